This is an optimization exercise on Yosys and OpenROAD, whose aim is small area, a short achievable clock period and few clock cycles per item, not a production implementation.
In this exercise RTL edits were held to simulation tests only and were not proved equivalent to the original.
Runs are listed by start time; runs that overlapped did not see each other's results, and the first one shown may already differ from the original design.
Some runs may be left out. An edit can pass the tests and still lose a function that they never use.
Power figures rest on the tool's default switching activity, not on a simulated workload.

--- flow/design.v ---
`default_nettype none
package axi_tb_pkg;
    localparam logic [1:0] AXI_BURST_INCR  = 2'b01;
    localparam logic [1:0] AXI_RESP_OKAY   = 2'b00;
    localparam logic [1:0] AXI_RESP_SLVERR = 2'b10;
    localparam int unsigned AXI_PAGE_BYTES = 4096;
    typedef enum logic [2:0] {
        ST_IDLE = 3'd0,
        ST_CHK  = 3'd1,
        ST_AR   = 3'd2,
        ST_R    = 3'd3,
        ST_AW   = 3'd4,
        ST_W    = 3'd5,
        ST_B    = 3'd6,
        ST_DONE = 3'd7
    } copy_state_e;
    function automatic logic [2:0] axi_size_of(input int unsigned data_wth);
        axi_size_of = $clog2(data_wth / 8);
    endfunction
endpackage
`default_nettype wire
`default_nettype none
module tb_beat_buf #(
    parameter int unsigned DEPTH  = 16,
    parameter int unsigned WIDTH  = 256,
    parameter int unsigned ADDR_W = 4
) (
    input  logic              clk_i,
    input  logic              we_i,
    input  logic [ADDR_W-1:0] waddr_i,
    input  logic [WIDTH-1:0]  wdata_i,
    input  logic [ADDR_W-1:0] raddr_i,
    output logic [WIDTH-1:0]  rdata_o
);
    logic [WIDTH-1:0] mem_q [DEPTH];
    always_ff @(posedge clk_i) begin
        if (we_i) begin
            mem_q[waddr_i] <= wdata_i;
        end
    end
    assign rdata_o = mem_q[raddr_i];
endmodule
`default_nettype wire
`default_nettype none
module axi_copy_master
#(
    parameter int unsigned ADDR_WTH  = 32,
    parameter int unsigned DATA_WTH  = 256,
    parameter int unsigned ID_WIDTH  = 4,
    parameter int unsigned BUF_DEPTH = 16,
    parameter int unsigned AXI_ID    = 0
) (
    input  logic                  clk_i,
    input  logic                  rst_i,
    input  logic                  cmd_valid,
    output logic                  cmd_ready,
    input  logic [ADDR_WTH-1:0]   cmd_src,
    input  logic [ADDR_WTH-1:0]   cmd_dst,
    input  logic [7:0]            cmd_len,
    output logic                  done,
    output logic                  err,
    output logic [ADDR_WTH-1:0]   awaddr,
    output logic [1:0]            awburst,
    output logic [3:0]            awcache,
    output logic [7:0]            awlen,
    output logic [ID_WIDTH-1:0]   awid,
    output logic                  awlock,
    output logic [2:0]            awprot,
    output logic [3:0]            awqos,
    output logic [3:0]            awregion,
    output logic [2:0]            awsize,
    output logic                  awvalid,
    input  logic                  awready,
    output logic [DATA_WTH-1:0]   wdata,
    output logic                  wlast,
    output logic [DATA_WTH/8-1:0] wstrb,
    output logic                  wvalid,
    input  logic                  wready,
    input  logic [1:0]            bresp,
    input  logic [ID_WIDTH-1:0]   bid,
    input  logic                  bvalid,
    output logic                  bready,
    output logic [ADDR_WTH-1:0]   araddr,
    output logic [1:0]            arburst,
    output logic [3:0]            arcache,
    output logic [7:0]            arlen,
    output logic [ID_WIDTH-1:0]   arid,
    output logic                  arlock,
    output logic [2:0]            arprot,
    output logic [3:0]            arqos,
    output logic [3:0]            arregion,
    output logic [2:0]            arsize,
    output logic                  arvalid,
    input  logic                  arready,
    input  logic [DATA_WTH-1:0]   rdata,
    input  logic                  rlast,
    input  logic [1:0]            rresp,
    input  logic [ID_WIDTH-1:0]   rid,
    input  logic                  rvalid,
    output logic                  rready
);
    localparam int unsigned   c_beat_bytes = DATA_WTH / 8;
    localparam int unsigned   c_lsb        = $clog2(c_beat_bytes);       
    localparam int unsigned   c_ba_w       = ADDR_WTH - c_lsb;           
    localparam int unsigned   c_pg_w       = 12 - c_lsb;                 
    localparam int unsigned   c_len_w      = $clog2(BUF_DEPTH);          
    localparam int unsigned   c_slots      = BUF_DEPTH - 2;              
    localparam logic [2:0]    c_axsize     = axi_tb_pkg::axi_size_of(DATA_WTH);
    logic                  busy_q;         
    logic [c_ba_w-1:0]     src_q, dst_q;   
    logic [c_len_w-1:0]    len_q;          
    logic                  arvalid_q, awvalid_q;
    logic                  err_q;
    logic                  hz_q;           
    logic                  wait_b_q;       
    logic                  w_unused;
    assign w_unused = ^{bid, rid};
    logic [c_pg_w:0]       w_s_end, w_d_end;
    logic                  w_reject;
    assign w_s_end  = {1'b0, cmd_src[11:c_lsb]} + {{(c_pg_w+1-c_len_w){1'b0}}, cmd_len[c_len_w-1:0]};
    assign w_d_end  = {1'b0, cmd_dst[11:c_lsb]} + {{(c_pg_w+1-c_len_w){1'b0}}, cmd_len[c_len_w-1:0]};
    assign w_reject = (cmd_len[7:c_len_w] != '0) | w_s_end[c_pg_w] | w_d_end[c_pg_w];
    logic w_accept;
    assign w_accept = cmd_valid & ~busy_q;
    logic                  rready_q;
    logic [c_len_w-1:0]    rcnt_q;         
    logic                  rdone_q;        
    logic                  w_r_hs;
    logic                  w_r_last;
    assign w_r_hs   = rvalid & rready_q;
    assign w_r_last = (rcnt_q == len_q);
    logic [DATA_WTH-1:0]   slot_q [c_slots];
    logic [c_slots-1:0]    hp_q, tp_q;     
    logic [c_len_w-1:0]    cnt_q;          
    logic [DATA_WTH-1:0]   out_q;
    logic                  oval_q;         
    logic                  wvalid_q;
    logic                  wlast_q;
    logic [c_len_w-1:0]    wcnt_q;         
    logic                  w_w_hs;
    logic                  w_full;         
    logic                  w_ring_ne;      
    logic                  w_load;         
    logic                  w_pop, w_push;
    logic [DATA_WTH-1:0]   w_head;
    assign w_w_hs    = wvalid_q & wready;
    assign w_full    = (cnt_q == c_len_w'(c_slots));
    assign w_ring_ne = (cnt_q != '0);
    assign w_load    = ~oval_q | w_w_hs;
    assign w_pop     = w_load & w_ring_ne;
    assign w_push    = w_r_hs & ~(w_load & ~w_ring_ne);
    always_comb begin
        w_head = '0;
        for (int i = 0; i < c_slots; i++) begin
            w_head = w_head | ({DATA_WTH{hp_q[i]}} & slot_q[i]);
        end
    end
    for (genvar g = 0; g < c_slots; g++) begin : g_slot
        always_ff @(posedge clk_i) begin
            if (tp_q[g] & ~w_full) begin
                slot_q[g] <= rdata;
            end
        end
    end
    always_ff @(posedge clk_i) begin
        if (w_load) begin
            out_q <= w_ring_ne ? w_head : rdata;
        end
    end
    logic [c_len_w-1:0]    cnt_d, rcnt_d, wcnt_d;
    logic                  oval_d, rdone_d, wvalid_d, awvalid_d, busy_d;
    logic                  w_all_in;
    always_comb begin
        cnt_d = cnt_q;
        if (w_push & ~w_pop) cnt_d = cnt_q + 1'b1;
        if (~w_push & w_pop) cnt_d = cnt_q - 1'b1;
    end
    assign oval_d    = w_load ? (w_ring_ne | w_r_hs) : 1'b1;
    assign rcnt_d    = w_accept ? '0 : rcnt_q + c_len_w'(w_r_hs);
    assign rdone_d   = w_accept ? 1'b0 : (rdone_q | (w_r_hs & w_r_last));
    assign wcnt_d    = w_accept ? '0 : wcnt_q + c_len_w'(w_w_hs);
    assign awvalid_d = (w_accept & ~w_reject) | (awvalid_q & ~awready);
    assign busy_d    = (w_accept & ~w_reject) | (busy_q & ~(bvalid & wait_b_q));
    assign w_all_in  = rdone_d | ((rcnt_d == len_q) & rvalid & ~rready_q);
    assign wvalid_d  = busy_q & oval_d & ~awvalid_d & (~hz_q | w_all_in) & ~wait_b_q;
    always_ff @(posedge clk_i or negedge rst_i) begin
        if (!rst_i) begin
            busy_q    <= 1'b0;
            arvalid_q <= 1'b0;
            awvalid_q <= 1'b0;
            err_q     <= 1'b0;
            wait_b_q  <= 1'b0;
            rready_q  <= 1'b0;
            rcnt_q    <= '0;
            rdone_q   <= 1'b0;
            hp_q      <= c_slots'(1);
            tp_q      <= c_slots'(1);
            cnt_q     <= '0;
            oval_q    <= 1'b0;
            wvalid_q  <= 1'b0;
            wcnt_q    <= '0;
        end else begin
            busy_q    <= busy_d;
            arvalid_q <= (w_accept & ~w_reject) | (arvalid_q & ~arready);
            awvalid_q <= awvalid_d;
            if (w_accept) begin
                err_q <= w_reject;
            end else begin
                err_q <= err_q
                       | (w_r_hs & ((rresp != axi_tb_pkg::AXI_RESP_OKAY) | (rlast != w_r_last)))
                       | (bvalid & wait_b_q & (bresp != axi_tb_pkg::AXI_RESP_OKAY));
            end
            wait_b_q  <= busy_q & ~(bvalid & wait_b_q) & (wait_b_q | (w_w_hs & wlast_q));
            rready_q  <= ~(oval_d & (cnt_d == c_len_w'(c_slots)));
            rcnt_q    <= rcnt_d;
            rdone_q   <= rdone_d;
            if (w_pop)  hp_q <= {hp_q[c_slots-2:0], hp_q[c_slots-1]};
            if (w_push) tp_q <= {tp_q[c_slots-2:0], tp_q[c_slots-1]};
            cnt_q     <= cnt_d;
            oval_q    <= oval_d;
            wvalid_q  <= wvalid_d;
            wcnt_q    <= wcnt_d;
        end
    end
    always_ff @(posedge clk_i) begin
        if (w_accept) begin
            src_q <= cmd_src[ADDR_WTH-1:c_lsb];
            dst_q <= cmd_dst[ADDR_WTH-1:c_lsb];
            len_q <= cmd_len[c_len_w-1:0];
        end
    end
    logic [c_ba_w-1:0] w_diff;
    assign w_diff = dst_q - src_q;
    always_ff @(posedge clk_i) begin
        hz_q    <= (w_diff[c_ba_w-1:c_len_w] == '0) & (w_diff[c_len_w-1:0] != '0)
                 & (w_diff[c_len_w-1:0] <= len_q);
        wlast_q <= (wcnt_d == (w_accept ? cmd_len[c_len_w-1:0] : len_q));
    end
    logic rej_q;
    always_ff @(posedge clk_i or negedge rst_i) begin
        if (!rst_i) rej_q <= 1'b0;
        else        rej_q <= w_accept & w_reject;
    end
    assign cmd_ready = ~busy_q;
    assign done      = rej_q | (bvalid & wait_b_q);
    assign err       = err_q | (wait_b_q & (bresp != axi_tb_pkg::AXI_RESP_OKAY));
    assign bready    = 1'b1;
    assign rready    = rready_q;
    assign araddr   = {src_q, {c_lsb{1'b0}}};
    assign arlen    = 8'(len_q);
    assign arsize   = c_axsize;
    assign arburst  = axi_tb_pkg::AXI_BURST_INCR;
    assign arid     = ID_WIDTH'(AXI_ID);
    assign arcache  = 4'd0;
    assign arlock   = 1'b0;
    assign arprot   = 3'd0;
    assign arqos    = 4'd0;
    assign arregion = 4'd0;
    assign arvalid  = arvalid_q;
    assign awaddr   = {dst_q, {c_lsb{1'b0}}};
    assign awlen    = 8'(len_q);
    assign awsize   = c_axsize;
    assign awburst  = axi_tb_pkg::AXI_BURST_INCR;
    assign awid     = ID_WIDTH'(AXI_ID);
    assign awcache  = 4'd0;
    assign awlock   = 1'b0;
    assign awprot   = 3'd0;
    assign awqos    = 4'd0;
    assign awregion = 4'd0;
    assign awvalid  = awvalid_q;
    assign wdata    = out_q;
    assign wstrb    = '1;
    assign wlast    = wlast_q;
    assign wvalid   = wvalid_q;
endmodule
`default_nettype wire
--- flow/run.sh ---
#!/bin/bash
# synth_recipe.tcl (not shown) runs the flow's synth.tcl, then flattens the netlist and writes it again
# the make line also repeats each setting of config.mk as NAME=value (left out here)
make -C /OpenROAD-flow-scripts/flow DESIGN_CONFIG=/design/flow/config.mk WORK_HOME=/design/flow/orfs CLKGATE_MAP_FILE= SYNTH_SCRIPT=/design/flow/synth_recipe.tcl finish
--- flow/config.mk ---
export PLATFORM = sky130hd
export DESIGN_NAME = axi_copy_master
export DESIGN_NICKNAME = axi_copy_master
export VERILOG_FILES = /design/flow/design.v
export SDC_FILE = /design/flow/constraint.sdc
export NUM_CORES = 4
export LEC_CHECK = 0
export CAP_MARGIN = 20
export CORE_MARGIN = 2
export CORE_UTILIZATION = 40
export SLEW_MARGIN = 20
--- flow/constraint.sdc ---
create_clock -name core_clock -period 6.0 [get_ports {clk_i}]
set_input_delay 1.2000 -clock core_clock [delete_from_list [all_inputs] [get_ports {clk_i}]]
set_output_delay 1.2000 -clock core_clock [all_outputs]
set_load 0.01 [all_outputs]
==> notes.md, run 1 <==
status=complete, no violations; P per Cell Area=356 nW/um2; leak pwr=~53 nW; drt first pass iters=8; Setup-failing EPs final=0; post-layout instance area=between 150,000 and 200,000 um2; final setup TNS=0 ns; Worst EP required=4.80 ns; synth cell count leaders=edfxtp_1, a221oi_1, a22o_1; Num CTS Buffers=a little under 400; DIE HEIGHT=602 um; Vias=approximately 80,000; # rows=~220; clk slew on worst S/H paths=around 0.060 ns; Avg WL per Cell=approximately 31 um; sequential area share after synthesis=0.827; core area=~360,000 um2; total track usage=0.224; crit path max fanout=3; H-tree depth=5; clk root buf=clkbuf_16; crit share post-route=0.616; # Max-Cap Violations=0; vias per cell=6.00; Final Total Pwr=roughly 60 mW; die area=approximately 360,000 um2; number of global-route vias before repair=about 78,000; initial drt markers=roughly 10,000; Distinct cells, synth=between 70 and 80; first-pass GRT wire length=between 500,000 and 600,000 um; fraction of registers with async set/reset=0.0127; Post-DP Area=~160,000 um2; final-report max-slew violation count=0; clock buffer depth=4; initial antenna violation count=97; Cell Area, Synth=approximately 140,000 um2; Slew @ Worst Pin=roughly 1.1 ns; global route overflow=0; Layout area overhead=17.9%; post_cts resized=0; synth top area cells=edfxtp_1, a221oi_1, a22o_1; CTS tree=built; drc violations=0; syn_area_per_cell=19.1 um2; CTS Sinks=3,950; Post-Synthesis Cells=7,505; HPWL Detailed=~210,000 um; Hold Crit Class=input port to async pin; die extent in x=approximately 600 um; input/output buffers=approximately 660; CP Class=input port to output port; Post-synth EDFFs=3,894; unrepaired setup endpoints after global routing=no; Max Fclk=271 MHz; VDD IR max=roughly 0.26 mV; Worst slew margin=0.257; R2R Setup Slk=about 2.8 ns; fillers=~29,000; Synth Flop Type=edfxtp_1; Initial Utilization=0.402; number of synthesized register bits=between 3,000 and 4,000; top cell type by total area after synthesis=edfxtp_1; most common cell in the synthesized netlist=edfxtp_1; Critical Path End Type=output port; Setup Fix Bufs, Post-CTS=0; Synth top area share=0.818; largest net degree at the start of global routing=~150; Post-Route WL=421,000 um; Post-CTS Hold Buffers=0; Fin. Hold Viols=0; layout cell share with drive strength beyond 1=0.0965; routability congestion estimate=~0.82; Syn. warnings=2; I/O pins=776; antenna viol nets, final=0; worst path arrival time=around 2.5 ns; element type at the critical path start=input port; NumNets Final=8,658; Clk Latency, worst-skew pair=1.00 ns; post-route minimum period=approximately 3.7 ns; clock skew=0.0928 ns
==> flip-flops by register name, summed over array words and instances, names as in the netlist, 4 cells and up <==
register / count
slot_q: 3584
out_q: 256
dst_q: 27
src_q: 27
hp_q: 14
tp_q: 14
cnt_q: 4
len_q: 4
rcnt_q: 4
wcnt_q: 4
==> metal layers <==
layer	wire, um	GRT usage
met3	41100	0.0535
met1	168000	0.299
met2	200000	0.364
met5	491	0
met4	11700	0.0685
==> critical path, stage by stage <==
cell	delay, ns
clkdlybuf4s50_1	0.50
nand2_1	0.09
nand2b_1	0.14
clkdlybuf4s50_1	0.56
==> kinds of logic after synthesis <==
kind of cell | count (synthesis) | synth area share
muxes | 31 | 0.00242
adders and majority gates | 44 | 0.00390
xor gates and xnor gates | 27 | 0.00165
AOI/OAI and AO/OA | 2160 | 0.126
other | 2 | 0.0000525
and+or+nand+nor | 662 | 0.0189
DFF | 3950 | 0.827
buffers and inverters | 629 | 0.0194
==> path summary, 6_finish.rpt <==
| path | start | endpoint | cells after the start |
|---|---|---|---|
| max | bvalid | done | 4 |
| min | rst_i | rdone_q | 2 |
| max reg2reg | cnt_q[0] | slot_q[10][96] | 5 |
| min reg2reg | wlast_q | wait_b_q | 2 |
| max in group asynchronous | rst_i | hp_q[12] | 2 |
| min in group core_clock | wlast_q | wait_b_q | 2 |
==> final cells by class <==
| class | instances | area [um2] | share of cell area |
|---|---|---|---|
| sequential | 3950 | 118000 | 0.702 |
| clock buffer | 472 | 10300 | 0.0610 |
| multi-input combinational | 3025 | 22300 | 0.133 |
| antenna | 37 | 92.6 | 0.000549 |
| timing repair buffer | 840 | 8860 | 0.0525 |
| clock inverter | 258 | 2540 | 0.0150 |
| inverter | 52 | 199 | 0.00118 |
| tap | 4751 | 5940 | 0.0353 |
==> report_power, final <==
part	switching, mW	internal, mW	leakage (nW)
clock	10.7	13.7	6.23
combinational	2.55	1.63	10.9
sequential	0.350	31.1	35.9
==> layout by cell type (no fill, tap or decap), drive strengths merged, types with 4 or more instances in the layout <==
cell type and n:
a41oi 257, xor2 14, o21ai 25, a31oi 4, dfxtp 6, diode 37
edfxtp 3894, and2 17, nand2 293, nor4 4, nor3 8, xnor2 13
a22oi 512, clkdlybuf4s50 655, ha 43, o211ai 4, a21oi 36, conb 101
clkinvlp 16, mux2 29, a22o 513, nand2b 10, nand4 6, a221oi 769
dfrtp 48, nand3 12, nor2b 9, o22ai 4, clkbuf 472, a21o 7
inv 61, nor2 287, clkinv 202, nand3b 4, buf 185, bufinv 31
a211o 4
==> per-stage QoR <==
step | utilization | hold slack (ns) | setup WS, ns | cells
global placement | 0.437 | 0.489 | 2.28 | 12600
detailed placement | 0.437 | 0.484 | 2.27 | 12600
global route | 0.474 | 0.385 | 2.26 | 13400
floorplan | - | 0.466 | -1.48 | 7604
CTS | 0.473 | 0.313 | 2.29 | 13300
finish | 0.474 | 0.352 | 2.31 | 13400
Testbench counts, summed over its fixed seeds: cycles 8,617, items 512.
==> run 2: changes to the inputs <==
--- a/flow/design.v
+++ b/flow/design.v
@@ -121,7 +121,7 @@
     assign w_d_end  = {1'b0, cmd_dst[11:c_lsb]} + {{(c_pg_w+1-c_len_w){1'b0}}, cmd_len[c_len_w-1:0]};
     assign w_reject = (cmd_len[7:c_len_w] != '0) | w_s_end[c_pg_w] | w_d_end[c_pg_w];
     logic w_accept;
-    assign w_accept = cmd_valid & ~busy_q;
+    assign w_accept = cmd_valid & ready_q;
     logic                  rready_q;
     logic [c_len_w-1:0]    rcnt_q;         
     logic                  rdone_q;        
@@ -131,6 +131,7 @@
     assign w_r_last = (rcnt_q == len_q);
     logic [DATA_WTH-1:0]   slot_q [c_slots];
     logic [c_slots-1:0]    hp_q, tp_q;     
+    logic [c_slots-1:0]    we_q;           
     logic [c_len_w-1:0]    cnt_q;          
     logic [DATA_WTH-1:0]   out_q;
     logic                  oval_q;         
@@ -138,13 +139,11 @@
     logic                  wlast_q;
     logic [c_len_w-1:0]    wcnt_q;         
     logic                  w_w_hs;
-    logic                  w_full;         
     logic                  w_ring_ne;      
     logic                  w_load;         
     logic                  w_pop, w_push;
     logic [DATA_WTH-1:0]   w_head;
     assign w_w_hs    = wvalid_q & wready;
-    assign w_full    = (cnt_q == c_len_w'(c_slots));
     assign w_ring_ne = (cnt_q != '0);
     assign w_load    = ~oval_q | w_w_hs;
     assign w_pop     = w_load & w_ring_ne;
@@ -157,7 +156,7 @@
     end
     for (genvar g = 0; g < c_slots; g++) begin : g_slot
         always_ff @(posedge clk_i) begin
-            if (tp_q[g] & ~w_full) begin
+            if (we_q[g]) begin
                 slot_q[g] <= rdata;
             end
         end
@@ -170,11 +169,13 @@
     logic [c_len_w-1:0]    cnt_d, rcnt_d, wcnt_d;
     logic                  oval_d, rdone_d, wvalid_d, awvalid_d, busy_d;
     logic                  w_all_in;
+    logic [c_slots-1:0]    tp_d;
     always_comb begin
         cnt_d = cnt_q;
         if (w_push & ~w_pop) cnt_d = cnt_q + 1'b1;
         if (~w_push & w_pop) cnt_d = cnt_q - 1'b1;
     end
+    assign tp_d      = w_push ? {tp_q[c_slots-2:0], tp_q[c_slots-1]} : tp_q;
     assign oval_d    = w_load ? (w_ring_ne | w_r_hs) : 1'b1;
     assign rcnt_d    = w_accept ? '0 : rcnt_q + c_len_w'(w_r_hs);
     assign rdone_d   = w_accept ? 1'b0 : (rdone_q | (w_r_hs & w_r_last));
@@ -195,6 +196,7 @@
             rdone_q   <= 1'b0;
             hp_q      <= c_slots'(1);
             tp_q      <= c_slots'(1);
+            we_q      <= c_slots'(1);
             cnt_q     <= '0;
             oval_q    <= 1'b0;
             wvalid_q  <= 1'b0;
@@ -215,7 +217,8 @@
             rcnt_q    <= rcnt_d;
             rdone_q   <= rdone_d;
             if (w_pop)  hp_q <= {hp_q[c_slots-2:0], hp_q[c_slots-1]};
-            if (w_push) tp_q <= {tp_q[c_slots-2:0], tp_q[c_slots-1]};
+            tp_q      <= tp_d;
+            we_q      <= tp_d & {c_slots{cnt_d != c_len_w'(c_slots)}};
             cnt_q     <= cnt_d;
             oval_q    <= oval_d;
             wvalid_q  <= wvalid_d;
@@ -229,21 +232,31 @@
             len_q <= cmd_len[c_len_w-1:0];
         end
     end
-    logic [c_ba_w-1:0] w_diff;
-    assign w_diff = dst_q - src_q;
-    always_ff @(posedge clk_i) begin
-        hz_q    <= (w_diff[c_ba_w-1:c_len_w] == '0) & (w_diff[c_len_w-1:0] != '0)
-                 & (w_diff[c_len_w-1:0] <= len_q);
+    logic [c_pg_w:0] w_pdiff;
+    logic            w_hz;
+    assign w_pdiff = {1'b0, cmd_dst[11:c_lsb]} - {1'b0, cmd_src[11:c_lsb]};
+    assign w_hz    = (cmd_dst[ADDR_WTH-1:12] == cmd_src[ADDR_WTH-1:12])
+                   & (w_pdiff[c_pg_w:c_len_w] == '0) & (w_pdiff[c_len_w-1:0] != '0)
+                   & (w_pdiff[c_len_w-1:0] <= cmd_len[c_len_w-1:0]);
+    always_ff @(posedge clk_i) begin
+        if (w_accept) hz_q <= w_hz;
+    end
+    always_ff @(posedge clk_i) begin
         wlast_q <= (wcnt_d == (w_accept ? cmd_len[c_len_w-1:0] : len_q));
     end
-    logic rej_q;
+    logic done_q, ready_q;
     always_ff @(posedge clk_i or negedge rst_i) begin
-        if (!rst_i) rej_q <= 1'b0;
-        else        rej_q <= w_accept & w_reject;
-    end
-    assign cmd_ready = ~busy_q;
-    assign done      = rej_q | (bvalid & wait_b_q);
-    assign err       = err_q | (wait_b_q & (bresp != axi_tb_pkg::AXI_RESP_OKAY));
+        if (!rst_i) begin
+            done_q  <= 1'b0;
+            ready_q <= 1'b1;
+        end else begin
+            done_q  <= (w_accept & w_reject) | (bvalid & wait_b_q);
+            ready_q <= ~busy_d;
+        end
+    end
+    assign cmd_ready = ready_q;
+    assign done      = done_q;
+    assign err       = err_q;
     assign bready    = 1'b1;
     assign rready    = rready_q;
     assign araddr   = {src_q, {c_lsb{1'b0}}};
==> flow/flow/run.sh (new file) <==
#!/bin/bash
set -euo pipefail
export BUFFER_PORTS_ARGS="-buffer_cell sky130_fd_sc_hd__buf_2"
bash standard.sh > standard.log 2>&1
==> flow/standard.sh (new file) <==
#!/bin/bash
# synth_recipe.tcl (not shown) runs the flow's synth.tcl, then flattens the netlist and writes it again
# the make line also repeats each setting of config.mk as NAME=value (left out here)
make -C /OpenROAD-flow-scripts/flow DESIGN_CONFIG=/design/flow/config.mk WORK_HOME=/design/flow/orfs CLKGATE_MAP_FILE= SYNTH_SCRIPT=/design/flow/synth_recipe.tcl "${@:-finish}"
--- a/flow/config.mk
+++ b/flow/config.mk
@@ -5,7 +5,9 @@
 export SDC_FILE = /design/flow/constraint.sdc
 export NUM_CORES = 4
 export LEC_CHECK = 0
+export ABC_CLOCK_PERIOD_IN_PS = 2500
 export CAP_MARGIN = 20
 export CORE_MARGIN = 2
-export CORE_UTILIZATION = 40
-export SLEW_MARGIN = 20
+export CORE_UTILIZATION = 55
+export SETUP_SLACK_MARGIN = 3.3
+export SLEW_MARGIN = 40
removed: flow/run.sh
==> run 2 against run 1 <==
Still clean on timing, DRC and antenna. Critical endpoint is now wdata[42]. Synthesized area is 0.43% lower. Via count is 1.6% lower. Setup slack better by 0.79 ns. Critical path type is now flop to output port.
==> notes.md, run 2 <==
first-pass GRT wire length=~560,000 um; final-report max-slew violation count=0; NumNets Final=around 8,500; Critical Path End Type=output port; Synth Flop Type=edfxtp_1; XOR/XNOR share of the synthesized area=0.00227; most common cell after layout, fill and taps aside=edfxtp_1; Final Total Pwr=approximately 59 mW; adder-cell share of the synthesized area=0.00216; core area=about 260,000 um2; DIE HEIGHT=between 500 and 600 um; synth top area cells=edfxtp_1, a221oi_1, a22o_1; largest net degree at the start of global routing=approximately 130; Distinct cells, synth=65; vias per cell=6.67; die extent in x=513 um; worst path arrival time=1.71 ns; global route overflow=0; Initial Utilization=0.554; CTS tree=built; I/O pins=about 780; final setup TNS=0 ns; Post-Synthesis Cells=between 7,000 and 8,000; worst path bufs/invs=1; Worst EP required=4.80 ns; top cell type by total area after synthesis=edfxtp_1; status=complete, no violations; # Max-Cap Violations=0; Post-synth EDFFs=around 3,900; unrepaired setup endpoints after global routing=yes; initial drt markers=a little over 10,000; Post-Route WL=approximately 400,000 um; Post-DP Area=150,000 um2; Hold WS=around 0.34 ns; Cell Area, Synth=about 140,000 um2; sequential area share after synthesis=0.834; CTS Sinks=just under 4,000; final non-filler cell total=11,800; clock skew=about 0.057 ns; clk root buf=clkbuf_16; most frequent cells in the layout=edfxtp_1, a221oi_1, buf_2; syn_area_per_cell=around 19 um2; Post-Place Setup Slack=2.40 ns; die area=about 260,000 um2; Setup-failing EPs final=0; VDD IR max=0.326 mV; DP Cell Count=between 10,000 and 15,000; max FFs per register=between 3,000 and 4,000; crit path max fanout=1; Vias=between 70,000 and 80,000; Fin. Hold Viols=0; leak pwr=between 50 and 60 nW; Avg WL per Cell=roughly 34 um; Layout Utilization=0.636; largest registers=slot_q: 3584 flops, out_q: 256 flops; total track usage=0.298; clock buffer depth=4; largest family of logic cells by synthesized area=compound AO/OA/AOI/OAI gates; Slew @ Worst Pin=1.03 ns; most common cell in the synthesized netlist=edfxtp_1; fraction of registers with async set/reset=0.0164; Hold Crit Class=input port to async pin; initial antenna violation count=about 130; # rows=about 190; Worst slew margin=0.311; top cell family by delay on the critical path=flip-flops; input/output buffers=approximately 660; crit share post-route=0.484; Biggest register=slot_q; post-route minimum period=about 2.9 ns; Worst path slowest cell=edfxtp_1; CP cell instances=buf_2; routability congestion estimate=0.777; post-layout instance area=about 160,000 um2; HPWL Detailed=roughly 190,000 um; CP Class=flop to output port; Syn. warnings=2; Layout area overhead=14.8%; mux cell area share after synthesis=0.00235; element type at the critical path start=flop; Max Fclk=about 340 MHz; clk slew on worst S/H paths=0.06 ns; synth cell count leaders=edfxtp_1, a221oi_1, a22o_1, a22oi_1, clkbuf_1; simple-gate share of the synthesized area=0.0172; number of global-route vias before repair=between 70,000 and 80,000; Synth top area share=0.821; drt first pass iters=5; worst setup margin=~3.1 ns; CP max stage delay=between 0.5 and 0.6 ns; P per Cell Area=around 360 nW/um2; layout cell share with drive strength beyond 1=0.175; Num CTS Buffers=approximately 410; compound-cell area share of the yosys netlist=0.124; H-tree depth=5; drc violations=0; number of synthesized register bits=3,965; antenna viol nets, final=0; Clk Latency, worst-skew pair=between 0.9 and 1 ns
[run 2: final timing paths]
| path | start | depth (start not counted) | slack (ns) | endpoint |
|---|---|---|---|---|
| worst max-delay path | out_q[42] | 1 | 3.09 | wdata[42] |
| worst min-delay path | rst_i | 2 | 0.34 | wcnt_q[0] |
| worst max register to register | hp_q[10] | 5 | 3.29 | out_q[237] |
| worst min register to register | rdone_q | 2 | 0.49 | rdone_q |
| max in group asynchronous | rst_i | 2 | 5.13 | hp_q[5] |
| min in group core_clock | cmd_src[29] | 1 | 0.45 | src_q[24] |
[run 2: final cells by class]
| cell class | instances | area (um2) |
|---|---|---|
| Antenna cell | 54 | 135 |
| Clock buffer | 489 | 10600 |
| Clock inverter | 231 | 1950 |
| Fill cell | 17600 | 93600 |
| Inverter | 27 | 110 |
| Multi-Input combinational cell | 2885 | 21500 |
| Sequential cell | 3965 | 119000 |
| Tap cell | 3384 | 4230 |
| Timing Repair Buffer | 813 | 6180 |
[run 2: cells by family after synthesis]
kind of cell / Yosys count
buffers and inverters: 600
AND/OR/NAND/NOR: 599
flip-flops: 3965
adder cells (fa/ha/maj): 24
AO/OA/AOI/OAI: 2095
multiplexers: 30
XOR/XNOR: 36
other: 2
[run 2: power breakdown]
| group | internal, mW | leakage [nW] | switching [mW] |
|---|---|---|---|
| logic | 0.974 | 10.5 | 2.01 |
| clock network | 13.9 | 6.18 | 10.2 |
| registers | 31.1 | 36.0 | 0.320 |
| total | 45.9 | 52.7 | 12.6 |
[run 2: repair_timing]
action | CTS | global route
gates cloned | 1 | 0
hold buffers | 0 | 0
setup buffers | 9 | 3
pin swaps | 1 | 0
gates resized for setup | 133 | 26
setup endpoints to repair | 459 | 349
[run 2: metal layers]
metal	wire, um	GRT usage
met2	193000	0.481
met3	38500	0.0604
met1	158000	0.417
met5	522	0
met4	9940	0.0801
Testbench counts for the RTL of run 2, summed over its fixed seeds: cycles 8,625, items 512.
==> run 3: changes to the inputs <==
--- a/flow/design.v
+++ b/flow/design.v
@@ -161,10 +161,16 @@
             end
         end
     end
-    always_ff @(posedge clk_i) begin
-        if (w_load) begin
-            out_q <= w_ring_ne ? w_head : rdata;
-        end
+    logic [DATA_WTH-1:0] w_out_d;
+    logic w_sel_head, w_sel_rdata, w_sel_hold;
+    assign w_sel_head  = w_load & w_ring_ne;
+    assign w_sel_rdata = w_load & ~w_ring_ne;
+    assign w_sel_hold  = oval_q & ~w_w_hs;
+    assign w_out_d = ({DATA_WTH{w_sel_head}}  & w_head)
+                   | ({DATA_WTH{w_sel_rdata}} & rdata)
+                   | ({DATA_WTH{w_sel_hold}}  & out_q);
+    always_ff @(posedge clk_i) begin
+        out_q <= w_out_d;
     end
     logic [c_len_w-1:0]    cnt_d, rcnt_d, wcnt_d;
     logic                  oval_d, rdone_d, wvalid_d, awvalid_d, busy_d;
==> run 3 against run 2 <==
Still clean. Sequential share of layout area decreased by 1.7 points. First-iteration DRC count increased by 5.2%. Combinational power increased by 74%. Power increased by 5.6%. Global-route usage increased by 0.27 points. Cell count increased by 4.9%. Non-clock buffer count increased by 25. Setup slack improved by 0.16 ns. Critical path type unchanged. Largest cell class unchanged. Largest power group unchanged. Highest routed layer unchanged.
==> notes.md, run 3 <==
status=complete, no violations; clock buffer depth=4; Post-synth EDFFs=between 3,000 and 4,000; Cell Area, Synth=between 100,000 and 150,000 um2; Post-Synthesis Cells=7,942; Syn. warnings=2; leak pwr=52.8 nW; crit path max fanout=2; Hold Crit Class=input port to async pin; Worst path slowest cell=dfstp_2; worst path bufs/invs=1; Synth Flop Type=edfxtp_1; DP Cell Count=around 12,000; Critical Path End Type=output port; Distinct cells, synth=62; max FFs per register=approximately 3,600; Max Fclk=~360 MHz; DIE HEIGHT=513 um; Worst EP required=approximately 4.8 ns; most common cell in the synthesized netlist=edfxtp_1; Layout area overhead=14.9%; Fin. Hold Viols=0; global route overflow=0; fillers=between 15,000 and 20,000; final non-filler cell total=~12,000; syn_area_per_cell=18.0 um2; most frequent cells in the layout=edfxtp_1, a22oi_1, buf_2; clk root buf=clkbuf_16; # rows=between 150 and 200; number of synthesized register bits=slightly below 4,000; die extent in x=513 um; Setup-failing EPs final=0; initial antenna violation count=110; I/O pins=between 700 and 800; CP Class=flop to output port; P per Cell Area=about 380 nW/um2; antenna viol nets, final=0; CTS tree=built; most common cell after layout, fill and taps aside=edfxtp_1; Num CTS Buffers=between 300 and 400; largest registers=slot_q: 3584 flops, out_q: 256 flops; Vias=slightly above 80,000; synth cell count leaders=edfxtp_1, a22oi_1, a221oi_1; die area=approximately 260,000 um2; CP cell instances=buf_6; layout cell share with drive strength beyond 1=0.171; unrepaired setup endpoints after global routing=yes; HPWL Detailed=190,000 um; Synth top area share=0.766; crit share post-route=0.457; clock skew=between 0.05 and 0.06 ns; Initial Utilization=0.554; sequential area share after synthesis=0.814; post-route minimum period=approximately 2.7 ns; Worst slew margin=0.374; drc violations=0; input/output buffers=around 660; H-tree depth=5; largest net degree at the start of global routing=147; element type at the critical path start=flop; Biggest register=slot_q; CP max stage delay=~0.54 ns; number of global-route vias before repair=79,600; Avg WL per Cell=between 30 and 40 um; clk slew on worst S/H paths=roughly 0.060 ns; routability congestion estimate=between 0.7 and 0.8; worst path arrival time=1.54 ns; final setup TNS=0 ns; synth top area cells=edfxtp_1, a22oi_1, dfxtp_1; fraction of registers with async set/reset=0.0164; first-pass GRT wire length=between 500,000 and 600,000 um; total track usage=0.300; VDD IR max=about 0.44 mV; Post-Route WL=approximately 400,000 um; Slew @ Worst Pin=0.939 ns; initial drt markers=about 11,000; Clk Latency, worst-skew pair=approximately 0.9 ns; top cell family by delay on the critical path=flip-flops; final-report max-slew violation count=0; top cell type by total area after synthesis=edfxtp_1; vias per cell=roughly 6.6; NumNets Final=about 9,000; drt first pass iters=6; core area=around 260,000 um2; # Max-Cap Violations=0; CTS Sinks=3,965
[run 3: changes by cell type after synthesis, moves of 257 or more]
cell	before	now
a21oi_1	9	273
a41oi_1	257	0
and3_1	0	257
nand2_1	272	6
nand4_1	9	267
[run 3: cells by family (layout without fill, tap and decap cells)]
group | Yosys count | in the layout | share of synthesized area
xor gates and xnor gates | 35 | 35 | 0.00215
adders and majority gates | 24 | 24 | 0.00216
other | 2 | 156 | 0.0000526
buffers and inverters | 670 | 1614 | 0.0225
AOI/OAI and AO/OA | 2366 | 2366 | 0.124
and+or+nand+nor | 847 | 849 | 0.0324
muxes | 33 | 33 | 0.00246
DFF | 3965 | 3965 | 0.814
[run 3: what timing repair did]
action / in CTS / in global routing
hold buffers: 0 / 0
setup endpoints to repair: 246 / 133
pin swaps: 0 / 13
cloned: 3 / 3
setup buffers: 9 / 7
gates resized for setup: 83 / 39
[run 3: path summary, 6_finish.rpt]
kind | start | end | slack (ns) | cells after the start
hold reg to reg | out_q[45] | out_q[45] | 0.48 | 2
setup / recovery | ready_q | cmd_ready | 3.26 | 1
setup reg to reg | cnt_q[1] | out_q[166] | 3.29 | 7
hold / removal | rst_i | awvalid_q | 0.23 | 1
max in group asynchronous | rst_i | hp_q[3] | 4.64 | 2
min in group core_clock | out_q[45] | out_q[45] | 0.48 | 2
[run 3: metal layers]
layer / global-route usage / vias up / share of wire
li1: - / 34400 / -
met1: 0.425 / 43100 / 0.40
met2: 0.486 / 3916 / 0.48
met3: 0.0530 / 641 / 0.091
met4: 0.0785 / 76 / 0.024
met5: 0 / - / 0.0011
[run 3: cell type report]
type,instances,area [um2],share of cell area
Sequential cell,3965,116000,0.710
Timing Repair Buffer,838,6290,0.0384
Inverter,39,149,0.000909
Clock buffer,539,11000,0.0671
Clock inverter,198,1940,0.0118
Antenna cell,55,138,0.000840
Multi-Input combinational cell,3408,23800,0.145
Tap cell,3384,4230,0.0258
[run 3: stage by stage]
| step | hold slack [ns] | power, mW | area (um2) | util | setup WS (ns) |
|---|---|---|---|---|---|
| after detailed placement | 0.474 | 37.4 | 150000 | 0.583 | 2.34 |
| after global routing | 0.222 | 63.6 | 164000 | 0.636 | 3.21 |
| final | 0.233 | 61.8 | 164000 | 0.637 | 3.26 |
| after global placement | 0.458 | 37.3 | 149000 | 0.580 | 2.27 |
| after CTS | 0.183 | 61.9 | 163000 | 0.635 | 3.20 |
| after floorplan | 0.462 | 34.8 | 143000 | - | 2.39 |
[run 3: power by group]
group	leakage, nW	internal (mW)	total, mW	switching [mW]
registers	35.7	31.3	32.0	0.718
logic	10.7	1.73	5.18	3.45
clock network	6.36	14.3	24.6	10.3
total	52.8	47.3	61.8	14.5
Testbench counts for the RTL of run 3, summed over its fixed seeds: cycles 8,625, items 512.
==> run 4: changes to the inputs <==
--- a/flow/config.mk
+++ b/flow/config.mk
@@ -9,5 +9,7 @@
 export CAP_MARGIN = 20
 export CORE_MARGIN = 2
 export CORE_UTILIZATION = 55
+export CTS_CLUSTER_DIAMETER = 100
+export CTS_CLUSTER_SIZE = 30
 export SETUP_SLACK_MARGIN = 3.3
 export SLEW_MARGIN = 40
==> run 4 against run 3 <==
Still clean. Combinational power up 0.8%. Synthesized cell count unchanged. Flip-flop and latch count unchanged. Critical path type unchanged.
==> notes.md, run 4 <==
status=complete, no violations; Slew @ Worst Pin=slightly below 0.9 ns; element type at the critical path start=flop; antenna viol nets, final=0; crit share post-route=0.453; VDD IR max=0.430 mV; NumNets Final=8,778; unrepaired setup endpoints after global routing=yes; total track usage=0.296; CTS Sinks=3,965; fillers=roughly 19,000; drt first pass iters=6; CTS tree=built; fraction of registers with async set/reset=0.0164; core area=about 260,000 um2; CP cell instances=buf_6; most common cell in the synthesized netlist=edfxtp_1; largest registers=slot_q: 3584 flops, out_q: 256 flops; Vias=80,200; worst path arrival time=about 1.5 ns; number of synthesized register bits=roughly 4,000; Worst path slowest cell=dfstp_2; most frequent cells in the layout=edfxtp_1, a22oi_1, buf_2; Worst EP required=about 4.8 ns; initial antenna violation count=112; global route overflow=0; final-report max-slew violation count=0; synth cell count leaders=edfxtp_1, a22oi_1, a221oi_1; clock buffer depth=3; H-tree depth=4; # Max-Cap Violations=0; crit path max fanout=2; top cell family by delay on the critical path=flip-flops; input/output buffers=656; final non-filler cell total=12,000; layout cell share with drive strength beyond 1=0.133; Post-Synthesis Cells=between 7,000 and 8,000; Max Fclk=between 300 and 400 MHz; max FFs per register=3,584; final setup TNS=0 ns; Post-Route WL=between 400,000 and 500,000 um; Biggest register=slot_q; post-route minimum period=2.72 ns; Critical Path End Type=output port; Clk Latency, worst-skew pair=roughly 0.9 ns; Initial Utilization=0.554; vias per cell=approximately 6.7; Syn. warnings=2; Avg WL per Cell=~34 um; synth top area cells=edfxtp_1, a22oi_1, dfxtp_1; Setup-failing EPs final=0; die area=about 260,000 um2; Post-DP Area=150,000 um2; Post-CTS Hold Buffers=0; Worst slew margin=0.405; DIE HEIGHT=approximately 510 um; syn_area_per_cell=18.0 um2; I/O pins=776; number of global-route vias before repair=between 70,000 and 80,000; CP max stage delay=about 0.56 ns; Synth top area share=0.766; Num CTS Buffers=~150; post-layout instance area=approximately 160,000 um2; first-pass GRT wire length=about 560,000 um; DP Cell Count=~12,000; Hold Crit Class=input port to async pin; Distinct cells, synth=62; Cell Area, Synth=143,000 um2; Fin. Hold Viols=0; # rows=about 190; sequential area share after synthesis=0.814; Synth Flop Type=edfxtp_1; largest net degree at the start of global routing=between 100 and 150; initial drt markers=10,800; CP Class=flop to output port; Layout area overhead=9.01%; die extent in x=~500 um; clk root buf=clkbuf_16; P per Cell Area=about 320 nW/um2; Post-synth EDFFs=between 3,000 and 4,000; Final Total Pwr=50.4 mW; worst path bufs/invs=1; clock skew=0.0391 ns; leak pwr=around 49 nW; most common cell after layout, fill and taps aside=edfxtp_1; HPWL Detailed=between 150,000 and 200,000 um; drc violations=0; routability congestion estimate=0.774; top cell type by total area after synthesis=edfxtp_1; clk slew on worst S/H paths=between 0.1 and 0.15 ns
==> run 4: cell counts after synthesis <==
No cell type changed its count.
==> run 4: routing by layer <==
layer,track usage,vias up,share of wire
met4,0.0649,96,0.020
met2,0.482,3708,0.48
met1,0.421,42300,0.41
met3,0.0525,501,0.089
li1,-,33600,-
met5,0,-,0.0015
==> run 4: kinds of logic after synthesis <==
| group | after synthesis | synth area share |
|---|---|---|
| DFF | 3965 | 0.814 |
| AOI/OAI and AO/OA | 2366 | 0.124 |
| and+or+nand+nor | 847 | 0.0324 |
| buffers and inverters | 670 | 0.0225 |
| xor gates and xnor gates | 35 | 0.00215 |
| muxes | 33 | 0.00246 |
| adders and majority gates | 24 | 0.00216 |
| other | 2 | 0.0000526 |
==> run 4: final cells by class <==
type	count	area [um2]	area share
Clock inverter	17	191	0.00123
Clock buffer	266	4390	0.0282
Inverter	39	149	0.000957
Sequential cell	3965	116000	0.748
Tap cell	3384	4230	0.0272
Timing Repair Buffer	838	6330	0.0407
Multi-Input combinational cell	3409	23800	0.153
Antenna cell	43	108	0.000692
==> run 4: path summary, 6_finish.rpt <==
path	startpoint	to	slack [ns]	cells after the start
max reg2reg	cnt_q[1]	out_q[122]	3.30	7
max	ready_q	cmd_ready	3.28	1
min	rst_i	done_q	0.26	1
max in group asynchronous	rst_i	hp_q[10]	4.62	2
min reg2reg	out_q[45]	out_q[45]	0.49	2
min in group core_clock	out_q[45]	out_q[45]	0.49	2
==> run 4: per-stage QoR <==
step	worst slack, ns	hold WS, ns	util
global placement	2.27	0.458	0.580
finish	3.28	0.261	0.604
detailed placement	2.34	0.474	0.583
CTS	3.21	0.185	0.603
global route	3.23	0.245	0.604
floorplan	2.39	0.462	-
==> run 4: report_power, final <==
part / internal (mW) / switching [mW]
Sequential: 31.2 / 0.712
Clock: 5.14 / 8.12
Combinational: 1.77 / 3.45
Total: 38.1 / 12.3
==> run 4: repair_timing <==
item                                    4_1_cts  5_1_grt
endpoints found under the setup margin      262      108
pin swaps                                     1       13
setup buffers                                11        6
resized for setup                            99       40
hold endpoints to repair                      0        0
gates cloned                                  3        3
==> run 5: changes to the inputs <==
--- a/flow/design.v
+++ b/flow/design.v
@@ -121,7 +121,7 @@
     assign w_d_end  = {1'b0, cmd_dst[11:c_lsb]} + {{(c_pg_w+1-c_len_w){1'b0}}, cmd_len[c_len_w-1:0]};
     assign w_reject = (cmd_len[7:c_len_w] != '0) | w_s_end[c_pg_w] | w_d_end[c_pg_w];
     logic w_accept;
-    assign w_accept = cmd_valid & ready_q;
+    assign w_accept = cmd_valid & ~busy_q;
     logic                  rready_q;
     logic [c_len_w-1:0]    rcnt_q;         
     logic                  rdone_q;        
@@ -231,12 +231,13 @@
             wcnt_q    <= wcnt_d;
         end
     end
-    always_ff @(posedge clk_i) begin
-        if (w_accept) begin
-            src_q <= cmd_src[ADDR_WTH-1:c_lsb];
-            dst_q <= cmd_dst[ADDR_WTH-1:c_lsb];
-            len_q <= cmd_len[c_len_w-1:0];
-        end
+    logic [2*c_ba_w+c_len_w-1:0] w_cmd_d, w_cmd_q;
+    assign w_cmd_q = {src_q, dst_q, len_q};
+    assign w_cmd_d = ({(2*c_ba_w+c_len_w){w_accept}}
+                      & {cmd_src[ADDR_WTH-1:c_lsb], cmd_dst[ADDR_WTH-1:c_lsb], cmd_len[c_len_w-1:0]})
+                   | ({(2*c_ba_w+c_len_w){busy_q}} & w_cmd_q);
+    always_ff @(posedge clk_i) begin
+        {src_q, dst_q, len_q} <= w_cmd_d;
     end
     logic [c_pg_w:0] w_pdiff;
     logic            w_hz;
@@ -250,17 +251,12 @@
     always_ff @(posedge clk_i) begin
         wlast_q <= (wcnt_d == (w_accept ? cmd_len[c_len_w-1:0] : len_q));
     end
-    logic done_q, ready_q;
+    logic done_q;
     always_ff @(posedge clk_i or negedge rst_i) begin
-        if (!rst_i) begin
-            done_q  <= 1'b0;
-            ready_q <= 1'b1;
-        end else begin
-            done_q  <= (w_accept & w_reject) | (bvalid & wait_b_q);
-            ready_q <= ~busy_d;
-        end
-    end
-    assign cmd_ready = ready_q;
+        if (!rst_i) done_q <= 1'b0;
+        else        done_q <= (w_accept & w_reject) | (bvalid & wait_b_q);
+    end
+    assign cmd_ready = ~busy_q;
     assign done      = done_q;
     assign err       = err_q;
     assign bready    = 1'b1;
==> run 5 against run 4 <==
Still clean. Hold slack improved by 0.034 ns. Clock skew decreased by 0.0039 ns. Sequential power about the same. Synthesized area decreased by 0.14%. Critical path depth increased by 10. Cell area decreased by 0.15%. Combinational power increased by 15%. First-iteration DRC count increased by 1.2%. Via count increased by 0.68%. Critical endpoint is now hz_q. Highest routed layer unchanged.
==> notes.md, run 5 <==
status=complete, no violations; I/O pins=around 780; drc violations=0; Post-Route WL=404,000 um; DIE HEIGHT=513 um; Metal-1 WL=roughly 160,000 um; drt first pass iters=5; crit path max fanout=2; first-pass GRT wire length=between 500,000 and 600,000 um; post-layout instance area=roughly 160,000 um2; Num CTS Buffers=~150; initial drt markers=around 11,000; Biggest register=slot_q; syn_area_per_cell=approximately 18 um2; input/output buffers=between 600 and 700; Avg WL per Cell=33.6 um; max FFs per register=approximately 3,600; Synth top area share=0.756; CP max stage delay=between 0.5 and 0.6 ns; most common cell in the synthesized netlist=edfxtp_1; VDD IR max=roughly 0.28 mV; Layout Utilization=0.604; final setup TNS=0 ns; Cell Area, Synth=around 140,000 um2; initial antenna violation count=about 120; crit share post-route=0.476; H-tree depth=4; P per Cell Area=330 nW/um2; HPWL Detailed=~190,000 um; top cell type by total area after synthesis=edfxtp_1; synth top area cells=edfxtp_1, dfxtp_1, a22oi_1; global route overflow=0; clock buffer depth=3; CP Class=input port to flop; Slew @ Worst Pin=~1.1 ns; CTS tree=built; Max Fclk=between 300 and 400 MHz; total track usage=0.297; Vias=about 81,000; NumNets Final=~8,800; highest routed layer=met5; layout cell share with drive strength beyond 1=0.134; Layout area overhead=9.00%; worst path arrival time=between 3 and 4 ns; largest net degree at the start of global routing=roughly 150; Worst path slowest cell=or4_4; Hold Crit Class=input port to async pin; Syn. warnings=2; vias per cell=between 6 and 7; Setup-failing EPs final=0; unrepaired setup endpoints after global routing=yes; clock skew=approximately 0.035 ns; worst path bufs/invs=3; leak pwr=between 40 and 50 nW; final non-filler cell total=between 10,000 and 15,000; most frequent cells in the layout=edfxtp_1, a22oi_1, buf_2; clk slew on worst S/H paths=approximately 0.11 ns; die area=263,000 um2; Post-DP Area=about 150,000 um2; # rows=between 150 and 200; number of synthesized register bits=between 3,000 and 4,000; Initial Utilization=0.554; Critical Path End Type=flop; Hold WS=0.294 ns; most common cell after layout, fill and taps aside=edfxtp_1; routability congestion estimate=0.758; post-route minimum period=2.85 ns; Fin. Hold Viols=0; core area=about 260,000 um2; sequential area share after synthesis=0.811; Distinct cells, synth=between 60 and 70; largest registers=slot_q: 3584 flops, out_q: 256 flops; number of global-route vias before repair=around 77,000; synth cell count leaders=edfxtp_1, a22oi_1, a22o_1; CP cell instances=buf_6 -> inv_4 -> ha_4 -> inv_2 -> fa_1 -> ha_1 -> nor2b_4 -> o211ai_1 -> a21oi_1 -> or4_4 -> a2111oi_4; Worst EP required=6.66 ns; CTS Sinks=a little under 4,000; met2 wire len=around 190,000 um; fraction of registers with async set/reset=0.0161; element type at the critical path start=input port; Post-synth EDFFs=3,585; DP Cell Count=11,600; final-report max-slew violation count=0; top cell family by delay on the critical path=adder cells; Synth Flop Type=edfxtp_1; Worst slew margin=0.298; antenna viol nets, final=0; Clk Latency, worst-skew pair=around 0.86 ns; clk root buf=clkbuf_16; # Max-Cap Violations=0; DR WL met3=roughly 39,000 um; die extent in x=between 500 and 600 um; Post-Synthesis Cells=about 8,000
==> run 5: worst reg2reg max path: stages, from the launching register on <==
cell     delay (ns)
dfrtp_1        0.48
inv_1          0.15
ha_4           0.23
or3b_4         0.51
buf_12         0.19
buf_12         0.20
o21ai_0        0.69
a21oi_1        0.12
==> run 5: report_power, final <==
part	internal, mW	switching (mW)	leakage [nW]	total (mW)
logic	2.10	3.90	10.7	6.00
registers	31.2	0.864	35.7	32.1
clock network	5.08	8.05	2.14	13.1
total	38.4	12.8	48.5	51.2
==> run 5: cell type report <==
type	count	area [um2]
clock inverter	17	223
clock buffer	256	4270
fill	18900	102000
sequential	3964	116000
antenna	47	118
inverter	20	90.1
multi-input combinational	3470	24300
tap	3384	4230
timing repair buffer	846	6280
==> run 5: repair_timing <==
action	in CTS	in global routing
resized for setup	84	46
setup buffers	13	14
hold buffers	0	0
endpoints found under the setup margin	180	68
gates cloned	4	3
pin swaps	6	8
==> run 5: stage by stage <==
| stage | power (mW) | setup slack [ns] |
|---|---|---|
| floorplan | 35.3 | 2.39 |
| global placement | 38.1 | 2.01 |
| detailed placement | 38.2 | 2.08 |
| CTS | 51.2 | 3.09 |
| global route | 52.9 | 3.13 |
| finish | 51.2 | 3.15 |
==> run 5: final timing paths <==
check,endpoint,slack (ns),depth (start not counted),startpoint
min in group core_clock,src_q[3],0.47,2,src_q[3]
hold / removal,rcnt_q[0],0.29,1,rst_i
max in group asynchronous,hp_q[0],4.66,3,rst_i
setup / recovery,hz_q,3.15,11,cmd_dst[5]
setup reg to reg,out_q[143],3.29,7,cnt_q[0]
hold reg to reg,src_q[3],0.47,2,src_q[3]
==> run 5: kinds of logic after synthesis <==
kind of cell	Yosys count	share of synthesized area
muxes	28	0.00221
adders and majority gates	24	0.00216
AOI/OAI and AO/OA	2419	0.128
xor gates and xnor gates	37	0.00227
DFF	3964	0.811
and+or+nand+nor	860	0.0328
buffers and inverters	664	0.0215
other	2	0.0000527
==> run 5: per-layer routing <==
layer | vias up | global-route usage
met2 | 3840 | 0.469
met3 | 505 | 0.0629
met4 | 94 | 0.0781
li1 | 33800 | -
met5 | - | 0
met1 | 42500 | 0.424
Testbench counts for the RTL of run 5, summed over its fixed seeds: cycles 8,625, items 512.
==> run 6: changes to the inputs <==
--- a/flow/design.v
+++ b/flow/design.v
@@ -107,6 +107,7 @@
     localparam int unsigned   c_slots      = BUF_DEPTH - 2;              
     localparam logic [2:0]    c_axsize     = axi_tb_pkg::axi_size_of(DATA_WTH);
     logic                  busy_q;         
+    logic                  idle_q;         
     logic [c_ba_w-1:0]     src_q, dst_q;   
     logic [c_len_w-1:0]    len_q;          
     logic                  arvalid_q, awvalid_q;
@@ -121,18 +122,20 @@
     assign w_d_end  = {1'b0, cmd_dst[11:c_lsb]} + {{(c_pg_w+1-c_len_w){1'b0}}, cmd_len[c_len_w-1:0]};
     assign w_reject = (cmd_len[7:c_len_w] != '0) | w_s_end[c_pg_w] | w_d_end[c_pg_w];
     logic w_accept;
-    assign w_accept = cmd_valid & ~busy_q;
+    assign w_accept = cmd_valid & idle_q;
     logic                  rready_q;
     logic [c_len_w-1:0]    rcnt_q;         
     logic                  rdone_q;        
+    logic                  rlast_q;        
     logic                  w_r_hs;
     logic                  w_r_last;
     assign w_r_hs   = rvalid & rready_q;
-    assign w_r_last = (rcnt_q == len_q);
+    assign w_r_last = rlast_q;
     logic [DATA_WTH-1:0]   slot_q [c_slots];
     logic [c_slots-1:0]    hp_q, tp_q;     
     logic [c_slots-1:0]    we_q;           
     logic [c_len_w-1:0]    cnt_q;          
+    logic                  ring_ne_q;      
     logic [DATA_WTH-1:0]   out_q;
     logic                  oval_q;         
     logic                  wvalid_q;
@@ -144,7 +147,7 @@
     logic                  w_pop, w_push;
     logic [DATA_WTH-1:0]   w_head;
     assign w_w_hs    = wvalid_q & wready;
-    assign w_ring_ne = (cnt_q != '0);
+    assign w_ring_ne = ring_ne_q;
     assign w_load    = ~oval_q | w_w_hs;
     assign w_pop     = w_load & w_ring_ne;
     assign w_push    = w_r_hs & ~(w_load & ~w_ring_ne);
@@ -188,11 +191,12 @@
     assign wcnt_d    = w_accept ? '0 : wcnt_q + c_len_w'(w_w_hs);
     assign awvalid_d = (w_accept & ~w_reject) | (awvalid_q & ~awready);
     assign busy_d    = (w_accept & ~w_reject) | (busy_q & ~(bvalid & wait_b_q));
-    assign w_all_in  = rdone_d | ((rcnt_d == len_q) & rvalid & ~rready_q);
-    assign wvalid_d  = busy_q & oval_d & ~awvalid_d & (~hz_q | w_all_in) & ~wait_b_q;
+    assign w_all_in  = rdone_q | (rvalid & w_r_last);
+    assign wvalid_d  = oval_d & ~(awvalid_q & ~awready) & (~hz_q | w_all_in) & ~wait_b_q;
     always_ff @(posedge clk_i or negedge rst_i) begin
         if (!rst_i) begin
             busy_q    <= 1'b0;
+            idle_q    <= 1'b1;
             arvalid_q <= 1'b0;
             awvalid_q <= 1'b0;
             err_q     <= 1'b0;
@@ -200,15 +204,18 @@
             rready_q  <= 1'b0;
             rcnt_q    <= '0;
             rdone_q   <= 1'b0;
+            rlast_q   <= 1'b0;
             hp_q      <= c_slots'(1);
             tp_q      <= c_slots'(1);
             we_q      <= c_slots'(1);
             cnt_q     <= '0;
+            ring_ne_q <= 1'b0;
             oval_q    <= 1'b0;
             wvalid_q  <= 1'b0;
             wcnt_q    <= '0;
         end else begin
             busy_q    <= busy_d;
+            idle_q    <= ~busy_d;
             arvalid_q <= (w_accept & ~w_reject) | (arvalid_q & ~arready);
             awvalid_q <= awvalid_d;
             if (w_accept) begin
@@ -218,14 +225,16 @@
                        | (w_r_hs & ((rresp != axi_tb_pkg::AXI_RESP_OKAY) | (rlast != w_r_last)))
                        | (bvalid & wait_b_q & (bresp != axi_tb_pkg::AXI_RESP_OKAY));
             end
-            wait_b_q  <= busy_q & ~(bvalid & wait_b_q) & (wait_b_q | (w_w_hs & wlast_q));
+            wait_b_q  <= ~(bvalid & wait_b_q) & (wait_b_q | (w_w_hs & wlast_q));
             rready_q  <= ~(oval_d & (cnt_d == c_len_w'(c_slots)));
             rcnt_q    <= rcnt_d;
             rdone_q   <= rdone_d;
+            rlast_q   <= (rcnt_d == (w_accept ? cmd_len[c_len_w-1:0] : len_q));
             if (w_pop)  hp_q <= {hp_q[c_slots-2:0], hp_q[c_slots-1]};
             tp_q      <= tp_d;
             we_q      <= tp_d & {c_slots{cnt_d != c_len_w'(c_slots)}};
             cnt_q     <= cnt_d;
+            ring_ne_q <= (cnt_d != '0);
             oval_q    <= oval_d;
             wvalid_q  <= wvalid_d;
             wcnt_q    <= wcnt_d;
@@ -235,18 +244,18 @@
     assign w_cmd_q = {src_q, dst_q, len_q};
     assign w_cmd_d = ({(2*c_ba_w+c_len_w){w_accept}}
                       & {cmd_src[ADDR_WTH-1:c_lsb], cmd_dst[ADDR_WTH-1:c_lsb], cmd_len[c_len_w-1:0]})
-                   | ({(2*c_ba_w+c_len_w){busy_q}} & w_cmd_q);
+                   | ({(2*c_ba_w+c_len_w){~idle_q}} & w_cmd_q);
     always_ff @(posedge clk_i) begin
         {src_q, dst_q, len_q} <= w_cmd_d;
     end
     logic [c_pg_w:0] w_pdiff;
     logic            w_hz;
-    assign w_pdiff = {1'b0, cmd_dst[11:c_lsb]} - {1'b0, cmd_src[11:c_lsb]};
-    assign w_hz    = (cmd_dst[ADDR_WTH-1:12] == cmd_src[ADDR_WTH-1:12])
+    assign w_pdiff = {1'b0, dst_q[c_pg_w-1:0]} - {1'b0, src_q[c_pg_w-1:0]};
+    assign w_hz    = (dst_q[c_ba_w-1:c_pg_w] == src_q[c_ba_w-1:c_pg_w])
                    & (w_pdiff[c_pg_w:c_len_w] == '0) & (w_pdiff[c_len_w-1:0] != '0)
-                   & (w_pdiff[c_len_w-1:0] <= cmd_len[c_len_w-1:0]);
-    always_ff @(posedge clk_i) begin
-        if (w_accept) hz_q <= w_hz;
+                   & (w_pdiff[c_len_w-1:0] <= len_q);
+    always_ff @(posedge clk_i) begin
+        hz_q <= w_hz;
     end
     always_ff @(posedge clk_i) begin
         wlast_q <= (wcnt_d == (w_accept ? cmd_len[c_len_w-1:0] : len_q));
--- a/flow/config.mk
+++ b/flow/config.mk
@@ -11,5 +11,5 @@
 export CORE_UTILIZATION = 55
 export CTS_CLUSTER_DIAMETER = 100
 export CTS_CLUSTER_SIZE = 30
-export SETUP_SLACK_MARGIN = 3.3
+export SETUP_SLACK_MARGIN = 3.6
 export SLEW_MARGIN = 40
==> run 6 against run 5 <==
Power shrank 2.6%. Hold slack improved by 0.079 ns. Non-clock buffer count increased by 87. Combinational power down 3.7%. Global-route usage grew 1.1 points. Synthesized area is 0.26% higher. Synthesized cell count up 1.1%. Register-to-register slack improved by 0.33 ns. Sequential share of layout area down 1.5 points. Largest power group unchanged. Highest routed layer unchanged.
==> notes.md, run 6 <==
clk root buf=clkbuf_16; crit share post-route=0.434; Cell Area, Synth=approximately 140,000 um2; fraction of registers with async set/reset=0.0169; synth cell count leaders=edfxtp_1, a221oi_1, nand2_1; Max Fclk=approximately 380 MHz; critical path capture point=cmd_ready; Comb pwr share=0.116; Initial Utilization=0.552; Num CTS Buffers=between 150 and 200; RR Endpoint=out_q[119]; layout cell share with drive strength beyond 1=0.170; most common cell after layout, fill and taps aside=edfxtp_1; final setup TNS=0 ns; worst path arrival time=1.40 ns; CTS tree=built; Slew @ Worst Pin=roughly 0.93 ns; clock skew=~0.034 ns; largest registers=slot_q: 3584 flops, out_q: 256 flops; P per Cell Area=roughly 310 nW/um2; drt first pass iters=6; I/O pins=slightly below 800; synth top area cells=edfxtp_1, a221oi_1, dfxtp_1; Hold WS=0.374 ns; post-layout instance area=around 160,000 um2; die extent in x=about 510 um; Layout area overhead=11.5%; CP cell instances=inv_2 -> buf_6; R2R Setup Slk=around 3.6 ns; switch share=0.241; most common cell in the synthesized netlist=edfxtp_1; max FFs per register=3,584; clk slew on worst S/H paths=0.12 ns; Hold Crit Class=input port to async pin; clock buffer depth=3; input/output buffers=between 600 and 700; Pint=between 30 and 40 mW; CP Depth=2; initial antenna violation count=about 120; top cell family by delay on the critical path=flip-flops; antenna viol nets, final=0; Post-synth EDFFs=between 3,000 and 4,000; first-pass GRT wire length=around 580,000 um; HPWL Detailed=around 200,000 um; H-tree depth=4; CTS Sinks=between 3,000 and 4,000; Syn. warnings=2; Post-Synthesis Cells=between 8,000 and 9,000; Synth Flop Type=edfxtp_1; total track usage=0.308; core area=between 200,000 and 300,000 um2; R2R Path Start=hp_q[0]; Critical Path Start=busy_q; Post-CTS Hold Buffers=0; Fin. Hold Viols=0; initial drt markers=10,800; status=complete, no violations; # Max-Cap Violations=0; crit path max fanout=2; unrepaired setup endpoints after global routing=yes; routability congestion estimate=a little under 0.9; Post-Route WL=about 420,000 um; final-report max-slew violation count=0; Avg WL per Cell=between 30 and 40 um; Clk Latency, worst-skew pair=0.87 ns; Worst slew margin=0.379; NumNets Final=around 9,000; leak pwr=slightly above 50 nW; number of synthesized register bits=3,967; Distinct cells, synth=57; sequential area share after synthesis=0.809; largest net degree at the start of global routing=around 150; Worst EP required=4.80 ns; Vias=around 82,000; global route overflow=0; Setup-failing EPs final=0; clock share of power=0.262; Biggest register=slot_q; CP max stage delay=between 0.4 and 0.5 ns; worst path bufs/invs=2; post-route minimum period=about 2.6 ns; drc violations=0; Synth top area share=0.753; VDD IR max=about 0.3 mV; die area=~260,000 um2; Layout Utilization=0.615; R2R cell count=6; most frequent cells in the layout=edfxtp_1, a221oi_1, nand2_1; DIE HEIGHT=514 um; Reg power frac=0.622; Worst path slowest cell=dfrtp_1; top cell type by total area after synthesis=edfxtp_1; Post-DP Area=approximately 150,000 um2; NetSw=12.0 mW; syn_area_per_cell=~18 um2; # rows=roughly 190; Critical Path End Type=output port; vias per cell=roughly 6.7; number of global-route vias before repair=slightly below 80,000; CP Class=flop to output port; element type at the critical path start=flop
==> run 6: cell count changes in the layout (fill, tap and decap cells not counted), sizes merged, moves of 47 or more <==
| cell | delta |
|---|---|
| nand2 | +557 |
| a21oi | -259 |
| nand4 | -258 |
| a22oi | -257 |
| and3 | -257 |
| a221oi | +256 |
| a41o | +256 |
| buf | +85 |
| inv | +53 |
| a22o | -48 |
| o21ai | +47 |
==> run 6: cells by family (layout without fill, tap and decap cells) <==
kind of cell	after synthesis	in the layout	share of synthesized area
DFF	3967	3967	0.809
AOI/OAI and AO/OA	2416	2416	0.137
and+or+nand+nor	895	896	0.0243
buffers and inverters	713	1276	0.0224
xor gates and xnor gates	38	38	0.00238
muxes	29	29	0.00228
adders and majority gates	24	24	0.00215
other	2	150	0.0000526
==> run 6: layout make-up <==
type,count,area [um2]
Antenna cell,49,123
Inverter,70,263
Timing Repair Buffer,933,9300
Sequential cell,3967,116000
Tap cell,3402,4260
Fill cell,18800,99800
Clock buffer,259,4270
Clock inverter,14,164
Multi-Input combinational cell,3504,24500
==> run 6: power by group through the flow <==
| stage | logic [mW] | registers (mW) | clock network (mW) |
|---|---|---|---|
| finish | 5.78 | 31.1 | 13.1 |
| global route | 6.19 | 31.1 | 14.1 |
| CTS | 5.58 | 31.0 | 13.2 |
| detailed placement | 4.70 | 31.6 | 0 |
| global placement | 4.59 | 31.6 | 0 |
| floorplan | 2.68 | 31.5 | 0 |
==> run 6: worst register-to-register path: stages, from the launching register on <==
cell and delay (ns):
dfstp_4 1.02, buf_8 0.44, a22oi_1 0.22, nand2_1 0.10
a221oi_1 0.05, a41o_1 0.35, o21ai_1 0.14
==> run 6: how the worst min path moves through the flow <==
stage | to | slack (ns) | depth (start not counted)
global route | awvalid_q | 0.36 | 1
finish | busy_q | 0.37 | 1
CTS | awvalid_q | 0.35 | 1
detailed placement | out_q[193] | 0.43 | 2
global placement | out_q[61] | 0.43 | 2
floorplan | wvalid_q | 0.46 | 1
==> run 6: through the flow <==
step	instances	total power, mW	worst slack [ns]
final	12200	49.9	3.40
after floorplan	8183	34.2	3.52
after CTS	12100	49.8	3.33
after global placement	11700	36.1	2.69
after global routing	12200	51.4	3.32
after detailed placement	11700	36.3	2.80
==> run 6: per-layer routing <==
layer  global-route usage  part of all wire
met1                0.434              0.40
met5                    0            0.0013
met3               0.0576             0.091
met4               0.0682             0.022
met2                0.503              0.48
==> run 6: repair_timing <==
action	CTS	global route
endpoints found under the setup margin	676	444
gates resized for setup	800	46
pin swaps	7	10
cloned	5	9
setup buffers	88	23
Testbench counts for the RTL of run 6, summed over its fixed seeds: cycles 8,625, items 512.
==> run 7: changes to the inputs <==
--- a/flow/config.mk
+++ b/flow/config.mk
@@ -8,7 +8,7 @@
 export ABC_CLOCK_PERIOD_IN_PS = 2500
 export CAP_MARGIN = 20
 export CORE_MARGIN = 2
-export CORE_UTILIZATION = 55
+export CORE_UTILIZATION = 50
 export CTS_CLUSTER_DIAMETER = 100
 export CTS_CLUSTER_SIZE = 30
 export SETUP_SLACK_MARGIN = 3.6
==> run 7 against run 6 <==
Routed wire length grew 2.3%. Flip-flop and latch count stayed put. Count of clock-buffer cells in the layout increased by 4. Power is 1.3% higher. Maximum frequency fell by 4.1%. Utilization fell by 5.2 points. Global-route usage decreased by 2.0 points. Via count rose by 0.29%. Critical path type unchanged.
==> notes.md, run 7 <==
global route overflow=0; leak pwr=about 51 nW; Comb pwr share=0.121; R2R Setup Slk=approximately 3.6 ns; largest registers=slot_q: 3584 flops, out_q: 256 flops; HPWL Detailed=between 150,000 and 200,000 um; sequential area share after synthesis=0.809; syn_area_per_cell=approximately 18 um2; most common cell in the synthesized netlist=edfxtp_1; NetSw=around 12 mW; synth top area cells=edfxtp_1, a221oi_1, dfxtp_1; Num CTS Buffers=157; CP max stage delay=~0.47 ns; unrepaired setup endpoints after global routing=yes; VDD IR max=about 0.26 mV; Synth top area share=0.753; clock share of power=0.267; initial antenna violation count=around 130; # Max-Cap Violations=0; max FFs per register=3,584; worst path arrival time=1.51 ns; vias per cell=approximately 6.5; Avg WL per Cell=34.4 um; CP Class=flop to output port; crit path max fanout=2; Layout area overhead=12.1%; NumNets Final=around 9,000; Post-Route WL=~430,000 um; P per Cell Area=approximately 320 nW/um2; Slew @ Worst Pin=between 0.9 and 1 ns; die area=about 290,000 um2; I/O pins=776; Max Fclk=about 370 MHz; fraction of registers with async set/reset=0.0169; Initial Utilization=0.502; element type at the critical path start=flop; Critical Path End Type=output port; most frequent cells in the layout=edfxtp_1, a221oi_1, nand2_1; number of global-route vias before repair=about 78,000; DIE HEIGHT=around 540 um; worst path bufs/invs=1; switch share=0.245; Clk Latency, worst-skew pair=about 0.90 ns; post-route minimum period=between 2 and 3 ns; Reg power frac=0.613; drc violations=0; die extent in x=between 500 and 600 um; Syn. warnings=2; total track usage=0.288; layout cell share with drive strength beyond 1=0.172; CTS Sinks=~4,000; synth cell count leaders=edfxtp_1, a221oi_1, nand2_1; fillers=about 22,000; top cell family by delay on the critical path=flip-flops; Cell Area, Synth=roughly 140,000 um2; Hold Crit Class=input port to async pin; first-pass GRT wire length=~600,000 um; Worst EP required=roughly 4.8 ns; clk root buf=clkbuf_16; clock buffer depth=4; largest net degree at the start of global routing=around 110; final setup TNS=0 ns; Layout Utilization=0.563; Vias=about 82,000; clock skew=between 0.04 and 0.05 ns; status=complete, no violations; H-tree depth=4; drt first pass iters=5; CTS tree=built; clk slew on worst S/H paths=roughly 0.1 ns; routability congestion estimate=a little under 1; number of synthesized register bits=about 4,000; antenna viol nets, final=0; Distinct cells, synth=57; CP cell instances=buf_6; Biggest register=slot_q; crit share post-route=0.452; Post-synth EDFFs=3,584; # rows=approximately 200; input/output buffers=about 660; most common cell after layout, fill and taps aside=edfxtp_1; Synth Flop Type=edfxtp_1; final-report max-slew violation count=0; core area=~280,000 um2; Setup-failing EPs final=0; Post-Synthesis Cells=a little over 8,000; Fin. Hold Viols=0; top cell type by total area after synthesis=edfxtp_1; Pint=between 30 and 40 mW; Worst slew margin=0.387; initial drt markers=between 10,000 and 15,000; Worst path slowest cell=dfrtp_2
[run 7: cell types whose count changed in the layout (fill, tap and decap cells not counted), moves of 5 or more]
cell and change:
buf_12 +5, bufbuf_16 +9, diode_2 +8, dfxtp_2 +19, clkinv_8 +6, dfxtp_4 -19, buf_4 +10
[run 7: per-stage QoR]
step	total power [mW]	std cells	setup WS [ns]	instance area, um2	hold slack (ns)
2_1_floorplan	34.2	8183	3.52	143000	0.457
3_3_place_gp	36.3	12100	2.64	150000	0.432
3_5_place_dp	36.4	12100	2.59	151000	0.434
4_1_cts	50.6	12500	3.20	159000	0.351
5_1_grt	52.0	12600	3.25	160000	0.426
6_report	50.6	12600	3.29	160000	0.390
[run 7: area by class of cell]
class	instances	area, um2	share of cell area
antenna	57	143	0.000890
clock buffer	263	4410	0.0275
clock inverter	19	243	0.00152
inverter	70	265	0.00166
multi-input combinational	3504	24500	0.153
sequential	3967	116000	0.726
tap	3762	4710	0.0294
timing repair buffer	950	9680	0.0604
[run 7: timing repair]
| action | in CTS | in global routing |
|---|---|---|
| hold buffers | 0 | 0 |
| setup buffers | 92 | 41 |
| pin swaps | 1 | 9 |
| cloned | 15 | 3 |
| gates resized for setup | 815 | 24 |
| endpoints found under the setup margin | 637 | 511 |
[run 7: layer usage]
metal	GRT usage	part of all wire	vias to the layer above
met5	0	0.0013	-
met4	0.0709	0.024	88
met3	0.0584	0.10	541
met2	0.465	0.47	4206
met1	0.404	0.40	43100
li1	-	-	34200
[run 7: logic make-up after synthesis]
group / count (synthesis) / share of synthesized area
DFF: 3967 / 0.809
AOI/OAI and AO/OA: 2416 / 0.137
and+or+nand+nor: 895 / 0.0243
buffers and inverters: 713 / 0.0224
xor gates and xnor gates: 38 / 0.00238
muxes: 29 / 0.00228
adders and majority gates: 24 / 0.00215
other: 2 / 0.0000526
[run 7: worst paths after layout]
path,from,cells past startpoint,endpoint
setup / recovery,arvalid_q,1,arvalid
hold / removal,rst_i,2,done_q
setup reg to reg,wvalid_q,7,ring_ne_q
hold reg to reg,out_q[43],2,out_q[43]
max in group asynchronous,rst_i,2,hp_q[4]
min in group core_clock,out_q[43],2,out_q[43]
[run 7: power by group through the flow]
stage                     registers, mW  clock network (mW)  logic (mW)
after floorplan                    31.5                   0        2.68
after global placement             31.5                   0        4.73
after detailed placement           31.6                   0        4.86
after CTS                          31.0                13.7        5.93
after global routing               31.0                14.5        6.50
final                              31.0                13.5        6.11
==> run 8: changes to the inputs <==
--- a/flow/config.mk
+++ b/flow/config.mk
@@ -8,8 +8,8 @@
 export ABC_CLOCK_PERIOD_IN_PS = 2500
 export CAP_MARGIN = 20
 export CORE_MARGIN = 2
-export CORE_UTILIZATION = 50
+export CORE_UTILIZATION = 55
 export CTS_CLUSTER_DIAMETER = 100
 export CTS_CLUSTER_SIZE = 30
-export SETUP_SLACK_MARGIN = 3.6
+export SETUP_SLACK_MARGIN = 4.0
 export SLEW_MARGIN = 40
==> run 8 against run 7 <==
Sequential power is essentially flat. Combinational power increased by about 10%. Clock skew shrank 0.011 ns. Routed wire length increased by 18%. Critical path depth did not move. Flip-flop and latch count is the same. Clock power barely moved. Highest routed layer unchanged. Synthesized area is the same. Die area decreased by 9.0%. Cell count down 0.22%. Cell area up 6.2%.
==> notes.md, run 8 <==
CP Depth=1; VDD IR max=between 0.2 and 0.3 mV; most common cell in the synthesized netlist=edfxtp_1; Synth top area share=0.753; syn_area_per_cell=17.7 um2; synth top area cells=edfxtp_1, a221oi_1, dfxtp_1; Critical Path End Type=output port; die area=between 200,000 and 300,000 um2; CP Class=flop to output port; initial drt markers=around 14,000; worst path bufs/invs=1; top cell family by delay on the critical path=flip-flops; HPWL Detailed=between 150,000 and 200,000 um; total track usage=0.358; input/output buffers=656; # rows=~190; Critical Path Start=out_q[23]; core area=about 260,000 um2; Cell Area, Synth=around 140,000 um2; largest net degree at the start of global routing=roughly 100; drt first pass iters=6; CTS Sinks=about 4,000; P per Cell Area=between 200 and 300 nW/um2; crit share post-route=0.437; NumNets Final=9,356; Initial Utilization=0.552; clock share of power=0.260; Max Fclk=~380 MHz; first-pass GRT wire length=approximately 660,000 um; Vias=roughly 90,000; Biggest register=slot_q; Worst path slowest cell=dfxtp_4; Pint=around 38 mW; clock buffer depth=3; DIE HEIGHT=a little over 500 um; Distinct cells, synth=57; Syn. warnings=2; fillers=17,600; NetSw=approximately 13 mW; top cell type by total area after synthesis=edfxtp_1; Synth Flop Type=edfxtp_1; clk root buf=clkbuf_16; H-tree depth=4; Reg power frac=0.608; Post-synth EDFFs=between 3,000 and 4,000; synth cell count leaders=edfxtp_1, a221oi_1, nand2_1; Layout area overhead=19.1%; status=complete, no violations; final setup TNS=0 ns; Hold Crit Class=input port to async pin; global route overflow=0; CTS tree=built; switch share=0.249; number of global-route vias before repair=81,400; crit path max fanout=2; die extent in x=514 um; post-route minimum period=between 2 and 3 ns; sequential area share after synthesis=0.809; Num CTS Buffers=151; worst path arrival time=around 1.4 ns; R2R Path Start=dst_q[1]; Worst slew margin=0.346; CP cell instances=buf_6; Avg WL per Cell=about 40 um; # Max-Cap Violations=0; Comb pwr share=0.132; most frequent cells in the layout=edfxtp_1, nand2_1, a22o_1; fraction of registers with async set/reset=0.0169; vias per cell=7.03; Post-Place Setup Slack=about 2.8 ns; Setup-failing EPs final=0; initial antenna violation count=between 100 and 150; number of synthesized register bits=between 3,000 and 4,000; Slew @ Worst Pin=0.981 ns; sequential cell area=between 100,000 and 150,000 um2; Post-Synthesis Cells=roughly 8,000; largest registers=slot_q: 3584 flops, out_q: 256 flops; area occupied by multi-input gates=about 28,000 um2; R2R cell count=12; Post-Route WL=approximately 510,000 um; Final Total Pwr=between 50 and 60 mW; final-report max-slew violation count=0; element type at the critical path start=flop; most common cell after layout, fill and taps aside=edfxtp_1; antenna viol nets, final=0; unrepaired setup endpoints after global routing=yes; clk slew on worst S/H paths=about 0.12 ns; Clk Latency, worst-skew pair=around 0.88 ns; routability congestion estimate=roughly 0.86; max FFs per register=roughly 3,600; clock skew=0.0324 ns; CP max stage delay=about 0.43 ns; drc violations=0; layout cell share with drive strength beyond 1=0.269; worst setup margin=around 3.4 ns; Worst EP required=roughly 4.8 ns; Fin. Hold Viols=0; I/O pins=776; leak pwr=55.4 nW
[run 8: cell types whose count changed in the layout (fill, tap and decap cells not counted), moves of 19 or more]
cell / delta
a221oi_1: -407
a221oi_2: +383
a22oi_1: -160
a22oi_2: +160
buf_16: +126
buf_4: +62
buf_6: +48
clkbuf_16: +47
buf_12: +27
a221oi_4: +24
dfxtp_2: -19
dfxtp_4: +19
[run 8: final timing paths]
path                       slack, ns        end
setup / recovery                3.38  wdata[23]
hold / removal                  0.37     busy_q
setup reg to reg                3.68       hz_q
hold reg to reg                 0.46  out_q[48]
max in group asynchronous       4.46   hp_q[10]
min in group core_clock         0.46  out_q[48]
[run 8: power groups by stage]
stage / clock network (mW) / logic [mW] / registers, mW
CTS: 13.2 / 6.19 / 31.0
global route: 14.1 / 7.04 / 31.0
floorplan: 0 / 2.68 / 31.5
global placement: 0 / 4.59 / 31.6
finish: 13.2 / 6.73 / 31.0
detailed placement: 0 / 4.70 / 31.6
[run 8: final cells by class]
| cell class | count | share of cell area |
|---|---|---|
| flip-flops and latches | 3967 | 0.684 |
| diodes | 59 | 0.000868 |
| multi-input cells | 3506 | 0.167 |
| clock buffers | 259 | 0.0251 |
| inverters | 70 | 0.00157 |
| repair buffers | 1287 | 0.0962 |
| well taps | 3402 | 0.0250 |
| clock inverters | 14 | 0.000963 |
[run 8: metrics by stage]
| stage | std cells | instance area, um2 | utilization | hold slack (ns) |
|---|---|---|---|---|
| 3_3_place_gp | 11700 | 150000 | 0.578 | 0.431 |
| 3_5_place_dp | 11700 | 150000 | 0.580 | 0.435 |
| 4_1_cts | 12400 | 165000 | 0.636 | 0.346 |
| 6_report | 12600 | 170000 | 0.657 | 0.375 |
| 2_1_floorplan | 8183 | 143000 | - | 0.457 |
| 5_1_grt | 12500 | 170000 | 0.657 | 0.372 |
[run 8: repair_timing]
item                       in CTS  in global routing
gates cloned                  102                 69
hold buffers                    0                  0
resized for setup            1225                550
pin swaps                     177                360
setup buffers                 229                 84
setup endpoints to repair    2224                721
[run 8: routing by layer]
metal,track usage,wire [um],up-vias
met2,0.568,236000,6019
met3,0.0782,64000,951
met5,0,681,-
li1,-,-,35000
met1,0.497,190000,46300
met4,0.118,21100,110
[run 8: logic make-up (layout without fill, tap and decap cells)]
logic type | count (synthesis) | in the layout | share of synthesized area
AOI/OAI and AO/OA | 2416 | 2417 | 0.137
xor gates and xnor gates | 38 | 38 | 0.00238
adders and majority gates | 24 | 24 | 0.00215
buffers and inverters | 713 | 1630 | 0.0224
DFF | 3967 | 3967 | 0.809
muxes | 29 | 29 | 0.00228
other | 2 | 160 | 0.0000526
and+or+nand+nor | 895 | 897 | 0.0243
==> run 9: changes to the inputs <==
--- a/flow/config.mk
+++ b/flow/config.mk
@@ -8,8 +8,8 @@
 export ABC_CLOCK_PERIOD_IN_PS = 2500
 export CAP_MARGIN = 20
 export CORE_MARGIN = 2
-export CORE_UTILIZATION = 55
+export CORE_UTILIZATION = 58
 export CTS_CLUSTER_DIAMETER = 100
 export CTS_CLUSTER_SIZE = 30
-export SETUP_SLACK_MARGIN = 4.0
+export SETUP_SLACK_MARGIN = 3.6
 export SLEW_MARGIN = 40
==> run 9 against run 8 <==
Sequential share of layout area rose by 4.9 points. Setup slack got worse by 0.0078 ns. Routed wire length fell by 19%. Utilization fell by 1.1 points. Hold slack improved by 0.067 ns. Highest routed layer unchanged. Synthesized cell count did not move. Global-route usage fell by 3.9 points. Register-to-register slack got worse by 0.05 ns. Via count fell by 8.0%. Clock skew rose by 0.0026 ns. Power fell by 2.5%.
==> notes.md, run 9 <==
element type at the critical path start=flop; routability congestion estimate=0.770; max FFs per register=3,584; post-layout instance area=between 150,000 and 200,000 um2; synth top area cells=edfxtp_1, a221oi_1, dfxtp_1; Synth Flop Type=edfxtp_1; worst path arrival time=1.43 ns; largest registers=slot_q: 3584 flops, out_q: 256 flops; clock buffer depth=3; Hold WS=0.441 ns; syn_area_per_cell=between 15 and 20 um2; CTS tree=built; Avg WL per Cell=around 34 um; Fin. Hold Viols=0; Post-Place Setup Slack=2.61 ns; Layout Utilization=0.646; # rows=182; Slew @ Worst Pin=~1 ns; vias per cell=about 6.8; fraction of registers with async set/reset=0.0169; most common cell after layout, fill and taps aside=edfxtp_1; Hold Crit Class=input port to async pin; antenna viol nets, final=0; die area=~250,000 um2; most common cell in the synthesized netlist=edfxtp_1; final non-filler cell total=about 12,000; Syn. warnings=2; Comb pwr share=0.115; first-pass GRT wire length=573,000 um; most frequent cells in the layout=edfxtp_1, a221oi_1, nand2_1; crit share post-route=0.438; Reg power frac=0.624; # Max-Cap Violations=0; P per Cell Area=around 310 nW/um2; H-tree depth=4; Post-Route WL=a little over 400,000 um; Post-synth EDFFs=approximately 3,600; layout cell share with drive strength beyond 1=0.166; Post-Synthesis Cells=8,084; CP Class=flop to output port; VDD IR max=between 0.3 and 0.4 mV; Clk Latency, worst-skew pair=~0.87 ns; Critical Path End Type=output port; number of synthesized register bits=3,967; top cell family by delay on the critical path=flip-flops; Final Total Pwr=49.7 mW; sequential cell area=116,000 um2; drt first pass iters=5; switch share=0.238; core area=roughly 250,000 um2; Initial Utilization=0.582; CTS Sinks=between 3,000 and 4,000; number of global-route vias before repair=77,900; final-report max-slew violation count=0; initial drt markers=roughly 11,000; post-route minimum period=2.63 ns; HPWL Detailed=about 190,000 um; synth cell count leaders=edfxtp_1, a221oi_1, nand2_1; Synth top area share=0.753; initial antenna violation count=between 100 and 150; sequential area share after synthesis=0.809; Biggest register=slot_q; Vias=a little over 80,000; DIE HEIGHT=roughly 500 um; unrepaired setup endpoints after global routing=yes; Worst slew margin=0.329; Distinct cells, synth=57; Post-DP Area=150,000 um2; Max Fclk=between 300 and 400 MHz; Num CTS Buffers=150; CP cell instances=buf_2; NetSw=11.8 mW; drc violations=0; Layout area overhead=11.0%; CP max stage delay=between 0.4 and 0.5 ns; total track usage=0.320; I/O pins=a little under 800; final setup TNS=0 ns; crit path max fanout=2; worst path bufs/invs=1; largest net degree at the start of global routing=approximately 150; Post-CTS Hold Buffers=0; clock share of power=0.261; global route overflow=0; area occupied by multi-input gates=24,500 um2; Cell Area, Synth=~140,000 um2; worst setup margin=~3.4 ns; clk root buf=clkbuf_16; input/output buffers=656; clk slew on worst S/H paths=0.12 ns; top cell type by total area after synthesis=edfxtp_1; clock skew=around 0.035 ns; fillers=around 17,000; status=complete, no violations; Setup-failing EPs final=0; Worst path slowest cell=dfrtp_1; leak pwr=around 50 nW; Pint=around 38 mW; Worst EP required=about 4.8 ns; DP Cell Count=11,500; die extent in x=~500 um; NumNets Final=about 9,000
[run 9: changes by cell type in the layout (fill, tap and decap cells not counted), sizes merged]
cell,delta
clkbuf,-56
bufbuf,-11
diode,-14
inv,-6
bufinv,+1
clkinv,-2
and2,-2
buf,-315
o21ai,-1
[run 9: final timing paths]
path / from / endpoint / slack [ns] / cells after the start
setup / recovery: rready_q / rready / 3.37 / 1
hold / removal: rst_i / awvalid_q / 0.44 / 2
setup reg to reg: hp_q[8] / out_q[112] / 3.63 / 6
hold reg to reg: out_q[12] / out_q[12] / 0.46 / 2
max in group asynchronous: rst_i / hp_q[2] / 5.02 / 2
min in group core_clock: out_q[12] / out_q[12] / 0.46 / 2
[run 9: cell type report]
class / count / area share
Antenna cell: 45 / 0.000710
Clock buffer: 256 / 0.0270
Clock inverter: 7 / 0.000489
Inverter: 70 / 0.00166
Multi-Input combinational cell: 3503 / 0.154
Sequential cell: 3967 / 0.733
Tap cell: 3220 / 0.0254
Timing Repair Buffer: 908 / 0.0572
[run 9: logic make-up (layout without fill, tap and decap cells)]
kind of cell / count (synthesis) / in the layout / synth area share
buffers and inverters: 713 / 1241 / 0.0224
multiplexers: 29 / 29 / 0.00228
XOR/XNOR: 38 / 38 / 0.00238
adder cells (fa/ha/maj): 24 / 24 / 0.00215
other: 2 / 146 / 0.0000526
AND/OR/NAND/NOR: 895 / 895 / 0.0243
AO/OA/AOI/OAI: 2416 / 2416 / 0.137
flip-flops: 3967 / 3967 / 0.809
[run 9: repair_timing]
item | in CTS | in global routing
setup buffers | 70 | 33
cloned | 6 | 5
pin swaps | 3 | 3
setup endpoints to repair | 591 | 468
resized for setup | 798 | 25
[run 9: power by group through the flow]
stage / sequential (mW) / combinational, mW / clock (mW)
6_report: 31.0 / 5.73 / 13.0
5_1_grt: 31.0 / 6.15 / 14.0
4_1_cts: 31.0 / 5.53 / 13.1
3_3_place_gp: 31.5 / 4.59 / 0
3_5_place_dp: 31.5 / 4.69 / 0
2_1_floorplan: 31.5 / 2.68 / 0
[run 9: metal layers]
metal,vias up,GRT usage,share of wire
met3,508,0.0626,0.098
met5,-,0,0.0013
met2,3981,0.516,0.48
li1,34000,-,-
met1,42700,0.454,0.40
met4,90,0.0761,0.023
==> run 10: changes to the inputs <==
--- a/flow/design.v
+++ b/flow/design.v
@@ -122,7 +122,7 @@
     assign w_d_end  = {1'b0, cmd_dst[11:c_lsb]} + {{(c_pg_w+1-c_len_w){1'b0}}, cmd_len[c_len_w-1:0]};
     assign w_reject = (cmd_len[7:c_len_w] != '0) | w_s_end[c_pg_w] | w_d_end[c_pg_w];
     logic w_accept;
-    assign w_accept = cmd_valid & idle_q;
+    assign w_accept = cmd_valid & (idle_q | (bvalid & wait_b_q));
     logic                  rready_q;
     logic [c_len_w-1:0]    rcnt_q;         
     logic                  rdone_q;        
@@ -244,7 +244,7 @@
     assign w_cmd_q = {src_q, dst_q, len_q};
     assign w_cmd_d = ({(2*c_ba_w+c_len_w){w_accept}}
                       & {cmd_src[ADDR_WTH-1:c_lsb], cmd_dst[ADDR_WTH-1:c_lsb], cmd_len[c_len_w-1:0]})
-                   | ({(2*c_ba_w+c_len_w){~idle_q}} & w_cmd_q);
+                   | ({(2*c_ba_w+c_len_w){~idle_q & ~w_accept}} & w_cmd_q);
     always_ff @(posedge clk_i) begin
         {src_q, dst_q, len_q} <= w_cmd_d;
     end
@@ -263,11 +263,11 @@
     logic done_q;
     always_ff @(posedge clk_i or negedge rst_i) begin
         if (!rst_i) done_q <= 1'b0;
-        else        done_q <= (w_accept & w_reject) | (bvalid & wait_b_q);
+        else        done_q <= (w_accept & w_reject);
     end
-    assign cmd_ready = ~busy_q;
-    assign done      = done_q;
-    assign err       = err_q;
+    assign cmd_ready = ~busy_q | (bvalid & wait_b_q);
+    assign done      = done_q | (bvalid & wait_b_q);
+    assign err       = err_q | (wait_b_q & (bresp != 2'b00));
     assign bready    = 1'b1;
     assign rready    = rready_q;
     assign araddr   = {src_q, {c_lsb{1'b0}}};
--- a/flow/config.mk
+++ b/flow/config.mk
@@ -8,7 +8,7 @@
 export ABC_CLOCK_PERIOD_IN_PS = 2500
 export CAP_MARGIN = 20
 export CORE_MARGIN = 2
-export CORE_UTILIZATION = 58
+export CORE_UTILIZATION = 55
 export CTS_CLUSTER_DIAMETER = 100
 export CTS_CLUSTER_SIZE = 30
 export SETUP_SLACK_MARGIN = 3.6
==> run 10 against run 9 <==
Cell count increased by 1.8%. Setup slack worse by 0.18 ns. Sequential power up 5%. Global-route usage is 1.3 points lower. Synthesized area rose by 0.11%. Highest routed layer unchanged.
==> notes.md, run 10 <==
final setup TNS=0 ns; Distinct cells, synth=slightly below 60; VDD IR max=around 0.42 mV; Post-Place Setup Slack=2.64 ns; Num CTS Buffers=151; unrepaired setup endpoints after global routing=yes; element type at the critical path start=input port; most frequent cells in the layout=edfxtp_1, a221oi_1, nand2_1; sequential area share after synthesis=0.809; core area=259,000 um2; Post-Route WL=approximately 420,000 um; HPWL Detailed=around 190,000 um; number of synthesized register bits=between 3,000 and 4,000; Setup-failing EPs final=0; first-pass GRT wire length=just under 600,000 um; # Max-Cap Violations=0; Initial Utilization=0.552; initial drt markers=10,700; CTS tree=built; H-tree depth=4; top cell type by total area after synthesis=edfxtp_1; NumNets Final=between 8,000 and 9,000; Post-synth EDFFs=roughly 3,600; Post-Synthesis Cells=roughly 8,100; clk root buf=clkbuf_16; Slew @ Worst Pin=~0.97 ns; Biggest register=slot_q; Final Total Pwr=53.7 mW; most common cell in the synthesized netlist=edfxtp_1; drt first pass iters=6; clock skew=0.0358 ns; Synth Flop Type=edfxtp_1; Vias=slightly above 80,000; post-route minimum period=~2.8 ns; synth top area cells=edfxtp_1, a221oi_1, dfxtp_1; die area=264,000 um2; DIE HEIGHT=about 510 um; most common cell after layout, fill and taps aside=edfxtp_1; leak pwr=51.1 nW; Avg WL per Cell=roughly 34 um; Hold Crit Class=input port to async pin; P per Cell Area=between 300 and 400 nW/um2; synth cell count leaders=edfxtp_1, a221oi_1, nand2_1; clock buffer depth=3; Critical Path End Type=output port; layout cell share with drive strength beyond 1=0.168; total track usage=0.307; Max Fclk=356 MHz; crit path max fanout=3; CP Class=input port to output port; Layout area overhead=11.3%; I/O pins=between 700 and 800; fillers=about 19,000; antenna viol nets, final=0; worst path arrival time=about 1.6 ns; vias per cell=between 6 and 7; R2R cell count=6; max FFs per register=around 3,600; status=complete, no violations; worst setup margin=approximately 3.2 ns; drc violations=0; number of global-route vias before repair=between 70,000 and 80,000; Syn. warnings=2; die extent in x=514 um; syn_area_per_cell=between 15 and 20 um2; fraction of registers with async set/reset=0.0169; Fin. Hold Viols=0; initial antenna violation count=120; Worst EP required=~4.8 ns; final-report max-slew violation count=0; crit share post-route=0.468; largest net degree at the start of global routing=about 140; routability congestion estimate=0.769; Synth top area share=0.753; largest registers=slot_q: 3584 flops, out_q: 256 flops; global route overflow=0; Clk Latency, worst-skew pair=between 0.8 and 0.9 ns; input/output buffers=approximately 660; Worst slew margin=0.356; clk slew on worst S/H paths=0.12 ns; Cell Area, Synth=around 140,000 um2; # rows=187; CTS Sinks=about 4,000
-- run 10: cell count changes after synthesis, moves of 3 or more --
cell,previous run,this run
o21ai_0,63,6
inv_1,69,20
nand2_1,581,629
nand3b_1,0,48
clkbuf_1,412,435
buf_2,94,72
o31ai_1,0,10
buf_1,30,36
nand4_1,7,10
-- run 10: logic make-up (layout without fill, tap and decap cells) --
| group | Yosys count | count (layout) | synth area share |
|---|---|---|---|
| flip-flops | 3967 | 3967 | 0.809 |
| buffers and inverters | 670 | 1216 | 0.0210 |
| AND/OR/NAND/NOR | 992 | 992 | 0.0281 |
| AO/OA/AOI/OAI | 2369 | 2369 | 0.135 |
| XOR/XNOR | 38 | 38 | 0.00238 |
| other | 2 | 156 | 0.0000525 |
| multiplexers | 30 | 30 | 0.00235 |
| adder cells (fa/ha/maj) | 24 | 24 | 0.00215 |
-- run 10: power by group --
group	switching, mW	internal (mW)
clock	8.04	5.06
combinational	4.57	3.64
sequential	1.01	31.4
-- run 10: layout make-up --
cell class                      instances  area, um2  area share
Sequential cell                      3967     116000       0.730
Multi-Input combinational cell       3554      24800       0.156
Inverter                               21       78.8    0.000495
Clock buffer                          260       4270      0.0268
Tap cell                             3402       4260      0.0267
Antenna cell                           55        138    0.000865
Timing Repair Buffer                  927       9190      0.0577
Clock inverter                          8        136    0.000857
-- run 10: repair_timing --
item | in CTS | in global routing
resized for setup | 811 | 32
pin swaps | 3 | 10
hold buffers | 0 | 0
setup buffers | 77 | 31
cloned | 8 | 5
setup endpoints to repair | 727 | 505
-- run 10: per-layer routing --
layer	GRT usage	vias to the layer above	routed length [um]
li1	-	34100	-
met1	0.429	43200	167000
met2	0.501	3944	202000
met3	0.0613	547	39600
met4	0.0726	88	9700
met5	0	-	515
-- run 10: worst max-delay path: stages --
cell and delay, ns:
buf_2 0.13, nand2_4 0.08, nand2b_1 0.06, buf_2 0.14
-- run 10: metrics by stage --
| step | instance area, um2 | instances | utilization | hold slack [ns] |
|---|---|---|---|---|
| 5_1_grt | 159000 | 12200 | 0.614 | 0.462 |
| 6_report | 159000 | 12200 | 0.615 | 0.427 |
| 4_1_cts | 158000 | 12100 | 0.612 | 0.417 |
| 3_3_place_gp | 150000 | 11700 | 0.579 | 0.430 |
| 2_1_floorplan | 143000 | 8191 | - | 0.464 |
| 3_5_place_dp | 150000 | 11700 | 0.580 | 0.434 |
-- run 10: final timing paths --
| path | slack (ns) | endpoint | from |
|---|---|---|---|
| setup / recovery | 3.19 | done | bvalid |
| hold / removal | 0.43 | oval_q | rst_i |
| setup reg to reg | 3.64 | out_q[236] | hp_q[7] |
| hold reg to reg | 0.45 | out_q[9] | out_q[9] |
| max in group asynchronous | 5.02 | we_q[2] | rst_i |
| min in group core_clock | 0.45 | out_q[9] | out_q[9] |
Testbench counts for the RTL of run 10, summed over its fixed seeds: cycles 8,161, items 512.
==> run 11: changes to the inputs <==
--- a/flow/design.v
+++ b/flow/design.v
@@ -122,7 +122,7 @@
     assign w_d_end  = {1'b0, cmd_dst[11:c_lsb]} + {{(c_pg_w+1-c_len_w){1'b0}}, cmd_len[c_len_w-1:0]};
     assign w_reject = (cmd_len[7:c_len_w] != '0) | w_s_end[c_pg_w] | w_d_end[c_pg_w];
     logic w_accept;
-    assign w_accept = cmd_valid & (idle_q | (bvalid & wait_b_q));
+    assign w_accept = cmd_valid & idle_q;
     logic                  rready_q;
     logic [c_len_w-1:0]    rcnt_q;         
     logic                  rdone_q;        
@@ -244,7 +244,7 @@
     assign w_cmd_q = {src_q, dst_q, len_q};
     assign w_cmd_d = ({(2*c_ba_w+c_len_w){w_accept}}
                       & {cmd_src[ADDR_WTH-1:c_lsb], cmd_dst[ADDR_WTH-1:c_lsb], cmd_len[c_len_w-1:0]})
-                   | ({(2*c_ba_w+c_len_w){~idle_q & ~w_accept}} & w_cmd_q);
+                   | ({(2*c_ba_w+c_len_w){~idle_q}} & w_cmd_q);
     always_ff @(posedge clk_i) begin
         {src_q, dst_q, len_q} <= w_cmd_d;
     end
@@ -263,11 +263,11 @@
     logic done_q;
     always_ff @(posedge clk_i or negedge rst_i) begin
         if (!rst_i) done_q <= 1'b0;
-        else        done_q <= (w_accept & w_reject);
+        else        done_q <= (w_accept & w_reject) | (bvalid & wait_b_q);
     end
-    assign cmd_ready = ~busy_q | (bvalid & wait_b_q);
-    assign done      = done_q | (bvalid & wait_b_q);
-    assign err       = err_q | (wait_b_q & (bresp != 2'b00));
+    assign cmd_ready = ~busy_q;
+    assign done      = done_q;
+    assign err       = err_q;
     assign bready    = 1'b1;
     assign rready    = rready_q;
     assign araddr   = {src_q, {c_lsb{1'b0}}};
--- a/flow/config.mk
+++ b/flow/config.mk
@@ -11,5 +11,5 @@
 export CORE_UTILIZATION = 55
 export CTS_CLUSTER_DIAMETER = 100
 export CTS_CLUSTER_SIZE = 30
-export SETUP_SLACK_MARGIN = 3.6
+export SETUP_SLACK_MARGIN = 3.45
 export SLEW_MARGIN = 40
==> run 11 against run 10 <==
Still clean. Maximum frequency grew 6.6%. Utilization shrank 0.25 points. Clock skew hardly changed. Setup slack improved by 0.17 ns. Combinational power is 33% lower. Via count is 1.4% lower. Global-route usage decreased by 0.47 points. Cell count shrank 0.13%. Flip-flop and latch count unchanged. Synthesized area is 0.11% lower. Largest power group unchanged.
==> notes.md, run 11 <==
Clk Latency, worst-skew pair=slightly below 0.9 ns; VDD IR max=~0.31 mV; Synth top area share=0.753; global route overflow=0; fraction of registers with async set/reset=0.0169; worst path arrival time=1.43 ns; final setup TNS=0 ns; Fin. Hold Viols=0; CP Class=flop to output port; antenna viol nets, final=0; drc violations=0; clk slew on worst S/H paths=around 0.11 ns; Biggest register=slot_q; crit path max fanout=2; total track usage=0.302; element type at the critical path start=flop; synth cell count leaders=edfxtp_1, a221oi_1, nand2_1; number of synthesized register bits=approximately 4,000; sequential area share after synthesis=0.809; vias per cell=6.63; Post-Route WL=between 400,000 and 500,000 um; final-report max-slew violation count=0; synth top area cells=edfxtp_1, a221oi_1, dfxtp_1; Syn. warnings=2; most common cell after layout, fill and taps aside=edfxtp_1; CP max stage delay=0.39 ns; Num CTS Buffers=approximately 150; post-route minimum period=approximately 2.6 ns; core area=259,000 um2; most common cell in the synthesized netlist=edfxtp_1; I/O pins=just under 800; leak pwr=50.7 nW; number of global-route vias before repair=between 70,000 and 80,000; Worst EP required=about 4.8 ns; crit share post-route=0.439; Initial Utilization=0.552; mux cell area share after synthesis=0.00228; Max Fclk=roughly 380 MHz; routability congestion estimate=0.823; XOR/XNOR share of the synthesized area=0.00238; Setup-failing EPs final=0; status=complete, no violations; clock skew=about 0.036 ns; Worst slew margin=0.293; RR Endpoint=out_q[173]; Critical Path End Type=output port; input/output buffers=~660; adder-cell share of the synthesized area=0.00215; max FFs per register=between 3,000 and 4,000; Hold Crit Class=input port to async pin; HPWL Detailed=around 200,000 um; Slew @ Worst Pin=1.06 ns; largest registers=slot_q: 3584 flops, out_q: 256 flops; die area=roughly 260,000 um2; H-tree depth=4; Post-Synthesis Cells=slightly above 8,000; unrepaired setup endpoints after global routing=yes; most frequent cells in the layout=edfxtp_1, a221oi_1, nand2_1; Layout Utilization=0.612; Avg WL per Cell=33.5 um; Worst path slowest cell=dfrtp_1; Layout area overhead=11.0%; top cell family by delay on the critical path=flip-flops; clock buffer depth=3; P per Cell Area=between 300 and 400 nW/um2; # rows=~190; worst path bufs/invs=2; NumNets Final=approximately 9,000; drt first pass iters=6; initial antenna violation count=between 100 and 150; top cell type by total area after synthesis=edfxtp_1; CTS Sinks=a little under 4,000; Synth Flop Type=edfxtp_1; simple-gate share of the synthesized area=0.0243; Post-CTS Hold Buffers=0; syn_area_per_cell=between 15 and 20 um2; area occupied by multi-input gates=24,400 um2; R2R cell count=7; # Max-Cap Violations=0; R2R Setup Slk=3.47 ns; Cell Area, Synth=between 100,000 and 150,000 um2; largest family of logic cells by synthesized area=compound AO/OA/AOI/OAI gates; initial drt markers=~11,000; largest net degree at the start of global routing=~130; CTS tree=built; clk root buf=clkbuf_16; layout cell share with drive strength beyond 1=0.167; first-pass GRT wire length=573,000 um; fillers=18,700; CP cell instances=inv_1 -> buf_2; sequential cell area=about 120,000 um2; DIE HEIGHT=514 um; Post-synth EDFFs=3,584; Vias=80,800; Distinct cells, synth=57; die extent in x=approximately 510 um; R2R Path Start=hp_q[0]; compound-cell area share of the yosys netlist=0.137
[run 11: cell count changes in the layout (fill, tap and decap cells not counted), moves of 5 or more]
cell and change:
diode_2 -5, o21ai_0 +59, nand2_1 -46, o31ai_1 -10, clkbuf_1 -5, buf_16 -12
bufbuf_16 -5, inv_1 +50, dfxtp_2 +5, buf_8 -6, dfxtp_4 -5, nand3b_1 -48
inv_6 +7
[run 11: what timing repair did]
action                     CTS  global route
cloned                       2             0
setup endpoints to repair  592           431
pin swaps                    1             0
setup buffers               67            22
gates resized for setup    789            15
[run 11: how the worst max path moves through the flow]
| stage | slack (ns) | depth (start not counted) | endpoint | startpoint |
|---|---|---|---|---|
| floorplan | 2.39 | 0 | slot_q[2][0] | we_q[2] |
| global placement | 2.51 | 6 | we_q[4] | wready |
| detailed placement | 2.64 | 6 | we_q[4] | wready |
| CTS | 3.31 | 2 | cmd_ready | busy_q |
| global route | 3.29 | 2 | cmd_ready | busy_q |
| finish | 3.37 | 2 | cmd_ready | busy_q |
[run 11: metrics by stage]
step	power (mW)	cells	instance area (um2)	hold slack [ns]	setup slack, ns
5_1_grt	51.3	12100	158000	0.444	3.29
2_1_floorplan	34.2	8183	143000	0.457	2.39
3_5_place_dp	36.2	11700	150000	0.435	2.64
4_1_cts	49.9	12100	158000	0.407	3.31
3_3_place_gp	36.1	11700	150000	0.430	2.51
6_report	49.8	12200	159000	0.440	3.37
[run 11: routing by layer]
layer  vias up  track usage  share of wire  wire (um)
li1      34000            -              -          -
met1     42400        0.424           0.40     165000
met2      3727        0.493           0.48     197000
met3       517       0.0571          0.089      36400
met4        84       0.0740          0.024       9640
met5         -            0         0.0013        536
[run 11: cell families (layout without fill, tap and decap cells)]
| logic type | Yosys count | in the layout |
|---|---|---|
| AO/OA/AOI/OAI | 2416 | 2417 |
| flip-flops | 3967 | 3967 |
| multiplexers | 29 | 29 |
| other | 2 | 151 |
| buffers and inverters | 713 | 1255 |
| adder cells (fa/ha/maj) | 24 | 24 |
| AND/OR/NAND/NOR | 895 | 895 |
| XOR/XNOR | 38 | 38 |
[run 11: cell type report]
cell class,instances,share of cell area
clock inverter,22,0.00131
tap,3402,0.0268
antenna,50,0.000789
sequential,3967,0.733
timing repair buffer,901,0.0540
clock buffer,262,0.0278
inverter,70,0.00166
multi-input combinational,3504,0.154
[run 11: where the power goes]
group | total [mW] | internal, mW | switching, mW
logic | 5.46 | 2.19 | 3.27
registers | 31.0 | 30.6 | 0.465
clock network | 13.3 | 5.18 | 8.12
total | 49.8 | 37.9 | 11.9
Testbench counts for the RTL of run 11, summed over its fixed seeds: cycles 8,625, items 512.
==> run 12: changes to the inputs <==
==> flow/flow/run.sh (replaced) <==
#!/bin/bash
set -euo pipefail
export BUFFER_PORTS_ARGS="-buffer_cell sky130_fd_sc_hd__buf_2"
export GLOBAL_PLACEMENT_ARGS="-timing_driven_nets_percentage 25 -timing_driven_net_weight_max 4"
bash standard.sh > standard.log 2>&1
--- a/flow/config.mk
+++ b/flow/config.mk
@@ -11,5 +11,5 @@
 export CORE_UTILIZATION = 55
 export CTS_CLUSTER_DIAMETER = 100
 export CTS_CLUSTER_SIZE = 30
-export SETUP_SLACK_MARGIN = 3.45
+export SETUP_SLACK_MARGIN = 3.6
 export SLEW_MARGIN = 40
==> run 12 against run 11 <==
Synthesized cell count unchanged. Largest power group unchanged. Still clean on timing, DRC and antenna. Critical endpoint is now rready. Combinational power up about 10%. Clock power is essentially flat. Global-route usage up 0.83 points. Largest cell class unchanged.
==> notes.md, run 12 <==
global route overflow=0; element type at the critical path start=flop; Comb pwr share=0.120; crit path max fanout=2; most common cell after layout, fill and taps aside=edfxtp_1; worst path arrival time=~1.5 ns; CTS tree=built; total track usage=0.311; final setup TNS=0 ns; Hold Crit Class=input port to async pin; NumNets Final=9,001; VDD IR max=~0.32 mV; initial drt markers=10,200; HPWL Detailed=between 150,000 and 200,000 um; vias per cell=~6.7; worst path bufs/invs=1; I/O pins=776; clock skew=~0.042 ns; CP cell instances=buf_6; Post-CTS Hold Buffers=0; input/output buffers=~660; status=complete, no violations; fraction of registers with async set/reset=0.0169; Vias=approximately 82,000; synth cell count leaders=edfxtp_1, a221oi_1, nand2_1; CTS Sinks=3,967; number of global-route vias before repair=78,100; drc violations=0; clock share of power=0.262; clk root buf=clkbuf_16; drt first pass iters=6; P per Cell Area=between 300 and 400 nW/um2; most common cell in the synthesized netlist=edfxtp_1; # Max-Cap Violations=0; Critical Path End Type=output port; Synth Flop Type=edfxtp_1; CP Class=flop to output port; largest registers=slot_q: 3584 flops, out_q: 256 flops; top cell type by total area after synthesis=edfxtp_1; H-tree depth=4; crit share post-route=0.442; Avg WL per Cell=34.5 um; Fin. Hold Viols=0; Cell Area, Synth=approximately 140,000 um2; die area=between 200,000 and 300,000 um2; core area=~260,000 um2; Distinct cells, synth=57; final non-filler cell total=12,200; Slew @ Worst Pin=approximately 0.96 ns; post-route minimum period=2.65 ns; max FFs per register=approximately 3,600; clk slew on worst S/H paths=~0.11 ns; Initial Utilization=0.552; unrepaired setup endpoints after global routing=yes; Layout area overhead=11.6%; Biggest register=slot_q; layout cell share with drive strength beyond 1=0.170; NetSw=around 12 mW; Worst path slowest cell=dfrtp_1; Num CTS Buffers=roughly 150; # rows=187; sequential area share after synthesis=0.809; clock buffer depth=3; final-report max-slew violation count=0; DIE HEIGHT=about 510 um; synth top area cells=edfxtp_1, a221oi_1, dfxtp_1; most frequent cells in the layout=edfxtp_1, a221oi_1, nand2_1; antenna viol nets, final=0; top cell family by delay on the critical path=flip-flops; Worst slew margin=0.355; syn_area_per_cell=~18 um2; Post-Route WL=roughly 420,000 um; CP max stage delay=about 0.43 ns; switch share=0.241; DP Cell Count=about 12,000; Worst EP required=4.80 ns; initial antenna violation count=around 120; Clk Latency, worst-skew pair=0.89 ns; Post-synth EDFFs=3,584; Syn. warnings=2; die extent in x=between 500 and 600 um; Pint=~38 mW; number of synthesized register bits=between 3,000 and 4,000; first-pass GRT wire length=between 500,000 and 600,000 um; routability congestion estimate=~0.83; Post-Synthesis Cells=roughly 8,100; largest net degree at the start of global routing=134; leak pwr=~51 nW; Reg power frac=0.618; Synth top area share=0.753; Max Fclk=377 MHz; Setup-failing EPs final=0
## run 12: cell types whose count changed in the layout (fill, tap and decap cells not counted), sizes merged, moves of 2 or more
cell,change
clkinv,+2
clkinvlp,+2
buf,+24
bufinv,+2
clkbuf,-10
diode,+7
bufbuf,+6
inv,-7
## run 12: routing by layer
layer	routed length, um	global-route usage	part of all wire
met2	200000	0.501	0.48
met3	39000	0.0592	0.093
met4	11300	0.0845	0.027
met5	565	0	0.0013
met1	169000	0.437	0.40
## run 12: cells by family after synthesis
logic type                 Yosys count  synth area share
muxes                               29           0.00228
xor gates and xnor gates            38           0.00238
other                                2         0.0000526
DFF                               3967             0.809
buffers and inverters              713            0.0224
and+or+nand+nor                    895            0.0243
AOI/OAI and AO/OA                 2416             0.137
adders and majority gates           24           0.00215
## run 12: timing repair
item                                    CTS  global route
setup buffers                            88            30
gates resized for setup                 823            35
endpoints found under the setup margin  747           498
pin swaps                                 0            11
gates cloned                              8             5
## run 12: power by group through the flow
stage	combinational, mW	sequential [mW]	clock (mW)
finish	6.03	31.0	13.2
global route	6.42	31.1	14.2
CTS	5.73	31.0	13.4
detailed placement	4.66	31.6	0
global placement	4.54	31.6	0
floorplan	2.68	31.5	0
## run 12: path summary, 6_finish.rpt
kind	start	end	slack [ns]	cells after the start
worst max-delay path	rready_q	rready	3.35	1
min in group core_clock	out_q[39]	out_q[39]	0.46	2
max in group asynchronous	rst_i	hp_q[4]	4.81	2
worst max register to register	dst_q[26]	hz_q	3.59	5
worst min register to register	out_q[39]	out_q[39]	0.46	2
worst min-delay path	rst_i	done_q	0.18	1
## run 12: area by class of cell
class                      count  area (um2)
sequential                  3967      116000
fill                       18700       99600
multi-input combinational   3504       24500
timing repair buffer         933        9400
clock buffer                 250        4270
tap                         3402        4260
inverter                      70         263
clock inverter                21         258
antenna                       57         143
## run 12: through the flow
stage	utilization	worst slack [ns]	power, mW	cell area (um2)	hold slack [ns]
2_1_floorplan	-	3.52	34.2	143000	0.457
3_3_place_gp	0.578	2.30	36.1	150000	0.431
3_5_place_dp	0.580	2.81	36.2	150000	0.436
4_1_cts	0.612	3.26	50.1	159000	0.114
5_1_grt	0.615	3.29	51.7	159000	0.155
6_report	0.615	3.35	50.2	159000	0.182
==> run 13: changes to the inputs <==
==> flow/flow/run.sh (replaced) <==
#!/bin/bash
set -euo pipefail
export BUFFER_PORTS_ARGS="-buffer_cell sky130_fd_sc_hd__buf_2"
bash standard.sh > standard.log 2>&1
--- a/flow/config.mk
+++ b/flow/config.mk
@@ -11,5 +11,6 @@
 export CORE_UTILIZATION = 55
 export CTS_CLUSTER_DIAMETER = 100
 export CTS_CLUSTER_SIZE = 30
+export PLACE_DENSITY = 0.7
 export SETUP_SLACK_MARGIN = 3.6
 export SLEW_MARGIN = 40
==> run 13 against run 12 <==
Maximum frequency shrank 0.55%. Setup slack worse by 0.015 ns. Largest cell class unchanged. Critical endpoint unchanged. Clock power about the same. Utilization about the same. Via count rose by 1.8%. Synthesized cell count did not move. Flip-flop and latch count did not move. Cell area about the same. Routed wire length fell by 2.1%. Combinational power decreased by 1%.
==> notes.md, run 13 <==
status=complete, no violations; Distinct cells, synth=57; Max Fclk=375 MHz; fraction of registers with async set/reset=0.0169; Worst EP required=roughly 4.8 ns; final-report max-slew violation count=0; Metal-1 WL=approximately 150,000 um; Post-CTS Hold Buffers=0; most common cell after layout, fill and taps aside=edfxtp_1; DR WL met3=around 48,000 um; worst path bufs/invs=1; highest routed layer=met5; largest family of logic cells by synthesized area=compound AO/OA/AOI/OAI gates; Slew @ Worst Pin=approximately 1.0 ns; clk slew on worst S/H paths=0.12 ns; R2R Setup Slk=~3.6 ns; sequential area share after synthesis=0.809; Post-Route WL=a little over 400,000 um; NumNets Final=approximately 9,000; antenna viol nets, final=0; initial antenna violation count=approximately 120; CTS Sinks=between 3,000 and 4,000; simple-gate share of the synthesized area=0.0243; Synth Flop Type=edfxtp_1; unrepaired setup endpoints after global routing=yes; adder-cell share of the synthesized area=0.00215; Syn. warnings=2; fillers=approximately 18,000; crit path max fanout=2; worst path arrival time=~1.5 ns; Num CTS Buffers=around 160; RR Endpoint=out_q[115]; post-layout instance area=159,000 um2; XOR/XNOR share of the synthesized area=0.00238; crit share post-route=0.444; I/O pins=about 780; P per Cell Area=between 300 and 400 nW/um2; Layout Utilization=0.616; routability congestion estimate=0.857; CP cell instances=buf_6; Cell Area, Synth=approximately 140,000 um2; clock buffer depth=3; CP max stage delay=around 0.45 ns; Hold Crit Class=input port to async pin; die extent in x=514 um; mux cell area share after synthesis=0.00228; vias per cell=6.79; HPWL Detailed=195,000 um; layout cell share with drive strength beyond 1=0.171; global route overflow=0; Synth top area share=0.753; Layout area overhead=11.6%; H-tree depth=4; CTS tree=built; core area=between 200,000 and 300,000 um2; clock skew=a little under 0.04 ns; drc violations=0; Post-DP Area=between 150,000 and 200,000 um2; number of synthesized register bits=3,967; element type at the critical path start=flop; Fin. Hold Viols=0; VDD IR max=0.300 mV; drt first pass iters=6; Biggest register=slot_q; max FFs per register=3,584; most frequent cells in the layout=edfxtp_1, a221oi_1, nand2_1; Post-synth EDFFs=3,584; top cell type by total area after synthesis=edfxtp_1; Clk Latency, worst-skew pair=between 0.8 and 0.9 ns; compound-cell area share of the yosys netlist=0.137; Critical Path End Type=output port; final setup TNS=0 ns; sequential cell area=between 100,000 and 150,000 um2; Post-Synthesis Cells=a little over 8,000; synth top area cells=edfxtp_1, a221oi_1, dfxtp_1; synth cell count leaders=edfxtp_1, a221oi_1, nand2_1; area occupied by multi-input gates=24,500 um2; met2 wire len=about 190,000 um; number of global-route vias before repair=roughly 80,000; most common cell in the synthesized netlist=edfxtp_1; largest net degree at the start of global routing=143; largest registers=slot_q: 3584 flops, out_q: 256 flops; leak pwr=a little over 50 nW; initial drt markers=between 10,000 and 15,000; R2R Path Start=hp_q[12]; Avg WL per Cell=33.7 um; # rows=187; total track usage=0.301; # Max-Cap Violations=0; Setup-failing EPs final=0; clk root buf=clkbuf_16; die area=264,000 um2; DIE HEIGHT=approximately 510 um; input/output buffers=between 600 and 700; syn_area_per_cell=between 15 and 20 um2; R2R cell count=7; first-pass GRT wire length=roughly 570,000 um; Initial Utilization=0.552; top cell family by delay on the critical path=flip-flops; Worst path slowest cell=dfrtp_1; CP Class=flop to output port; Worst slew margin=0.304; post-route minimum period=around 2.7 ns; Vias=about 83,000
==> run 13: worst max-delay path by stage <==
stage	from	endpoint	slack, ns	cells past startpoint
after global routing	busy_q	cmd_ready	3.27	2
after floorplan	we_q[0]	slot_q[0][0]	3.52	0
after detailed placement	wready	we_q[2]	2.93	6
final	rready_q	rready	3.34	1
after global placement	wready	rready_q	2.16	6
after CTS	done_q	done	3.28	1
==> run 13: area by class of cell <==
cell class                 count  share of cell area
clock inverter                28             0.00288
tap                         3402              0.0267
timing repair buffer         927              0.0578
inverter                      70             0.00165
clock buffer                 263              0.0271
multi-input combinational   3503               0.154
antenna                       60            0.000942
sequential                  3967               0.729
==> run 13: power breakdown <==
| group | internal [mW] | switching, mW | total (mW) |
|---|---|---|---|
| Combinational | 2.30 | 3.68 | 5.97 |
| Clock | 5.23 | 8.21 | 13.4 |
| Sequential | 30.6 | 0.391 | 31.0 |
==> run 13: logic make-up (layout without fill, tap and decap cells) <==
family / after synthesis / after routing
and+or+nand+nor: 895 / 895
adders and majority gates: 24 / 24
AOI/OAI and AO/OA: 2416 / 2416
muxes: 29 / 29
buffers and inverters: 713 / 1288
other: 2 / 161
xor gates and xnor gates: 38 / 38
DFF: 3967 / 3967
==> run 13: routing by layer <==
layer  GRT usage  vias to the layer above
met2       0.479                     5421
met5           0                        -
met1       0.415                    42700
met4       0.107                       94
li1            -                    34100
met3      0.0641                      688
==> run 13: timing repair <==
action                     CTS  global route
setup endpoints to repair  716           417
pin swaps                    0            14
gates cloned                 5             6
setup buffers               86            34
resized for setup          793            40
==> run 13: through the flow <==
stage	instances	hold WS [ns]	setup slack, ns	power [mW]
2_1_floorplan	8183	0.457	3.52	34.2
3_3_place_gp	11700	0.430	2.16	36.2
3_5_place_dp	11700	0.436	2.93	36.4
4_1_cts	12100	0.416	3.28	50.2
5_1_grt	12200	0.444	3.27	51.7
6_report	12200	0.445	3.34	50.4

[static timing again, ports no longer ideal]
The flow's constraints put no driver on any port. The routed layouts listed below were extracted and timed again, unchanged, in two steps.
Step 1, drivers: a clkbuf_16 drives clk_i and a buf_2 each remaining input, both assumed.
Step 2 times the ports against the registers' clock, not the clock port: input delays grow and output delays shrink by t, the midpoint of the rising clock arrivals with the driver on.
Three values: ideal, step 1, step 2; two values: the first two.
run | t (ns) | setup WS [ns] | worst hold slack (ns) | worst setup path after step 2 | latest minus earliest clock arrival (ns)
run 1 | 1.055 | 2.306 / 2.275 / 2.142 | 0.352 / 0.278 / 0.510 | input to register | 0.098 / 0.098
run 2 | 1.056 | 3.093 / 2.998 / 2.389 | 0.343 / 0.299 / 0.489 | input to register | 0.062 / 0.062
run 3 | 0.982 | 3.257 / 3.162 / 2.386 | 0.233 / 0.167 / 0.483 | input to register | 0.066 / 0.065
run 4 | 0.964 | 3.282 / 3.185 / 2.378 | 0.261 / 0.193 / 0.490 | input to register | 0.047 / 0.047
run 5 | 0.936 | 3.145 / 3.174 / 2.274 | 0.294 / 0.222 / 0.468 | input to register | 0.042 / 0.042
run 6 | 0.945 | 3.399 / 3.300 / 2.953 | 0.374 / 0.307 / 0.454 | input to register | 0.046 / 0.046
run 7 | 0.994 | 3.287 / 3.185 / 2.934 | 0.390 / 0.349 / 0.456 | input to register | 0.064 / 0.064
run 8 | 0.968 | 3.378 / 3.268 / 3.143 | 0.375 / 0.304 / 0.455 | input to register | 0.040 / 0.040
run 9 | 0.949 | 3.370 / 3.273 / 3.025 | 0.441 / 0.365 / 0.455 | input to register | 0.037 / 0.037
run 10 | 0.930 | 3.193 / 3.117 / 2.876 | 0.427 / 0.353 / 0.454 | input to register | 0.046 / 0.047
run 11 | 0.957 | 3.367 / 3.264 / 2.746 | 0.440 / 0.360 / 0.454 | input to register | 0.044 / 0.045
run 12 | 0.966 | 3.351 / 3.255 / 2.888 | 0.182 / 0.114 / 0.455 | input to register | 0.043 / 0.044
run 13 | 0.961 | 3.336 / 3.231 / 3.036 | 0.445 / 0.371 / 0.456 | input to register | 0.060 / 0.060
After both steps every run listed still meets setup and hold. For run 4, which loses most, drivers alone change the setup slack by -0.097 ns; drivers and shift together by -0.904 ns.
